What follows belongs to an exercise in optimizing a design on an open flow for small area and few clock cycles; a production flow would make more cautious choices.
In this exercise RTL edits were held to simulation tests only and were not proved equivalent to the original.
Order is by start time. A run may have started before the one above it ended, and the first run may already hold edits.
The series may have gaps, and a smaller design here may also do less where the tests do not look.
Power is estimated from default activity; no workload was simulated.

==> design/flow/run.sh <==
#!/bin/bash
# synth_recipe.tcl (not shown) runs the flow's synth.tcl, then flattens the netlist and writes it again
# the make line also repeats each setting of config.mk as NAME=value (left out here)
make -C /OpenROAD-flow-scripts/flow DESIGN_CONFIG=/design/flow/config.mk WORK_HOME=/design/flow/orfs CLKGATE_MAP_FILE= SYNTH_SCRIPT=/design/flow/synth_recipe.tcl finish
==> design/flow/config.mk <==
export PLATFORM = sky130hd
export DESIGN_NAME = sorted_timed_command_queue_unit
export DESIGN_NICKNAME = sorted_timed_command_queue_unit
export VERILOG_FILES = /design/flow/design.v
export SDC_FILE = /design/flow/constraint.sdc
export NUM_CORES = 4
export LEC_CHECK = 0
export CAP_MARGIN = 20
export CORE_MARGIN = 2
export CORE_UTILIZATION = 40
export SLEW_MARGIN = 20
==> design/flow/constraint.sdc <==
create_clock -name core_clock -period 8.0 [get_ports {clk}]
set_input_delay 1.6000 -clock core_clock [delete_from_list [all_inputs] [get_ports {clk}]]
set_output_delay 1.6000 -clock core_clock [all_outputs]
set_load 0.01 [all_outputs]
==> design/flow/design.v <==
`timescale 1ns / 1ps
package stcq_pkg;
  localparam int unsigned DUE_W   = 32;
  localparam int unsigned CODE_W  = 8;
  localparam int unsigned PORT_PW = 32;
  typedef enum logic [1:0] {
    FN_ADD    = 2'd0,
    FN_REMOVE = 2'd1,
    FN_POLL   = 2'd2
  } func_t;
  typedef enum logic [1:0] {
    ST_DONE     = 2'd0,
    ST_FULL     = 2'd1,
    ST_BAD_SLOT = 2'd2,
    ST_NONE_DUE = 2'd3
  } status_t;
  typedef enum logic [1:0] {
    OP_HOLD   = 2'd0,
    OP_INSERT = 2'd1,
    OP_DELETE = 2'd2
  } cell_op_t;
  typedef struct packed {
    cell_op_t            op;
    logic [DUE_W-1:0]    due;
    logic [CODE_W-1:0]   cmd;
    logic [CODE_W-1:0]   sub;
  } cell_ctrl_t;
endpackage
`timescale 1ns / 1ps
module stcq_cell #(
  parameter int unsigned PAYLOAD_BITS = 32
) (
  input  logic                            clk,
  input  logic                            rst_n,
  input  stcq_pkg::cell_ctrl_t            ctrl,
  input  logic [PAYLOAD_BITS-1:0]         new_data,
  input  logic                            del_sel,
  input  logic                            left_cond,
  input  logic [stcq_pkg::DUE_W-1:0]      left_due,
  input  logic [stcq_pkg::CODE_W-1:0]     left_cmd,
  input  logic [stcq_pkg::CODE_W-1:0]     left_sub,
  input  logic [PAYLOAD_BITS-1:0]         left_data,
  input  logic                            left_valid,
  input  logic [stcq_pkg::DUE_W-1:0]      right_due,
  input  logic [stcq_pkg::CODE_W-1:0]     right_cmd,
  input  logic [stcq_pkg::CODE_W-1:0]     right_sub,
  input  logic [PAYLOAD_BITS-1:0]         right_data,
  input  logic                            right_valid,
  output logic                            cond,
  output logic [stcq_pkg::DUE_W-1:0]      due,
  output logic [stcq_pkg::CODE_W-1:0]     cmd,
  output logic [stcq_pkg::CODE_W-1:0]     sub,
  output logic [PAYLOAD_BITS-1:0]         data,
  output logic                            valid
);
  logic [stcq_pkg::DUE_W-1:0]  due_r,  due_nxt;
  logic [stcq_pkg::CODE_W-1:0] cmd_r,  cmd_nxt;
  logic [stcq_pkg::CODE_W-1:0] sub_r,  sub_nxt;
  logic [PAYLOAD_BITS-1:0]     data_r, data_nxt;
  logic                        valid_r, valid_nxt;
  assign cond = !valid_r || (due_r > ctrl.due);
  always_comb begin
    due_nxt   = due_r;
    cmd_nxt   = cmd_r;
    sub_nxt   = sub_r;
    data_nxt  = data_r;
    valid_nxt = valid_r;
    unique case (ctrl.op)
      stcq_pkg::OP_INSERT: begin
        if (cond && left_cond) begin
          due_nxt   = left_due;
          cmd_nxt   = left_cmd;
          sub_nxt   = left_sub;
          data_nxt  = left_data;
          valid_nxt = left_valid;
        end else if (cond) begin
          due_nxt   = ctrl.due;
          cmd_nxt   = ctrl.cmd;
          sub_nxt   = ctrl.sub;
          data_nxt  = new_data;
          valid_nxt = 1'b1;
        end
      end
      stcq_pkg::OP_DELETE: begin
        if (del_sel) begin
          due_nxt   = right_due;
          cmd_nxt   = right_cmd;
          sub_nxt   = right_sub;
          data_nxt  = right_data;
          valid_nxt = right_valid;
        end
      end
      default: ;
    endcase
  end
  always_ff @(posedge clk) begin
    if (!rst_n) begin
      valid_r <= 1'b0;
    end else begin
      valid_r <= valid_nxt;
    end
  end
  always_ff @(posedge clk) begin
    due_r  <= due_nxt;
    cmd_r  <= cmd_nxt;
    sub_r  <= sub_nxt;
    data_r <= data_nxt;
  end
  assign due   = due_r;
  assign cmd   = cmd_r;
  assign sub   = sub_r;
  assign data  = data_r;
  assign valid = valid_r;
endmodule
`timescale 1ns / 1ps
module sorted_timed_command_queue_unit #(
  parameter int unsigned QUEUE_DEPTH  = 16,
  parameter int unsigned PAYLOAD_BITS = 32
) (
  input  logic         clk,
  input  logic         rst_n,
  input  logic         in_tvalid,
  output logic         in_tready,
  input  logic [119:0] in_tdata,
  input  logic [1:0]   in_tuser,
  output logic         out_tvalid,
  input  logic         out_tready,
  output logic [63:0]  out_tdata,
  output logic [1:0]   out_tuser
);
  localparam int unsigned DW    = stcq_pkg::DUE_W;
  localparam int unsigned CW    = stcq_pkg::CODE_W;
  localparam int unsigned PW    = stcq_pkg::PORT_PW;
  localparam int unsigned CNT_W = $clog2(QUEUE_DEPTH + 1);
  localparam int unsigned IDX_W = $clog2(QUEUE_DEPTH);
  logic [DW-1:0] in_now, in_delay;
  logic [CW-1:0] in_cmd, in_sub;
  logic [PW-1:0] in_payload;
  logic [3:0]    in_slot_index;
  assign in_now        = in_tdata[31:0];
  assign in_delay      = in_tdata[63:32];
  assign in_cmd        = in_tdata[71:64];
  assign in_sub        = in_tdata[79:72];
  assign in_payload    = in_tdata[111:80];
  assign in_slot_index = in_tdata[115:112];
  logic             out_tvalid_r, out_tvalid_nxt;
  logic in_fire;
  assign in_tready = !out_tvalid_r || out_tready;
  assign in_fire   = in_tvalid && in_tready;
  logic [DW-1:0]           e_due   [QUEUE_DEPTH+2];
  logic [CW-1:0]           e_cmd   [QUEUE_DEPTH+2];
  logic [CW-1:0]           e_sub   [QUEUE_DEPTH+2];
  logic [PAYLOAD_BITS-1:0] e_data  [QUEUE_DEPTH+2];
  logic                    e_valid [QUEUE_DEPTH+2];
  logic [QUEUE_DEPTH:0]    cnd;
  logic [QUEUE_DEPTH-1:0]  del_sel;
  assign e_due[0]               = '0;
  assign e_cmd[0]               = '0;
  assign e_sub[0]               = '0;
  assign e_data[0]              = '0;
  assign e_valid[0]             = 1'b0;
  assign e_due[QUEUE_DEPTH+1]   = '0;
  assign e_cmd[QUEUE_DEPTH+1]   = '0;
  assign e_sub[QUEUE_DEPTH+1]   = '0;
  assign e_data[QUEUE_DEPTH+1]  = '0;
  assign e_valid[QUEUE_DEPTH+1] = 1'b0;
  assign cnd[0]                 = 1'b0;
  stcq_pkg::cell_ctrl_t    ctrl;
  logic [PAYLOAD_BITS-1:0] new_data;
  logic                    is_poll;
  logic [PW+PAYLOAD_BITS-1:0] pay_in_wide;
  assign pay_in_wide = (PW + PAYLOAD_BITS)'(in_payload);
  assign new_data    = pay_in_wide[PAYLOAD_BITS-1:0];
  for (genvar i = 0; i < QUEUE_DEPTH; i++) begin : g_cell
    assign del_sel[i] = is_poll || (32'(i) >= 32'(in_slot_index));
    stcq_cell #(
      .PAYLOAD_BITS(PAYLOAD_BITS)
    ) u_cell (
      .clk        (clk),
      .rst_n      (rst_n),
      .ctrl       (ctrl),
      .new_data   (new_data),
      .del_sel    (del_sel[i]),
      .left_cond  (cnd[i]),
      .left_due   (e_due[i]),
      .left_cmd   (e_cmd[i]),
      .left_sub   (e_sub[i]),
      .left_data  (e_data[i]),
      .left_valid (e_valid[i]),
      .right_due  (e_due[i+2]),
      .right_cmd  (e_cmd[i+2]),
      .right_sub  (e_sub[i+2]),
      .right_data (e_data[i+2]),
      .right_valid(e_valid[i+2]),
      .cond       (cnd[i+1]),
      .due        (e_due[i+1]),
      .cmd        (e_cmd[i+1]),
      .sub        (e_sub[i+1]),
      .data       (e_data[i+1]),
      .valid      (e_valid[i+1])
    );
  end
  logic [CNT_W-1:0] count_r, count_nxt;
  logic [1:0]       status_r, status_nxt;
  logic [3:0]       slot_r, slot_nxt;
  logic [CW-1:0]    ocmd_r, ocmd_nxt;
  logic [CW-1:0]    osub_r, osub_nxt;
  logic [PW-1:0]    opay_r, opay_nxt;
  logic [4:0]       ocnt_r, ocnt_nxt;
  logic [DW:0]      due_sum;
  logic [DW-1:0]    new_due;
  logic             full;
  logic             head_due;
  logic             slot_ok;
  logic [IDX_W-1:0] pos;
  logic             any_start;
  assign due_sum  = {1'b0, in_now} + {1'b0, in_delay};
  assign new_due  = due_sum[DW] ? '1 : due_sum[DW-1:0];
  assign full     = (count_r == CNT_W'(QUEUE_DEPTH));
  assign head_due = e_valid[1] && (e_due[1] < in_now);
  assign slot_ok  = (CNT_W + 4)'(in_slot_index) < (CNT_W + 4)'(count_r);
  assign is_poll  = (in_tuser == stcq_pkg::FN_POLL);
  always_comb begin
    pos       = '0;
    any_start = 1'b0;
    for (int i = 0; i < QUEUE_DEPTH; i++) begin
      if (cnd[i+1] && !cnd[i]) begin
        pos       = pos | IDX_W'(i);
        any_start = 1'b1;
      end
    end
    if (!any_start) begin
      pos = IDX_W'(count_r);
    end
  end
  logic [IDX_W+3:0]            pos_wide;
  logic [CNT_W+4:0]            cnt_wide;
  logic [PAYLOAD_BITS+PW-1:0]  head_pay_wide;
  assign pos_wide      = (IDX_W + 4)'(pos);
  assign cnt_wide      = (CNT_W + 5)'(count_nxt);
  assign head_pay_wide = (PAYLOAD_BITS + PW)'(e_data[1]);
  always_comb begin
    ctrl.op        = stcq_pkg::OP_HOLD;
    ctrl.due       = new_due;
    ctrl.cmd       = in_cmd;
    ctrl.sub       = in_sub;
    count_nxt      = count_r;
    status_nxt     = stcq_pkg::ST_NONE_DUE;
    slot_nxt       = '0;
    ocmd_nxt       = '0;
    osub_nxt       = '0;
    opay_nxt       = '0;
    unique case (in_tuser)
      stcq_pkg::FN_ADD: begin
        if (full) begin
          status_nxt = stcq_pkg::ST_FULL;
        end else begin
          ctrl.op    = stcq_pkg::OP_INSERT;
          count_nxt  = count_r + 1'b1;
          status_nxt = stcq_pkg::ST_DONE;
          slot_nxt   = pos_wide[3:0];
        end
      end
      stcq_pkg::FN_REMOVE: begin
        if (slot_ok) begin
          ctrl.op    = stcq_pkg::OP_DELETE;
          count_nxt  = count_r - 1'b1;
          status_nxt = stcq_pkg::ST_DONE;
        end else begin
          status_nxt = stcq_pkg::ST_BAD_SLOT;
        end
      end
      stcq_pkg::FN_POLL: begin
        if (head_due) begin
          ctrl.op    = stcq_pkg::OP_DELETE;
          count_nxt  = count_r - 1'b1;
          status_nxt = stcq_pkg::ST_DONE;
          ocmd_nxt   = e_cmd[1];
          osub_nxt   = e_sub[1];
          opay_nxt   = head_pay_wide[PW-1:0];
        end
      end
      default: ;
    endcase
    if (!in_fire) begin
      ctrl.op   = stcq_pkg::OP_HOLD;
      count_nxt = count_r;
    end
    ocnt_nxt       = cnt_wide[4:0];
    out_tvalid_nxt = in_fire || (out_tvalid_r && !out_tready);
  end
  always_ff @(posedge clk) begin
    if (!rst_n) begin
      count_r      <= '0;
      out_tvalid_r <= 1'b0;
    end else begin
      count_r      <= count_nxt;
      out_tvalid_r <= out_tvalid_nxt;
    end
  end
  always_ff @(posedge clk) begin
    if (in_fire) begin
      status_r <= status_nxt;
      slot_r   <= slot_nxt;
      ocmd_r   <= ocmd_nxt;
      osub_r   <= osub_nxt;
      opay_r   <= opay_nxt;
      ocnt_r   <= ocnt_nxt;
    end
  end
  assign out_tvalid = out_tvalid_r;
  assign out_tuser  = status_r;
  assign out_tdata  = {7'd0, ocnt_r, opay_r, osub_r, ocmd_r, slot_r};
endmodule
==> summary.md, run 1 <==
| Metric | Value |
|---|---|
| Setup-failing EPs final | `0` |
| EDFF count, synth | `1,339` |
| Tcrit/Tclk final | `0.951` |
| Data required, critical path | `8530 ps` |
| Leak pwr | `~0.038 uW` |
| Gr usage total | `0.224` |
| Post CTS Setup Buffer Count | `0` |
| H-Tree Depth | `4` |
| Post-cts gate resize count | `0` |
| Syn_area_per_cell | `around 11 sq um` |
| Clk pin slew, worst setup/hold paths | `around 60 ps` |
| Largest cells by area after synthesis | `edfxtp_1 (49%), mux2i_1 (12%), ha_1 (8.4%)` |
| Post-synthesis sequential area ratio | `0.496` |
| Total number of vias | `60.7k` |
| Fin. Hold Viols | `0` |
| TritonCTS Buffers | `157` |
| Setup crit start | `in_tdata[4]` |
| Max Cap Viol | `0` |
| Critical path type | `in -> reg` |
| DR WL/cell | `21.9 microns` |
| Finished Core Util | `0.477` |
| Mapped cell area | `81,900 sq um` |
| Reg2reg end | `g_cell[0].u_cell.due_r[7]` |
| Fin crit period | `7610 ps` |
| Cts hold-fix bufs | `0` |
| Cells after synthesis | `~7.7k` |
| Outcome | `timing/DRC/antenna clean` |
| Top cell by count, worst path | `buf_4` |
| Rel. slew slack | `0.215` |
| R2r startpoint | `g_cell[0].u_cell.due_r[1]` |
| Clk_skew | `55.9 ps` |
| DRC | `0` |
| Crit end category | `register` |
| P per Cell Area | `between 200 and 250 nW/um^2` |
| Unrepaired setup endpoints after global routing | `no` |
| Worst path slowest cell | `or4_1` |
| Num rows | `~170` |
| Core area | `204,000 sq um` |
| #FFs+latches synth | `1,361` |
| Die W | `roughly 460 microns` |
| Distinct cells, synth | `93` |
| CTS Root Cell | `clkbuf_16` |
| Post-DP HPWL | `roughly 170,000 microns` |
| Vias per cell | `5.54` |
| First-pass GRT wire length | `363,000 microns` |
| Post-synth top area cell | `edfxtp_1` |
| Placed cell area | `92,200 sq um` |
| Total wire length | `239,000 microns` |
| Synth top area share | `0.491` |
| Max incr delay on CP | `about 510 ps` |
| Crit path arrival time | `8140 ps` |
| Synthesis-to-layout area growth | `18.8%` |
| Drt first-iter violations | `5,688` |
| Synth Warn # | `12` |
| Post-route cell area | `a little under 100,000 sq um` |
| Synth Flop Type | `edfxtp_1` |
| Hold WC Path Type | `reg -> reg` |
| I/O Buffers | `182` |
| Final nets | `8,792` |
| Share of layout cells above drive strength 1 | `0.129` |
| DIE AREA | `208,000 sq um` |
| Antenna viol nets, final | `0` |
| Initial Util | `0.401` |
| CP Max Fanout | `12` |
| Final Max Slew Viols | `0` |
| Post-synth ARST share | `0` |
| Total grt overflow | `0` |
| Reg2reg setup slack | `just over 2000 ps` |
| Cells on worst reg2reg path | `17` |
| GPL Wtd Cong | `0.925` |
| CTS tree | `built` |
| Fin Hold WS | `around 530 ps` |
| Clock sink count | `between 1k and 1.5k` |
| Max Freq | `around 0.13 GHz` |
| Clock latency (worst-skew pair) | `850 ps` |
| Peak VDD IR | `0.226 mV` |
| Num ports | `194` |
| Deepest clock path buffer count | `3` |
| Vias in the first global route | `~60k` |
| Crit path launch type | `input pin` |
| Largest net degree at the start of global routing | `258` |
| Iteration count of the initial detailed-routing pass | `5` |
| Initial antenna violation count | `8` |
| Die height | `457 microns` |
| Critical Path End | `g_cell[13].u_cell.sub_r[2]` |
| Slew at the pin with the worst max-slew slack | `approximately 1200 ps` |
## stage by stage
step	worst slack [ps]	std cells	total power (uW)	TNS, ps
final	393	10900	22000	0
after global routing	16.3	10900	23000	0
after CTS	425	10900	22200	0
after detailed placement	-447	10600	14900	-287390
after global placement	-423	10600	14800	-210880
after floorplan	-284	7684	12500	-28330
## worst min path at each step
stage,endpoint,cells past startpoint,from
after global routing,g_cell[14].u_cell.data_r[4],2,g_cell[15].u_cell.data_r[4]
after global placement,g_cell[14].u_cell.data_r[14],2,g_cell[15].u_cell.data_r[14]
after CTS,g_cell[14].u_cell.data_r[24],2,g_cell[15].u_cell.data_r[24]
after detailed placement,g_cell[14].u_cell.data_r[14],2,g_cell[15].u_cell.data_r[14]
after floorplan,g_cell[15].u_cell.valid_r,2,g_cell[15].u_cell.valid_r
final,g_cell[14].u_cell.data_r[4],2,g_cell[15].u_cell.data_r[4]
## cell families after synthesis
| logic type | synth area share |
|---|---|
| flip-flops | 0.496 |
| XOR/XNOR | 0.00556 |
| other | 0.0000458 |
| buffers and inverters | 0.0363 |
| AO/OA/AOI/OAI | 0.137 |
| multiplexers | 0.135 |
| AND/OR/NAND/NOR | 0.104 |
| adder cells (fa/ha/maj) | 0.0852 |
## cells in the final DEF (no fill, tap or decap), types with 106 or more instances in the layout
cell type           n
o21ai_0          1163
nor2_1            165
inv_1             106
clkdlybuf4s50_1   182
buf_12            178
edfxtp_1         1339
ha_1              537
nand2_1          1344
clkbuf_16         158
buf_4             449
mux2i_1          1017
a21o_1            185
a21oi_1           156
o21ai_1           229
## worst max-delay path: cells and delay by family
family / cells / cell delay (ps)
AND/OR/NAND/NOR: 8 / 2120
buffers and inverters: 9 / 1770
AO/OA/AOI/OAI: 9 / 1570
adder cells (fa/ha/maj): 2 / 600
multiplexers: 2 / 430
## cell usage after synthesis, types with 19 or more instances
master	count
a211oi_1	50
a21o_1	186
a21oi_1	167
a221oi_1	22
and2_1	57
and3_1	24
and4_1	27
buf_2	54
buf_4	74
buf_6	19
clkbuf_1	383
dfxtp_1	22
edfxtp_1	1339
ha_1	550
inv_1	115
mux2_2	79
mux2i_1	1017
nand2_1	1351
nand2b_1	32
nand3_1	34
nand4_1	100
nor2_1	168
nor2b_1	35
nor3_1	49
o211ai_1	20
o21a_1	20
o21ai_0	1168
o21ai_1	228
xnor2_1	42
## where the power goes
| group | switching, uW | internal (uW) | leakage [uW] |
|---|---|---|---|
| registers | 333 | 8680 | 0.0125 |
| clock network | 3150 | 4020 | 0.00248 |
| logic | 3310 | 2510 | 0.0225 |
| total | 6800 | 15200 | 0.0375 |
## per-layer routing
| layer | vias to the layer above | routed length (microns) | global-route usage |
|---|---|---|---|
| met3 | 327 | 12500 | 0.0263 |
| met5 | - | 0 | 0 |
| met2 | 1699 | 107000 | 0.351 |
| li1 | 29300 | - | - |
| met4 | 0 | 7390 | 0.0750 |
| met1 | 29300 | 112000 | 0.320 |
## cell type report
| cell class | instances | area, sq um |
|---|---|---|
| Timing Repair Buffer | 809 | 8760 |
| Fill cell | 18700 | 107000 |
| Inverter | 126 | 513 |
| Antenna cell | 6 | 15.0 |
| Clock inverter | 103 | 1010 |
| Clock buffer | 188 | 4090 |
| Sequential cell | 1361 | 40600 |
| Tap cell | 2688 | 3360 |
| Multi-Input combinational cell | 5660 | 38900 |
## flip-flops by register name, indices dropped and copies added, names as in the netlist
register / count
out_tvalid_r: 1
g_cell.u_cell.data_r: 512
g_cell.u_cell.due_r: 512
g_cell.u_cell.sub_r: 128
ocmd_r: 8
ocnt_r: 5
g_cell.u_cell.valid_r: 16
slot_r: 4
opay_r: 32
osub_r: 8
g_cell.u_cell.cmd_r: 128
status_r: 2
count_r: 5
Testbench counts, summed over its fixed seeds: cycles 12,008.
==> inputs of run 2 (changes only) <==
==> design/flow/design.v (replaced) <==
`timescale 1ns / 1ps
module sorted_timed_command_queue_unit (
  input  logic         clk,
  input  logic         rst_n,
  input  logic         in_tvalid,
  output logic         in_tready,
  input  logic [119:0] in_tdata,
  input  logic [1:0]   in_tuser,
  output logic         out_tvalid,
  input  logic         out_tready,
  output logic [63:0]  out_tdata,
  output logic [1:0]   out_tuser
);
  localparam int N = 16;
  logic [31:0] in_now, in_delay, in_pay;
  logic [7:0]  in_cmd, in_sub;
  logic [3:0]  in_slot;
  assign in_now   = in_tdata[31:0];
  assign in_delay = in_tdata[63:32];
  assign in_cmd   = in_tdata[71:64];
  assign in_sub   = in_tdata[79:72];
  assign in_pay   = in_tdata[111:80];
  assign in_slot  = in_tdata[115:112];
  logic is_add, is_rem, is_poll;
  assign is_add  = (in_tuser == 2'd0);
  assign is_rem  = (in_tuser == 2'd1);
  assign is_poll = (in_tuser == 2'd2);
  logic [31:0] due_q  [N];
  logic [7:0]  cmd_q  [N];
  logic [7:0]  sub_q  [N];
  logic [31:0] pay_q  [N];
  logic [3:0]  rank_q [N];
  logic [N-1:0] valid_q;
  logic [4:0]   count_q;
  logic         out_tvalid_q;
  logic [1:0]   status_q;
  logic [3:0]   slot_q;
  logic [N-1:0] pop_q;
  logic in_fire;
  assign in_tready = !out_tvalid_q || out_tready;
  assign in_fire   = in_tvalid && in_tready;
  logic [32:0] sum;
  logic [31:0] key;
  assign sum = {1'b0, in_now} + {1'b0, in_delay | {32{is_poll}}};
  assign key = (sum[32] && !is_poll) ? 32'hFFFF_FFFF : sum[31:0];
  logic [N-1:0] le;
  logic [4:0]   pos;
  always_comb begin
    pos = '0;
    for (int j = 0; j < N; j++) begin
      le[j] = valid_q[j] && (due_q[j] <= key);
      pos   = pos + 5'(le[j]);
    end
  end
  logic [N-1:0] free_oh;
  always_comb begin
    logic seen;
    seen = 1'b0;
    for (int j = 0; j < N; j++) begin
      free_oh[j] = !valid_q[j] && !seen;
      seen       = seen || !valid_q[j];
    end
  end
  logic [3:0]   drank;
  logic [N-1:0] tgt, behind;
  assign drank = is_poll ? 4'd0 : in_slot;
  always_comb begin
    for (int j = 0; j < N; j++) begin
      tgt[j]    = valid_q[j] && (rank_q[j] == drank);
      behind[j] = valid_q[j] && (rank_q[j] >  drank);
    end
  end
  logic full, head_due, add_ok, del_ok, pop;
  assign full     = valid_q[N-1] && (&valid_q);
  assign head_due = sum[32] && (|le);
  assign add_ok   = in_fire && is_add && !full;
  assign pop      = is_poll && head_due;
  assign del_ok   = in_fire && ((is_rem && (|tgt)) || pop);
  always_ff @(posedge clk) begin
    for (int j = 0; j < N; j++) begin
      if (add_ok && free_oh[j]) begin
        due_q[j] <= key;
        cmd_q[j] <= in_cmd;
        sub_q[j] <= in_sub;
        pay_q[j] <= in_pay;
      end
      if (add_ok) begin
        if (free_oh[j])               rank_q[j] <= pos[3:0];
        else if (valid_q[j] && !le[j]) rank_q[j] <= rank_q[j] + 4'd1;
      end else if (del_ok && behind[j]) begin
        rank_q[j] <= rank_q[j] - 4'd1;
      end
    end
  end
  always_ff @(posedge clk) begin
    if (!rst_n) begin
      valid_q      <= '0;
      count_q      <= '0;
      out_tvalid_q <= 1'b0;
    end else begin
      if (add_ok) begin
        valid_q <= valid_q | free_oh;
        count_q <= count_q + 5'd1;
      end else if (del_ok) begin
        valid_q <= valid_q & ~tgt;
        count_q <= count_q - 5'd1;
      end
      out_tvalid_q <= in_fire || (out_tvalid_q && !out_tready);
    end
  end
  always_ff @(posedge clk) begin
    if (in_fire) begin
      if (is_add)       status_q <= full ? 2'd1 : 2'd0;
      else if (is_rem)  status_q <= (|tgt) ? 2'd0 : 2'd2;
      else if (is_poll) status_q <= head_due ? 2'd0 : 2'd3;
      else              status_q <= 2'd3;
      slot_q <= (is_add && !full) ? pos[3:0] : 4'd0;
      pop_q  <= pop ? tgt : '0;
    end
  end
  logic [7:0]  ocmd, osub;
  logic [31:0] opay;
  always_comb begin
    ocmd = '0;
    osub = '0;
    opay = '0;
    for (int j = 0; j < N; j++) begin
      ocmd = ocmd | (cmd_q[j] & {8{pop_q[j]}});
      osub = osub | (sub_q[j] & {8{pop_q[j]}});
      opay = opay | (pay_q[j] & {32{pop_q[j]}});
    end
  end
  assign out_tvalid = out_tvalid_q;
  assign out_tuser  = status_q;
  assign out_tdata  = {7'd0, count_q, opay, osub, ocmd, slot_q};
endmodule
==> run 2 against run 1 <==
  * Die area down 20%
  * Cell count down 29%
  * Highest routed layer is now met5
  * Synthesized cell count shrank 40%
  * Largest power group unchanged
  * Global-route usage increased by 1.9 points
  * The layout now fails its checks (setup timing)
  * Critical path type unchanged
==> summary.md, run 2 <==
| Metric | Value |
|---|---|
| Hold WC Path Type | `reg -> reg` |
| Vias per cell | `5.89` |
| Gr usage total | `0.242` |
| Core area | `161,000 sq um` |
| TritonCTS Buffers | `150` |
| Reg2reg setup slack | `1880 ps` |
| Setup TNS | `-90,210 ps` |
| CTS Root Cell | `clkbuf_16` |
| Crit path arrival time | `between 10,000 and 15,000 ps` |
| Most frequent cell after synthesis | `edfxtp_1` |
| Largest cells by area after synthesis | `edfxtp_1 (63%), ha_1 (12%), a221oi_1 (2.7%)` |
| Post-route setup slack | `-1580 ps` |
| Num ports | `194` |
| I/O Buffers | `182` |
| Fin crit period | `around 9600 ps` |
| Seq. cell area | `41,500 sq um` |
| Clock latency (worst-skew pair) | `800 ps` |
| Setup-failing EPs final | `90` |
| Most frequent cells after synthesis | `edfxtp_1 (1,366), ha_1 (633), a21oi_1 (268)` |
| Unrepaired setup endpoints after global routing | `yes` |
| Deepest clock path buffer count | `3` |
| DR WL/cell | `26.7 microns` |
| Peak VDD IR | `0.237 mV` |
| Data required, critical path | `8490 ps` |
| Max Cap Viol | `0` |
| P per Cell Area | `229 nW/um^2` |
| Cells on worst reg2reg path | `25` |
| Setup crit start | `in_tdata[34]` |
| Fin. Hold Viols | `0` |
| DIE AREA | `166,000 sq um` |
| Synth Warn # | `6` |
| Post-synth ARST share | `0` |
| Die height | `407 microns` |
| First-pass GRT wire length | `~300,000 microns` |
| DRT met1 WL | `85,900 microns` |
| Synth Flop Type | `edfxtp_1` |
| Initial antenna violation count | `7` |
| Rel. slew slack | `0.261` |
| Initial Util | `0.404` |
| Final Max Slew Viols | `0` |
| Clk_skew | `49.6 ps` |
| EDFF count, synth | `1,366` |
| Commonest non-fill, non-tap cell in the layout | `edfxtp_1` |
| Antenna viol nets, final | `0` |
| Crit path launch type | `input pin` |
| Mapped cell area | `65,000 sq um` |
| Iteration count of the initial detailed-routing pass | `5` |
| Most frequent cells in the layout | `edfxtp_1 (1,366), buf_4 (604), ha_1 (600)` |
| Post-synth top area cell | `edfxtp_1` |
| DRC | `0` |
| Largest net degree at the start of global routing | `roughly 90` |
| Failed Checks | `setup timing` |
| Final nets | `6,251` |
| Critical path type | `in -> reg` |
| Total grt overflow | `0` |
| R2r startpoint | `due_q[7][31]` |
| Post-route cell area | `between 80,000 and 90,000 sq um` |
| Crit end category | `register` |
| Synthesis-to-layout area growth | `26.6%` |
| Clk pin slew, worst setup/hold paths | `50 ps` |
| Die W | `407 microns` |
| Outcome | `failed layout checks` |
| Post-synthesis sequential area ratio | `0.638` |
| Area of the multi-input gates | `roughly 24,000 sq um` |
| H-Tree Depth | `4` |
| Distinct cells, synth | `85` |
| GPL Wtd Cong | `0.920` |
| Tcrit/Tclk final | `1.20` |
| Num rows | `approximately 150` |
| Biggest regs | `due_q (512), pay_q (512)` |
| #FFs+latches synth | `around 1.4k` |
| Critical Path End | `rank_q[5][3]` |
| Drt first-iter violations | `4,642` |
| Max Freq | `0.104 GHz` |
| CTS tree | `built` |
| Placed cell area | `74,500 sq um` |
| Post-DP HPWL | `126,000 microns` |
| Leak pwr | `0.0309 uW` |
| DR top layer | `met5` |
| Slew at the pin with the worst max-slew slack | `1110 ps` |
| Reg2reg end | `rank_q[5][3]` |
| Total wire length | `208,000 microns` |
| Share of layout cells above drive strength 1 | `0.227` |
| Max incr delay on CP | `530 ps` |
| Vias in the first global route | `around 45k` |
| Clock sink count | `1,388` |
| Worst path slowest cell | `fa_1` |
| CP Max Fanout | `7` |
| Cells after synthesis | `~4.6k` |
| Synth top area share | `0.631` |
| Fill cells | `13.5k` |
| Top cell by count, worst path | `a21oi_2` |
| Met2 wire length | `around 100,000 microns` |
| Syn_area_per_cell | `14.2 sq um` |
| Routed wl met3 | `15,700 microns` |
| Total number of vias | `45.7k` |
run 2: cell type report:
class,instances,share of cell area
Antenna cell,2,0.0000608
Clock buffer,194,0.0484
Clock inverter,78,0.0115
Inverter,174,0.00871
Multi-Input combinational cell,2884,0.297
Sequential cell,1388,0.504
Tap cell,2160,0.0328
Timing Repair Buffer,882,0.0972
run 2: kinds of logic (layout without fill, tap and decap cells):
group           count (synthesis)  count (layout)  share of synthesized area
flops                        1388            1388                      0.638
buf+inv                       321            1328                     0.0197
other cells                     1               9                  0.0000577
fa+ha+maj                     647             647                      0.126
compound gates               1195            1195                      0.131
xor+xnor                       47              47                    0.00633
mux                             3               3                   0.000654
simple gates                  985             985                     0.0789
run 2: repair_timing:
action | 4_1_cts | 5_1_grt
hold buffers | 0 | 0
hold endpoints to repair | 0 | 0
gates cloned | 2 | 2
endpoints found under the setup margin | 171 | 171
setup buffers | 32 | 54
gates resized for setup | 108 | 307
pin swaps | 68 | 127
run 2: per-layer routing:
layer,vias to the layer above,GRT usage
met5,-,0
met4,10,0.0868
met3,356,0.0394
met2,1955,0.397
met1,23100,0.325
li1,20300,-
run 2: critical path: cells and delay by family:
family,cells,cell delay [ps]
compound gates,12,1980
xor+xnor,2,340
fa+ha+maj,7,2680
buf+inv,11,1940
simple gates,9,1500
run 2: power by group:
part	internal (uW)	switching (uW)
Clock	4000	2960
Sequential	8180	10.6
Combinational	1580	2100
Total	13800	5070
run 2: how the worst min path moves through the flow:
stage               startpoint  cells past startpoint          to  slack, ps
floorplan           count_q[2]                      2  count_q[2]        510
global placement    count_q[3]                      2  count_q[3]        500
detailed placement  count_q[3]                      2  count_q[3]        500
CTS                 count_q[3]                      2  count_q[3]        510
global route        count_q[3]                      2  count_q[3]        520
finish              count_q[3]                      2  count_q[3]        490
run 2: through the flow:
step,total power (uW),hold WS (ps),instances,setup WS (ps),utilization
2_1_floorplan,9870,513,4593,-1820,-
3_3_place_gp,11600,496,7404,-3700,0.463
3_5_place_dp,11700,498,7407,-3890,0.463
4_1_cts,18700,508,7712,-1890,0.499
5_1_grt,19500,516,7761,-1880,0.511
6_report,18800,489,7762,-1580,0.511
Testbench counts for the RTL of run 2, summed over its fixed seeds: cycles 12,008.
==> inputs of run 3 (changes only) <==
--- a/design/flow/design.v
+++ b/design/flow/design.v
@@ -26,10 +26,10 @@
   assign is_rem  = (in_tuser == 2'd1);
   assign is_poll = (in_tuser == 2'd2);
-  logic [31:0] due_q  [N];
-  logic [7:0]  cmd_q  [N];
-  logic [7:0]  sub_q  [N];
-  logic [31:0] pay_q  [N];
-  logic [3:0]  rank_q [N];
+  logic [31:0]  due_q  [N];
+  logic [7:0]   cmd_q  [N];
+  logic [7:0]   sub_q  [N];
+  logic [31:0]  pay_q  [N];
   logic [N-1:0] valid_q;
+  logic [3:0]   perm_q [N];
   logic [4:0]   count_q;
   logic         out_tvalid_q;
@@ -41,53 +41,81 @@
   assign in_fire   = in_tvalid && in_tready;
   logic [32:0] sum;
-  logic [31:0] key;
+  logic        sat;
   assign sum = {1'b0, in_now} + {1'b0, in_delay | {32{is_poll}}};
-  assign key = (sum[32] && !is_poll) ? 32'hFFFF_FFFF : sum[31:0];
+  assign sat = sum[32] && !is_poll;
+  function automatic logic gt32(input logic [31:0] a, input logic [31:0] b);
+    logic c;
+    c = 1'b0;
+    for (int i = 0; i < 32; i++) c = (a[i] & ~b[i]) | (a[i] & c) | (~b[i] & c);
+    gt32 = c;
+  endfunction
   logic [N-1:0] le;
-  logic [4:0]   pos;
   always_comb begin
-    pos = '0;
-    for (int j = 0; j < N; j++) begin
-      le[j] = valid_q[j] && (due_q[j] <= key);
-      pos   = pos + 5'(le[j]);
+    for (int j = 0; j < N; j++) le[j] = sat || !gt32(due_q[j], sum[31:0]);
+  end
+  logic [N-1:0] held, thr;
+  logic [3:0]   pos;
+  always_comb begin
+    for (int r = 0; r < N; r++) begin
+      held[r] = (5'(r) < count_q);
+      thr[r]  = held[r] && le[perm_q[r]];
+    end
+    pos[3] = thr[7];
+    pos[2] = (thr[3] && !thr[7]) || thr[11];
+    pos[1] = (thr[1] && !thr[3]) || (thr[5] && !thr[7]) || (thr[9] && !thr[11]) || thr[13];
+    pos[0] = 1'b0;
+    for (int r = 0; r < N; r += 2) begin
+      pos[0] = pos[0] || (thr[r] && ((r == N - 2) || !thr[r + 1]));
     end
   end
   logic [N-1:0] free_oh;
+  logic [3:0]   free_idx;
   always_comb begin
     logic seen;
-    seen = 1'b0;
+    seen     = 1'b0;
+    free_idx = '0;
     for (int j = 0; j < N; j++) begin
       free_oh[j] = !valid_q[j] && !seen;
+      if (free_oh[j]) free_idx = 4'(j);
       seen       = seen || !valid_q[j];
     end
   end
   logic [3:0]   drank;
-  logic [N-1:0] tgt, behind;
+  logic [3:0]   dslot;
+  logic [N-1:0] dslot_oh, head_oh;
   assign drank = is_poll ? 4'd0 : in_slot;
+  assign dslot = perm_q[drank];
   always_comb begin
     for (int j = 0; j < N; j++) begin
-      tgt[j]    = valid_q[j] && (rank_q[j] == drank);
-      behind[j] = valid_q[j] && (rank_q[j] >  drank);
+      dslot_oh[j] = (dslot == 4'(j));
+      head_oh[j]  = (perm_q[0] == 4'(j));
     end
   end
-  logic full, head_due, add_ok, del_ok, pop;
-  assign full     = valid_q[N-1] && (&valid_q);
-  assign head_due = sum[32] && (|le);
+  logic full, head_due, slot_ok, add_ok, del_ok, pop;
+  assign full     = (count_q == 5'd16);
+  assign head_due = sum[32] && thr[0];
+  assign slot_ok  = ({1'b0, in_slot} < count_q);
   assign add_ok   = in_fire && is_add && !full;
   assign pop      = is_poll && head_due;
-  assign del_ok   = in_fire && ((is_rem && (|tgt)) || pop);
+  assign del_ok   = in_fire && ((is_rem && slot_ok) || pop);
   always_ff @(posedge clk) begin
     for (int j = 0; j < N; j++) begin
       if (add_ok && free_oh[j]) begin
-        due_q[j] <= key;
+        due_q[j] <= sum[31:0] | {32{sat}};
         cmd_q[j] <= in_cmd;
         sub_q[j] <= in_sub;
         pay_q[j] <= in_pay;
       end
+    end
+  end
+  always_ff @(posedge clk) begin
+    for (int r = 0; r < N; r++) begin
       if (add_ok) begin
-        if (free_oh[j])               rank_q[j] <= pos[3:0];
-        else if (valid_q[j] && !le[j]) rank_q[j] <= rank_q[j] + 4'd1;
-      end else if (del_ok && behind[j]) begin
-        rank_q[j] <= rank_q[j] - 4'd1;
+        if (!thr[r]) begin
+          if (r == 0 || thr[(r + N - 1) % N]) perm_q[r] <= free_idx;
+          else                                perm_q[r] <= perm_q[(r + N - 1) % N];
+        end
+      end else if (del_ok) begin
+        if (4'(r) >= drank)   perm_q[r] <= perm_q[(r + 1) % N];
       end
     end
@@ -103,5 +131,5 @@
         count_q <= count_q + 5'd1;
       end else if (del_ok) begin
-        valid_q <= valid_q & ~tgt;
+        valid_q <= valid_q & ~dslot_oh;
         count_q <= count_q - 5'd1;
       end
@@ -112,9 +140,9 @@
     if (in_fire) begin
       if (is_add)       status_q <= full ? 2'd1 : 2'd0;
-      else if (is_rem)  status_q <= (|tgt) ? 2'd0 : 2'd2;
+      else if (is_rem)  status_q <= slot_ok ? 2'd0 : 2'd2;
       else if (is_poll) status_q <= head_due ? 2'd0 : 2'd3;
       else              status_q <= 2'd3;
-      slot_q <= (is_add && !full) ? pos[3:0] : 4'd0;
-      pop_q  <= pop ? tgt : '0;
+      slot_q <= (is_add && !full) ? pos : 4'd0;
+      pop_q  <= pop ? head_oh : '0;
     end
   end
==> run 3 against run 2 <==
  * Now clean on timing, DRC and antenna
  * Final area shrank 6.6%
  * Register-to-register slack gained 550 ps
  * Sequential share of layout area grew 3.6 points
  * Setup slack gained 1800 ps
  * Hold slack gained 34 ps
  * Sequential cell count is the same
  * Critical endpoint is now slot_q[0]
==> summary.md, run 3 <==
| Metric | Value |
|---|---|
| Fin. Hold Viols | `0` |
| Slew at the pin with the worst max-slew slack | `1130 ps` |
| DR top layer | `met5` |
| Share of layout cells above drive strength 1 | `0.193` |
| Synthesis-to-layout area growth | `20.4%` |
| Deepest clock path buffer count | `3` |
| Fin Hold WS | `approximately 520 ps` |
| Commonest non-fill, non-tap cell in the layout | `edfxtp_1` |
| Switching part of the total power | `0.277` |
| DIE AREA | `163,000 sq um` |
| Total number of vias | `46.4k` |
| Most frequent cells in the layout | `edfxtp_1 (1,366), buf_4 (619), nand2_1 (300)` |
| Rel. slew slack | `0.244` |
| Outcome | `timing/DRC/antenna clean` |
| GPL Wtd Cong | `about 0.94` |
| Num rows | `146` |
| Core area | `158,000 sq um` |
| Unrepaired setup endpoints after global routing | `no` |
| DRT met1 WL | `approximately 85,000 microns` |
| Clock latency (worst-skew pair) | `about 800 ps` |
| Vias in the first global route | `45.1k` |
| #FFs+latches synth | `1,388` |
| Largest net degree at the start of global routing | `81` |
| Syn_area_per_cell | `about 14 sq um` |
| Data required, critical path | `roughly 8500 ps` |
| Synth Warn # | `6` |
| First-pass GRT wire length | `294,000 microns` |
| Sequential Power Share | `0.445` |
| CP Max Fanout | `7` |
| Most frequent cells after synthesis | `edfxtp_1 (1,366), nand2_1 (301), nor2_1 (246)` |
| Most frequent cell after synthesis | `edfxtp_1` |
| Die W | `403 microns` |
| Final Max Slew Viols | `0` |
| Max Cap Viol | `0` |
| Final nets | `5,532` |
| Synth Flop Type | `edfxtp_1` |
| Crit path launch type | `input pin` |
| Mapped cell area | `63,800 sq um` |
| Cts hold-fix bufs | `0` |
| H-Tree Depth | `4` |
| Comb power frac | `0.202` |
| Routed wl met3 | `14,900 microns` |
| Vias per cell | `6.14` |
| CTS Root Cell | `clkbuf_16` |
| Crit path arrival time | `between 8000 and 9000 ps` |
| Met2 wire length | `94,600 microns` |
| Finished Core Util | `0.485` |
| Antenna viol nets, final | `0` |
| Peak VDD IR | `approximately 0.22 mV` |
| Synth top area share | `0.643` |
| Cells after synthesis | `4,709` |
| Fin crit period | `~7700 ps` |
| Initial antenna violation count | `12` |
| P_sw | `5150 uW` |
| Iteration count of the initial detailed-routing pass | `12` |
| Max Freq | `0.129 GHz` |
| TritonCTS Buffers | `143` |
| DRC | `0` |
| Critical path type | `in -> reg` |
| Post-DP HPWL | `123,000 microns` |
| Post-synth top area cell | `edfxtp_1` |
| Leak pwr | `0.0261 uW` |
| Gr usage total | `0.241` |
| EDFF count, synth | `1,366` |
| Num ports | `194` |
| DR WL/cell | `26.5 microns` |
| Total wire length | `around 200,000 microns` |
| Clock power share | `0.353` |
| Crit end category | `register` |
| Clk pin slew, worst setup/hold paths | `roughly 50 ps` |
| Post-synthesis sequential area ratio | `0.650` |
| Largest cells by area after synthesis | `edfxtp_1 (64%), a22o_1 (2.9%), a221oi_1 (2.9%)` |
| P per Cell Area | `about 240 nW/um^2` |
| Initial Util | `0.403` |
| Drt first-iter violations | `5,243` |
| I/O Buffers | `182` |
| Setup-failing EPs final | `0` |
| Clk_skew | `32.9 ps` |
| Clock sink count | `1,388` |
| Power Internal | `13,500 uW` |
| Pwr Total | `18,600 uW` |
| Die height | `approximately 400 microns` |
| Biggest regs | `due_q (512), pay_q (512)` |
| Hold WC Path Type | `reg -> reg` |
| CTS tree | `built` |
| Post-synth ARST share | `0` |
| Total grt overflow | `0` |
| Distinct cells, synth | `approximately 140` |
| Tcrit/Tclk final | `0.967` |
-- run 3: power by group through the flow --
stage	Clock [uW]	Sequential [uW]	Combinational, uW
6_report	6580	8280	3770
4_1_cts	6670	8280	3710
5_1_grt	6930	8280	4050
3_5_place_dp	0	8430	3690
2_1_floorplan	0	8380	2020
3_3_place_gp	0	8430	3660
-- run 3: final timing paths --
check	start	endpoint	slack [ps]	cells past startpoint
min	out_tvalid_q	out_tvalid_q	520	2
max	in_tuser[0]	slot_q[0]	260	27
min reg2reg	out_tvalid_q	out_tvalid_q	520	2
max reg2reg	due_q[14][0]	slot_q[0]	2430	20
-- run 3: stage by stage --
step | setup TNS [ps] | cells | instance area [sq um] | setup slack (ps)
6_report | 0 | 7552 | 76800 | 263
5_1_grt | 0 | 7552 | 76800 | 7.88
4_1_cts | 0 | 7548 | 76800 | 116
3_5_place_dp | -57440 | 7292 | 72200 | -664
3_3_place_gp | -56850 | 7292 | 72200 | -702
2_1_floorplan | -159770 | 4715 | 63900 | -996
-- run 3: timing repair --
item / in CTS / in global routing
setup buffers: 0 / 2
endpoints found under the setup margin: 0 / 61
resized for setup: 0 / 10
-- run 3: critical path: stages --
cell	delay, ps
clkdlybuf4s50_1	460
nand2b_2	140
buf_12	170
nand2b_1	80
ha_1	190
inv_1	80
fa_1	460
buf_4	200
maj3_1	350
maj3_1	370
maj3_1	390
maj3_1	380
maj3_1	390
o2111ai_1	110
o311a_1	260
o31a_1	150
buf_4	140
o32ai_1	90
buf_4	140
buf_4	150
nor2_4	280
inv_1	170
mux4_2	520
a31oi_2	280
o21ai_2	200
a22oi_1	280
a31oi_1	150
-- run 3: layer usage --
layer  vias to the layer above  GRT usage
li1                      20600          -
met1                     23500      0.333
met2                      1907      0.391
met3                       352     0.0364
met4                        12     0.0742
met5                         -          0
-- run 3: cell families (layout without fill, tap and decap cells) --
family                     Yosys count  after routing  share of synthesized area
buffers and inverters              420           1183                     0.0303
DFF                               1388           1388                      0.650
other                                1              9                  0.0000588
adders and majority gates          105            105                     0.0183
AOI/OAI and AO/OA                 1579           1579                      0.191
xor gates and xnor gates            21             21                    0.00359
muxes                               88             88                     0.0185
and+or+nand+nor                   1107           1107                     0.0883
-- run 3: area by class of cell --
type | instances | area [sq um]
fill | 13600 | 81500
sequential | 1388 | 41500
multi-input combinational | 2907 | 20700
timing repair buffer | 833 | 7110
clock buffer | 181 | 3760
tap | 2072 | 2590
clock inverter | 75 | 823
inverter | 94 | 353
antenna | 2 | 5.00
Testbench counts for the RTL of run 3, summed over its fixed seeds: cycles 12,008.
==> inputs of run 4 (changes only) <==
--- a/design/flow/config.mk
+++ b/design/flow/config.mk
@@ -6,6 +6,8 @@
 export NUM_CORES = 4
 export LEC_CHECK = 0
-export CAP_MARGIN = 20
+export CAP_MARGIN = 0
 export CORE_MARGIN = 2
 export CORE_UTILIZATION = 40
-export SLEW_MARGIN = 20
+export CTS_CLUSTER_DIAMETER = 80
+export CTS_CLUSTER_SIZE = 30
+export SLEW_MARGIN = 0
==> run 4 against run 3 <==
  * Clock skew rose by 26 ps
  * Largest cell class unchanged
  * Global-route usage fell by 0.31 points
  * Cell count fell by 2.0%
  * Die area did not move
  * Maximum frequency fell by 0.90%
  * Sequential cell count did not move
  * Via count fell by 1.2%
  * Highest routed layer unchanged
==> summary.md, run 4 <==
| Metric | Value |
|---|---|
| Outcome | `timing/DRC/antenna clean` |
| XOR/XNOR share of the synthesized area | `0.00359` |
| EDFF count, synth | `about 1.4k` |
| Clk_skew | `slightly below 60 ps` |
| #FFs+latches synth | `1,388` |
| CTS tree | `built` |
| Synth Flop Type | `edfxtp_1` |
| Antenna viol nets, final | `0` |
| Simple-gate portion of the synthesized area | `0.0883` |
| Total wire length | `about 200,000 microns` |
| Post-DP HPWL | `123,000 microns` |
| Reg2reg setup slack | `2420 ps` |
| Critical path type | `in -> reg` |
| Hold WC Path Type | `reg -> reg` |
| Vias in the first global route | `44.2k` |
| Total grt overflow | `0` |
| Post-synth ARST share | `0` |
| DR WL/cell | `around 27 microns` |
| Rel. slew slack | `0.193` |
| Share of layout cells above drive strength 1 | `0.182` |
| Final nets | `between 5k and 6k` |
| Post-route insts no fill | `around 7.4k` |
| Post-synthesis sequential area ratio | `0.650` |
| DIE AREA | `163,000 sq um` |
| Iteration count of the initial detailed-routing pass | `7` |
| Main combinational cell family by area after synthesis | `compound AO/OA/AOI/OAI gates` |
| Total number of vias | `45.8k` |
| Leak pwr | `between 0.02 and 0.025 uW` |
| Met2 usage | `0.392` |
| Data required, critical path | `8430 ps` |
| Most frequent cells in the layout | `edfxtp_1 (1,366), buf_4 (621), nand2_1 (300)` |
| Synth Warn # | `6` |
| Core area | `158,000 sq um` |
| Num ports | `slightly below 200` |
| Drt first-iter violations | `~5.4k` |
| Clock sink count | `between 1k and 1.5k` |
| Largest net degree at the start of global routing | `~80` |
| Fin. Hold Viols | `0` |
| Crit path arrival time | `about 8200 ps` |
| CTS Root Cell | `clkbuf_16` |
| Setup-failing EPs final | `0` |
| Compound-Gate Fraction of Synth Area | `0.191` |
| Initial antenna violation count | `15` |
| Crit end category | `register` |
| Gr usage total | `0.238` |
| Post-synth top area cell | `edfxtp_1` |
| GPL Wtd Cong | `0.939` |
| Die W | `403 microns` |
| Tcrit/Tclk final | `0.976` |
| Hold path depth | `2` |
| Crit path launch type | `input pin` |
| P per Cell Area | `217 nW/um^2` |
| Setup TNS | `0 ps` |
| Syn_area_per_cell | `about 14 sq um` |
| Die height | `403 microns` |
| Slew at the pin with the worst max-slew slack | `1210 ps` |
| Clk pin slew, worst setup/hold paths | `100 ps` |
| Most frequent cells after synthesis | `edfxtp_1 (1,366), nand2_1 (301), nor2_1 (246)` |
| Synth top area share | `0.643` |
| Most frequent cell after synthesis | `edfxtp_1` |
| Distinct cells, synth | `about 140` |
| Mux contribution to synthesized area | `0.0185` |
| TritonCTS Buffers | `66` |
| GRT met1 Usage | `0.330` |
| Fin crit period | `just under 8000 ps` |
| Biggest regs | `due_q (512), pay_q (512)` |
| Peak VDD IR | `0.165 mV` |
| Dpl cells | `7,292` |
| I/O Buffers | `182` |
| CP Max Fanout | `7` |
| DRC | `0` |
| Cells on worst reg2reg path | `20` |
| H-Tree Depth | `3` |
| First-pass GRT wire length | `291,000 microns` |
| Num rows | `around 150` |
| Cells after synthesis | `approximately 4.7k` |
| Max Cap Viol | `0` |
| Synthesis-to-layout area growth | `16.6%` |
| Commonest non-fill, non-tap cell in the layout | `edfxtp_1` |
| Largest cells by area after synthesis | `edfxtp_1 (64%), a22o_1 (2.9%), a221oi_1 (2.9%)` |
| Deepest clock path buffer count | `3` |
| Met3 usage | `0.0334` |
| Adder-Cell Fraction of Synth Area | `0.0182` |
| Clock latency (worst-skew pair) | `about 720 ps` |
| Mapped cell area | `63,800 sq um` |
| Initial Util | `0.403` |
| Final Max Slew Viols | `0` |
| Vias per cell | `6.19` |
| Max Freq | `~0.13 GHz` |
| Most Crowded Layer GR | `met2` |
[run 4: cell count changes in the layout (fill, tap and decap cells not counted), sizes merged]
cell      change
clkbuf      -108
inv          +12
diode         +2
buf           +2
clkinv       -46
bufinv        -8
clkinvlp      -3
[run 4: cell families (layout without fill, tap and decap cells)]
kind of cell,count (synthesis),count (layout)
compound gates,1579,1579
flops,1388,1388
simple gates,1107,1107
buf+inv,420,1032
fa+ha+maj,105,105
mux,88,88
xor+xnor,21,21
other cells,1,11
[run 4: area by class of cell]
cell class,instances,area [sq um]
Clock inverter,30,387
Clock buffer,73,1700
Antenna cell,4,10.0
Multi-Input combinational cell,2907,20800
Sequential cell,1388,41500
Tap cell,2072,2590
Timing Repair Buffer,835,7120
Inverter,94,353
Fill cell,13800,83900
[run 4: per-layer routing]
layer / share of wire / up-vias
met4: 0.023 / 14
li1: - / 20400
met2: 0.48 / 1836
met1: 0.42 / 23300
met5: 0.00051 / -
met3: 0.074 / 287
[run 4: metrics by stage]
stage	worst slack, ps	utilization	power, uW	cell area [sq um]	hold slack (ps)
after detailed placement	-659	0.456	12100	72200	520
after global routing	-17.2	0.470	16800	74400	589
after global placement	-702	0.456	12100	72200	510
after floorplan	-996	-	10400	63900	523
final	193	0.470	16200	74400	533
after CTS	54.5	0.469	16200	74300	534
[run 4: what timing repair did]
action,CTS,global route
hold buffers,0,0
setup endpoints to repair,0,120
gates resized for setup,0,26
setup buffers,0,4
[run 4: critical path, stage by stage]
cell             delay, ps
clkdlybuf4s50_1        410
nand2b_2               210
buf_12                 160
nand2b_1                90
ha_1                   160
inv_1                   60
fa_1                   500
buf_4                  190
maj3_1                 350
maj3_1                 370
maj3_1                 390
maj3_1                 380
maj3_1                 390
o2111ai_1              120
o311a_1                280
o31a_1                 150
buf_4                  150
o32ai_1                 90
buf_4                  140
buf_4                  150
nor2_4                 290
inv_1                  170
mux4_2                 540
a31oi_4                270
o21ai_4                150
a22oi_1                270
a31oi_1                150
[run 4: report_power, final]
group | switching (uW) | internal [uW] | total [uW]
Combinational | 2230 | 1560 | 3780
Clock | 2400 | 1710 | 4110
Sequential | 74.5 | 8190 | 8270
[run 4: path summary, 6_finish.rpt]
kind	from	end
hold reg to reg	out_tvalid_q	out_tvalid_q
setup / recovery	in_tuser[0]	slot_q[0]
setup reg to reg	due_q[14][0]	slot_q[0]
hold / removal	out_tvalid_q	out_tvalid_q
==> inputs of run 5 (changes only) <==
--- a/design/flow/config.mk
+++ b/design/flow/config.mk
@@ -6,8 +6,9 @@
 export NUM_CORES = 4
 export LEC_CHECK = 0
-export CAP_MARGIN = 0
+export CAP_MARGIN = 20
 export CORE_MARGIN = 2
 export CORE_UTILIZATION = 40
 export CTS_CLUSTER_DIAMETER = 80
 export CTS_CLUSTER_SIZE = 30
-export SLEW_MARGIN = 0
+export GPL_TIMING_DRIVEN = 0
+export SLEW_MARGIN = 20
==> run 5 against run 4 <==
  * Sequential cell count unchanged
  * Clock skew down 7.5 ps
  * Synthesized cell count unchanged
  * Via count up 2.1%
  * Highest routed layer unchanged
  * Setup slack worse by 15 ps
==> summary.md, run 5 <==
| Metric | Value |
|---|---|
| Post-route insts no fill | `7,235` |
| Crit path arrival time | `8260 ps` |
| Finished Core Util | `0.466` |
| CP Max Fanout | `10` |
| Cts hold-fix bufs | `0` |
| #FFs+latches synth | `1,388` |
| Max Freq | `0.128 GHz` |
| Hold WC Path Type | `reg -> reg` |
| Power Internal | `11,200 uW` |
| Gr usage total | `0.263` |
| P_sw | `5000 uW` |
| Cells after synthesis | `between 4k and 5k` |
| GPL Wtd Cong | `~0.96` |
| Slew at the pin with the worst max-slew slack | `1270 ps` |
| Post-synth ARST share | `0` |
| CTS Root Cell | `clkbuf_16` |
| DR top layer | `met5` |
| Synth top area share | `0.643` |
| First-pass GRT wire length | `313,000 microns` |
| Final nets | `5,278` |
| Iteration count of the initial detailed-routing pass | `7` |
| Largest cells by area after synthesis | `edfxtp_1 (64%), a22o_1 (2.9%), a221oi_1 (2.9%)` |
| Vias in the first global route | `44.6k` |
| Total grt overflow | `0` |
| Synthesis-to-layout area growth | `15.6%` |
| Post-route cell area | `roughly 74,000 sq um` |
| Mapped cell area | `63,800 sq um` |
| Synth Warn # | `6` |
| Deepest clock path buffer count | `3` |
| P per Cell Area | `219 nW/um^2` |
| DRT met1 WL | `around 89,000 microns` |
| Post-DP HPWL | `156,000 microns` |
| Share of layout cells above drive strength 1 | `0.140` |
| DR WL/cell | `30.5 microns` |
| Critical path type | `in -> reg` |
| Commonest non-fill, non-tap cell in the layout | `edfxtp_1` |
| Biggest regs | `due_q (512), pay_q (512)` |
| Initial Util | `0.403` |
| Syn_area_per_cell | `about 14 sq um` |
| DIE AREA | `163,000 sq um` |
| Clock sink count | `1,388` |
| Post-synth top area cell | `edfxtp_1` |
| Max Cap Viol | `0` |
| I/O Buffers | `182` |
| Final Max Slew Viols | `0` |
| Clk pin slew, worst setup/hold paths | `90 ps` |
| Dpl cells | `7,070` |
| Clk_skew | `slightly above 50 ps` |
| Core area | `around 160,000 sq um` |
| Reg2reg setup slack | `2330 ps` |
| Setup TNS | `0 ps` |
| Num rows | `146` |
| Outcome | `timing/DRC/antenna clean` |
| Met2 wire length | `102,000 microns` |
| Die height | `403 microns` |
| Fin. Hold Viols | `0` |
| Initial antenna violation count | `17` |
| Top cell by count, worst path | `buf_4` |
| Worst path slowest cell | `a2111o_1` |
| Fill cells | `about 14k` |
| EDFF count, synth | `~1.4k` |
| Distinct cells, synth | `142` |
| Num ports | `194` |
| Post-synthesis sequential area ratio | `0.650` |
| DRC | `0` |
| Drt first-iter violations | `around 6.6k` |
| Most frequent cell after synthesis | `edfxtp_1` |
| Setup-failing EPs final | `0` |
| Clock latency (worst-skew pair) | `720 ps` |
| Tcrit/Tclk final | `0.978` |
| Switching part of the total power | `0.309` |
| Pwr Total | `16,200 uW` |
| Unrepaired setup endpoints after global routing | `yes` |
| CTS tree | `built` |
| Leak pwr | `0.0239 uW` |
| Clock power share | `0.267` |
| Comb power frac | `0.224` |
| Largest net degree at the start of global routing | `35` |
| Synth Flop Type | `edfxtp_1` |
| Most frequent cells in the layout | `edfxtp_1 (1,366), nand2_1 (301), nor2_1 (235)` |
| Antenna viol nets, final | `0` |
| Crit path launch type | `input pin` |
| Total number of vias | `46.8k` |
| Total wire length | `221,000 microns` |
| Max incr delay on CP | `490 ps` |
| H-Tree Depth | `3` |
| Fin crit period | `7820 ps` |
| Die W | `between 400 and 500 microns` |
| Peak VDD IR | `0.163 mV` |
| Vias per cell | `between 6 and 7` |
| Placed cell area | `70,200 sq um` |
| Data required, critical path | `between 8000 and 9000 ps` |
| Sequential Power Share | `0.509` |
| Rel. slew slack | `0.155` |
| Most frequent cells after synthesis | `edfxtp_1 (1,366), nand2_1 (301), nor2_1 (246)` |
| TritonCTS Buffers | `70` |
| Routed wl met3 | `around 22,000 microns` |
| Crit end category | `register` |
[run 5: cells by family (layout without fill, tap and decap cells)]
logic type                 count (synthesis)  after routing  share of synthesized area
muxes                                     88             88                     0.0185
DFF                                     1388           1388                      0.650
xor gates and xnor gates                  21             21                    0.00359
adders and majority gates                105            105                     0.0183
buffers and inverters                    420            863                     0.0303
AOI/OAI and AO/OA                       1579           1579                      0.191
and+or+nand+nor                         1107           1107                     0.0883
other                                      1             12                  0.0000588
[run 5: timing repair]
| item | in CTS | in global routing |
|---|---|---|
| pin swaps | 34 | 12 |
| setup buffers | 39 | 9 |
| gates resized for setup | 166 | 45 |
| gates cloned | 0 | 1 |
| setup endpoints to repair | 663 | 157 |
[run 5: cell type report]
cell class	instances	area [sq um]	share of cell area
inverter	94	357	0.00483
tap	2072	2590	0.0351
clock buffer	73	1780	0.0242
sequential	1388	41500	0.562
timing repair buffer	332	3970	0.0538
buffer	320	1700	0.0230
clock inverter	44	504	0.00683
antenna	5	12.5	0.000170
multi-input combinational	2907	21400	0.290
[run 5: critical path: cells and delay by family]
family | cells | cell delay, ps
AO/OA/AOI/OAI | 13 | 3000
buffers and inverters | 11 | 2280
multiplexers | 2 | 750
AND/OR/NAND/NOR | 3 | 320
adder cells (fa/ha/maj) | 1 | 270
[run 5: final timing paths]
check,startpoint,to,cells past startpoint
worst max-delay path,in_tuser[0],slot_q[0],30
worst min-delay path,out_tvalid_q,out_tvalid_q,2
worst max register to register,due_q[7][0],slot_q[1],17
worst min register to register,out_tvalid_q,out_tvalid_q,2
[run 5: routing by layer]
layer,track usage,vias up
li1,-,20100
met1,0.360,23700
met5,0,-
met3,0.0513,394
met4,0.0871,28
met2,0.422,2578
[run 5: per-stage QoR]
step	hold slack, ps	setup WS [ps]
finish	540	177
global route	598	-29.7
CTS	540	67.2
detailed placement	526	-3300
global placement	515	-8580
floorplan	523	-996
[run 5: power groups by stage]
stage / combinational [uW] / clock, uW / sequential, uW
6_report: 3620 / 4320 / 8230
3_3_place_gp: 3260 / 0 / 8400
4_1_cts: 3490 / 4360 / 8230
3_5_place_dp: 3290 / 0 / 8400
2_1_floorplan: 2020 / 0 / 8380
5_1_grt: 3830 / 4580 / 8240
==> inputs of run 6 (changes only) <==
==> design/flow/design.v (replaced) <==
`timescale 1ns / 1ps
module sorted_timed_command_queue_unit (
  input  logic         clk,
  input  logic         rst_n,
  input  logic         in_tvalid,
  output logic         in_tready,
  input  logic [119:0] in_tdata,
  input  logic [1:0]   in_tuser,
  output logic         out_tvalid,
  input  logic         out_tready,
  output logic [63:0]  out_tdata,
  output logic [1:0]   out_tuser
);
  localparam int N  = 16;
  localparam int NP = 4;        
  localparam int SP = N / NP;   
  logic [31:0] in_now, in_delay, in_pay;
  logic [7:0]  in_cmd, in_sub;
  logic [3:0]  in_slot;
  assign in_now   = in_tdata[31:0];
  assign in_delay = in_tdata[63:32];
  assign in_cmd   = in_tdata[71:64];
  assign in_sub   = in_tdata[79:72];
  assign in_pay   = in_tdata[111:80];
  assign in_slot  = in_tdata[115:112];
  logic is_add, is_rem, is_poll;
  assign is_add  = (in_tuser == 2'd0);
  assign is_rem  = (in_tuser == 2'd1);
  assign is_poll = (in_tuser == 2'd2);
  logic [31:0]  due_q [N];
  logic [7:0]   cmd_q [N];
  logic [7:0]   sub_q [N];
  logic [31:0]  pay_q [N];
  logic [N-1:0] valid_q;    
  logic [N-1:0] popv_q;     
  logic [31:0]  s_due_q;
  logic [7:0]   s_cmd_q, s_sub_q;
  logic [31:0]  s_pay_q;
  logic         s_valid_q;
  logic         s_pop_q;
  logic [4:0]   list_q [N];
  logic [4:0]   count_q;
  logic         out_tvalid_q;
  logic [1:0]   status_q;
  logic [3:0]   slot_q;
  logic [32:0] sum;
  logic        sat;
  logic [31:0] new_due;
  assign sum     = {1'b0, in_now} + {1'b0, in_delay | {32{is_poll}}};
  assign sat     = sum[32] && !is_poll;
  assign new_due = sum[31:0] | {32{sat}};
  function automatic logic gt32(input logic [31:0] a, input logic [31:0] b);
    logic c;
    c = 1'b0;
    for (int i = 0; i < 32; i++) c = (a[i] & ~b[i]) | (a[i] & c) | (~b[i] & c);
    gt32 = c;
  endfunction
  logic [N-1:0] le;
  logic         s_le;
  always_comb begin
    for (int x = 0; x < N; x++) le[x] = sat || !gt32(due_q[x], sum[31:0]);
    s_le = sat || !gt32(s_due_q, sum[31:0]);
  end
  logic [N-1:0] held, thr;
  logic [3:0]   pos;
  always_comb begin
    for (int r = 0; r < N; r++) begin
      held[r] = (5'(r) < count_q);
      thr[r]  = held[r] && (list_q[r][4] ? s_le : le[list_q[r][3:0]]);
    end
    pos[3] = thr[7];
    pos[2] = (thr[3] && !thr[7]) || thr[11];
    pos[1] = (thr[1] && !thr[3]) || (thr[5] && !thr[7]) || (thr[9] && !thr[11]) || thr[13];
    pos[0] = 1'b0;
    for (int r = 0; r < N; r += 2) pos[0] = pos[0] || (thr[r] && !thr[r + 1]);
  end
  logic [NP-1:0] pfree, pwr;
  logic          any_free;
  logic [3:0]    wplace;
  always_comb begin
    logic seen;
    seen   = 1'b0;
    wplace = '0;
    for (int k = 0; k < NP; k++) begin
      pfree[k] = !valid_q[(SP * k + N - 1) % N] && !popv_q[(SP * k + N - 1) % N];
      if (pfree[k] && !seen) wplace = 4'(SP * k);
      seen     = seen || pfree[k];
    end
    any_free = seen;
  end
  logic in_fire, full, stall;
  assign full      = (count_q == 5'd16);
  assign stall     = is_add && !full && s_valid_q && !any_free;
  assign in_tready = (!out_tvalid_q || out_tready) && !stall;
  assign in_fire   = in_tvalid && in_tready;
  logic [3:0] drank;
  logic [4:0] dloc;
  assign drank = is_poll ? 4'd0 : in_slot;
  assign dloc  = list_q[drank];
  logic head_due, slot_ok, add_ok, del_ok, pop;
  assign head_due = sum[32] && thr[0];
  assign slot_ok  = ({1'b0, in_slot} < count_q);
  assign add_ok   = in_fire && is_add && !full;
  assign pop      = is_poll && head_due;
  assign del_ok   = in_fire && ((is_rem && slot_ok) || pop);
  logic drain, direct, wr, wvalid, s_del;
  assign drain  = s_valid_q && any_free;
  assign direct = add_ok && !s_valid_q && any_free;
  assign wr     = drain || direct;
  assign s_del  = del_ok && dloc[4];
  assign wvalid = s_valid_q ? !s_del : 1'b1;
  always_comb for (int k = 0; k < NP; k++) pwr[k] = wr && (wplace == 4'(SP * k));
  logic [31:0] w_due, w_pay;
  logic [7:0]  w_cmd, w_sub;
  assign w_due = s_valid_q ? s_due_q : new_due;
  assign w_cmd = s_valid_q ? s_cmd_q : in_cmd;
  assign w_sub = s_valid_q ? s_sub_q : in_sub;
  assign w_pay = s_valid_q ? s_pay_q : in_pay;
  logic [N-1:0] del_oh, head_oh;
  always_comb begin
    for (int x = 0; x < N; x++) begin
      del_oh[x]  = del_ok && !dloc[4] && (dloc[3:0] == 4'(x));
      head_oh[x] = !list_q[0][4] && (list_q[0][3:0] == 4'(x));
    end
  end
  always_ff @(posedge clk) begin
    for (int x = 0; x < N; x++) begin
      if (x % SP == 0 && pwr[x / SP]) begin
        due_q[x] <= w_due;
        cmd_q[x] <= w_cmd;
        sub_q[x] <= w_sub;
        pay_q[x] <= w_pay;
      end else begin
        due_q[x] <= due_q[(x + N - 1) % N];
        cmd_q[x] <= cmd_q[(x + N - 1) % N];
        sub_q[x] <= sub_q[(x + N - 1) % N];
        pay_q[x] <= pay_q[(x + N - 1) % N];
      end
    end
  end
  always_ff @(posedge clk) begin
    if (add_ok && (s_valid_q || !any_free)) begin
      s_due_q <= new_due;
      s_cmd_q <= in_cmd;
      s_sub_q <= in_sub;
      s_pay_q <= in_pay;
    end
  end
  logic [4:0] mv [N];
  logic [4:0] nloc;
  always_comb begin
    for (int r = 0; r < N; r++) begin
      if (list_q[r][4]) mv[r] = drain ? {1'b0, wplace} : 5'd16;
      else              mv[r] = {1'b0, list_q[r][3:0] + 4'd1};
    end
    nloc = direct ? {1'b0, wplace} : 5'd16;
  end
  always_ff @(posedge clk) begin
    for (int r = 0; r < N; r++) begin
      if (add_ok && !thr[r]) begin
        if (r == 0 || thr[(r + N - 1) % N]) list_q[r] <= nloc;
        else                                list_q[r] <= mv[(r + N - 1) % N];
      end else if (del_ok && 4'(r) >= drank) begin
        list_q[r] <= mv[(r + 1) % N];
      end else begin
        list_q[r] <= mv[r];
      end
    end
  end
  logic out_fire;
  assign out_fire = out_tvalid_q && out_tready;
  always_ff @(posedge clk) begin
    if (!rst_n) begin
      valid_q      <= '0;
      popv_q       <= '0;
      s_valid_q    <= 1'b0;
      s_pop_q      <= 1'b0;
      count_q      <= '0;
      out_tvalid_q <= 1'b0;
    end else begin
      for (int x = 0; x < N; x++) begin
        if (x % SP == 0 && pwr[x / SP]) valid_q[x] <= wvalid;
        else valid_q[x] <= valid_q[(x + N - 1) % N] && !del_oh[(x + N - 1) % N];
      end
      if (add_ok && (s_valid_q || !any_free)) s_valid_q <= 1'b1;
      else if (drain || s_del)               s_valid_q <= 1'b0;
      if (in_fire) begin
        for (int x = 0; x < N; x++) popv_q[x] <= pop && head_oh[(x + N - 1) % N];
        s_pop_q <= pop && list_q[0][4];
      end else if (out_fire) begin
        popv_q  <= '0;
        s_pop_q <= 1'b0;
      end else begin
        for (int x = 0; x < N; x++) popv_q[x] <= popv_q[(x + N - 1) % N];
      end
      if (add_ok)      count_q <= count_q + 5'd1;
      else if (del_ok) count_q <= count_q - 5'd1;
      out_tvalid_q <= in_fire || (out_tvalid_q && !out_tready);
    end
  end
  always_ff @(posedge clk) begin
    if (in_fire) begin
      if (is_add)       status_q <= full ? 2'd1 : 2'd0;
      else if (is_rem)  status_q <= slot_ok ? 2'd0 : 2'd2;
      else if (is_poll) status_q <= head_due ? 2'd0 : 2'd3;
      else              status_q <= 2'd3;
      slot_q <= (is_add && !full) ? pos : 4'd0;
    end
  end
  logic [7:0]  ocmd, osub;
  logic [31:0] opay;
  always_comb begin
    ocmd = s_cmd_q & {8{s_pop_q}};
    osub = s_sub_q & {8{s_pop_q}};
    opay = s_pay_q & {32{s_pop_q}};
    for (int x = 0; x < N; x++) begin
      ocmd = ocmd | (cmd_q[x] & {8{popv_q[x]}});
      osub = osub | (sub_q[x] & {8{popv_q[x]}});
      opay = opay | (pay_q[x] & {32{popv_q[x]}});
    end
  end
  assign out_tvalid = out_tvalid_q;
  assign out_tuser  = status_q;
  assign out_tdata  = {7'd0, count_q, opay, osub, ocmd, slot_q};
endmodule
--- a/design/flow/config.mk
+++ b/design/flow/config.mk
@@ -11,4 +11,3 @@
 export CTS_CLUSTER_DIAMETER = 80
 export CTS_CLUSTER_SIZE = 30
-export GPL_TIMING_DRIVEN = 0
 export SLEW_MARGIN = 20
==> run 6 against run 5 <==
  * Non-clock buffer count up 294
  * Sequential power up 17%
  * Largest power group unchanged
  * Clock skew up 17 ps
  * Critical path depth down 2
  * Combinational power up 76%
  * Critical path type unchanged
  * Via count up 11%
  * Synthesized area down 6.1%
  * Cell count up 21%
==> summary.md, run 6 <==
| Metric | Value |
|---|---|
| Outcome | `timing/DRC/antenna clean` |
| Cells after synthesis | `between 6k and 7k` |
| Rel. slew slack | `0.267` |
| Total grt overflow | `0` |
| Most frequent cells in the layout | `dfxtp_1 (1,382), buf_4 (725), nand2_1 (682)` |
| Largest net degree at the start of global routing | `162` |
| Post-synth ARST share | `0` |
| P_sw | `7370 uW` |
| Biggest regs | `due_q (512), pay_q (512)` |
| Initial antenna violation count | `5` |
| TritonCTS Buffers | `72` |
| Most frequent cell after synthesis | `dfxtp_1` |
| Crit end category | `register` |
| R2r startpoint | `due_q[12][0]` |
| Sequential Power Share | `0.469` |
| First-pass GRT wire length | `314,000 microns` |
| Iteration count of the initial detailed-routing pass | `9` |
| Drt first-iter violations | `about 5.4k` |
| Clk pin slew, worst setup/hold paths | `around 120 ps` |
| Synth top area share | `0.468` |
| Deepest clock path buffer count | `3` |
| Fill cells | `14.1k` |
| Hold WC Path Type | `reg -> reg` |
| Slew at the pin with the worst max-slew slack | `1100 ps` |
| Total wire length | `roughly 210,000 microns` |
| Largest cells by area after synthesis | `dfxtp_1 (47%), a22oi_1 (4.7%), edfxtp_1 (4.3%)` |
| Hold Path End | `due_q[6][16]` |
| Crit path arrival time | `approximately 8400 ps` |
| Mapped cell area | `59,900 sq um` |
| Leak pwr | `0.0273 uW` |
| Most frequent cells after synthesis | `dfxtp_1 (1,400), nand2_1 (683), o21ai_0 (509)` |
| Post-route cell area | `just over 70,000 sq um` |
| Area of the multi-input gates | `27,700 sq um` |
| Fin. Hold Viols | `0` |
| Switching part of the total power | `0.359` |
| Seq. cell area | `about 31,000 sq um` |
| Power Internal | `13,200 uW` |
| Critical path type | `in -> reg` |
| Cells on worst reg2reg path | `22` |
| Hold path depth | `0` |
| CTS Root Cell | `clkbuf_16` |
| I/O Buffers | `182` |
| Max Cap Viol | `0` |
| #FFs+latches synth | `approximately 1.5k` |
| CP Max Fanout | `12` |
| Data required, critical path | `8600 ps` |
| Commonest non-fill, non-tap cell in the layout | `dfxtp_1` |
| Hold Startpoint | `due_q[5][16]` |
| Final Max Slew Viols | `0` |
| Vias in the first global route | `50.3k` |
| Post-synth top area cell | `dfxtp_1` |
| Crit path launch type | `input pin` |
| Vias per cell | `5.92` |
| Clk_skew | `67.9 ps` |
| Synth Warn # | `7` |
| DRC | `0` |
| Cts hold-fix bufs | `0` |
| Synth Flop Type | `dfxtp_1` |
| DR WL/cell | `23.9 microns` |
| GPL Wtd Cong | `roughly 0.97` |
| Final nets | `6,951` |
| Total number of vias | `51.9k` |
| H-Tree Depth | `3` |
| DIE AREA | `153,000 sq um` |
| Clock power share | `0.221` |
| Antenna viol nets, final | `0` |
| Num ports | `194` |
| Core area | `149,000 sq um` |
| Synthesis-to-layout area growth | `19.4%` |
| Max Freq | `0.128 GHz` |
| Distinct cells, synth | `124` |
| Die height | `a little under 400 microns` |
| EDFF count, synth | `86` |
| Syn_area_per_cell | `9.69 sq um` |
| Gr usage total | `0.266` |
| Num rows | `142` |
| Initial Util | `0.401` |
| CTS tree | `built` |
| Comb power frac | `0.310` |
| Share of layout cells above drive strength 1 | `0.167` |
| Tcrit/Tclk final | `0.977` |
| Peak VDD IR | `0.193 mV` |
| Fin Hold WS | `just over 300 ps` |
| Placed cell area | `68,600 sq um` |
| Setup-failing EPs final | `0` |
| Reg2reg setup slack | `2350 ps` |
| Reg2reg end | `slot_q[0]` |
| Clock latency (worst-skew pair) | `760 ps` |
| P per Cell Area | `287 nW/um^2` |
| Fin crit period | `7810 ps` |
| Post-DP HPWL | `147,000 microns` |
| Die W | `391 microns` |
| Setup TNS | `0 ps` |
| Post-synthesis sequential area ratio | `0.511` |
| Clock sink count | `1,486` |
[run 6: changes by cell type in the layout (fill, tap and decap cells not counted), moves of 68 or more]
cell	before	now
nand3_1	67	139
nor2_1	235	329
a22oi_1	50	379
o21ai_0	164	505
nand2_1	301	682
buf_2	70	2
clkbuf_1	129	24
buf_4	118	725
a221oi_1	209	30
edfxtp_1	1366	86
dfxtp_1	22	1382
a22o_1	212	31
mux2i_1	54	194
[run 6: worst max-delay path by stage]
stage	start	end	slack, ps	depth (start not counted)
floorplan	in_tuser[0]	slot_q[0]	10	26
global placement	in_tuser[0]	slot_q[0]	-820	31
detailed placement	in_tuser[0]	slot_q[0]	-910	31
CTS	in_tuser[0]	slot_q[0]	20	27
global route	in_tuser[0]	slot_q[0]	-30	28
finish	in_tuser[0]	list_q[11][0]	190	28
[run 6: cell families after synthesis]
kind of cell             after synthesis  share of synthesized area
buffers and inverters                537                     0.0362
flip-flops                          1486                      0.511
other                                  1                  0.0000626
AND/OR/NAND/NOR                     1689                      0.132
multiplexers                         249                     0.0477
XOR/XNOR                              45                    0.00658
AO/OA/AOI/OAI                       2029                      0.239
adder cells (fa/ha/maj)              149                     0.0276
[run 6: worst max-delay path, stage by stage]
cell	delay, ps
clkdlybuf4s50_1	490
nand2b_4	150
buf_12	140
nand2b_1	70
ha_1	190
inv_1	80
fa_2	460
buf_4	200
maj3_1	360
maj3_1	370
maj3_1	360
maj3_1	400
a2111oi_4	340
o21ai_2	110
a31oi_1	190
buf_4	180
o2111ai_1	190
a21oi_1	230
buf_4	190
nor4_1	60
or4_4	570
o32ai_4	210
nand3_2	170
buf_12	190
buf_12	160
a22oi_4	330
mux2i_1	270
o2bb2ai_1	100
[run 6: routing by layer]
layer / wire length [microns] / global-route usage
met4: 8380 / 0.102
met3: 13900 / 0.0352
met2: 96500 / 0.435
met1: 90600 / 0.357
met5: 32 / 0
[run 6: power by group through the flow]
stage,clock network (uW),logic [uW],registers (uW)
after floorplan,0,3920,9010
after global placement,0,6060,9720
after detailed placement,0,6110,9740
after CTS,4610,6150,9570
after global routing,4880,6870,9720
final,4550,6360,9630
[run 6: final cells by class]
cell class | count | area share
sequential | 1486 | 0.428
multi-input combinational | 4168 | 0.387
timing repair buffer | 946 | 0.112
tap | 1944 | 0.0340
clock buffer | 101 | 0.0280
clock inverter | 32 | 0.00619
inverter | 93 | 0.00488
antenna | 3 | 0.000105
[run 6: metrics by stage]
step / instances / setup slack, ps / power (uW) / util
after CTS: 8763 / 18.6 / 20300 / 0.477
after floorplan: 6191 / 15.0 / 12900 / -
after global placement: 8629 / -825 / 15800 / 0.460
final: 8773 / 188 / 20500 / 0.479
after detailed placement: 8629 / -911 / 15800 / 0.460
after global routing: 8771 / -27.7 / 21500 / 0.479
[run 6: timing repair]
| item | in CTS | in global routing |
|---|---|---|
| endpoints found under the hold margin | 0 | 0 |
| gates cloned | 0 | 0 |
| gates resized for setup | 11 | 79 |
| pin swaps | 3 | 29 |
| setup buffers | 1 | 7 |
| endpoints found under the setup margin | 59 | 99 |
Testbench counts for the RTL of run 6, summed over its fixed seeds: cycles 12,315.
==> inputs of run 7 (changes only) <==
==> design/flow/design.v: back to that of run 3 <==
==> design/flow/flow/run.sh (new file) <==
#!/bin/bash
set -e
ls -la > workdir_listing.log
cp standard.sh standard_copy.log
export BUFFER_PORTS_ARGS="-buffer_cell sky130_fd_sc_hd__buf_2"
bash standard.sh > standard.log 2>&1
==> design/flow/standard.sh (new file) <==
#!/bin/bash
# synth_recipe.tcl (not shown) runs the flow's synth.tcl, then flattens the netlist and writes it again
# the make line also repeats each setting of config.mk as NAME=value (left out here)
make -C /OpenROAD-flow-scripts/flow DESIGN_CONFIG=/design/flow/config.mk WORK_HOME=/design/flow/orfs CLKGATE_MAP_FILE= SYNTH_SCRIPT=/design/flow/synth_recipe.tcl "${@:-finish}"
removed: design/flow/run.sh
==> run 7 against run 6 <==
  * Sequential power down 14%
  * Sequential share of layout area up 14 points
  * Synthesized cell count is 24% lower
  * Non-clock buffer count is 175 lower
  * Cell count is 16% lower
  * Via count fell by 12%
  * First-iteration DRC count rose by 3.3%
  * Sequential cell count fell by 98
  * Utilization decreased by 1.7 points
  * Clock power decreased by 3%
  * Clock-buffer cell count fell by 28
  * Critical path depth down 1
  * Largest power group unchanged
==> summary.md, run 7 <==
| Metric | Value |
|---|---|
| Cells on worst reg2reg path | `19` |
| Post-synthesis sequential area ratio | `0.650` |
| Total wire length | `197,000 microns` |
| Hold path depth | `2` |
| Synth Flop Type | `edfxtp_1` |
| Drt first-iter violations | `5,537` |
| Crit end category | `register` |
| Total number of vias | `45.7k` |
| DIE AREA | `163,000 sq um` |
| Hold Startpoint | `out_tvalid_q` |
| Most frequent cells in the layout | `edfxtp_1 (1,366), buf_4 (558), nand2_1 (300)` |
| Commonest non-fill, non-tap cell in the layout | `edfxtp_1` |
| Cts hold-fix bufs | `0` |
| Initial antenna violation count | `17` |
| CP Max Fanout | `19` |
| Synth top area share | `0.643` |
| Vias in the first global route | `approximately 44k` |
| Fin crit period | `7710 ps` |
| DRC | `0` |
| First-pass GRT wire length | `288,000 microns` |
| CTS Root Cell | `clkbuf_16` |
| Synth Warn # | `6` |
| Crit path launch type | `input pin` |
| Max incr delay on CP | `650 ps` |
| Vias per cell | `6.21` |
| Mapped cell area | `63,800 sq um` |
| Total grt overflow | `0` |
| Seq. cell area | `41,500 sq um` |
| Iteration count of the initial detailed-routing pass | `7` |
| Core area | `158,000 sq um` |
| Post-synth ARST share | `0` |
| Synthesis-to-layout area growth | `14.7%` |
| Hold WC Path Type | `reg -> reg` |
| Post CTS Setup Buffer Count | `0` |
| Unrepaired setup endpoints after global routing | `no` |
| I/O Buffers | `182` |
| EDFF count, synth | `1,366` |
| Final Max Slew Viols | `0` |
| Crit path arrival time | `8120 ps` |
| TritonCTS Buffers | `69` |
| Post-cts gate resize count | `0` |
| Reg2reg setup slack | `between 2000 and 2500 ps` |
| GPL Wtd Cong | `~0.93` |
| Worst path slowest cell | `a211oi_1` |
| Biggest regs | `due_q (512), pay_q (512)` |
| Deepest clock path buffer count | `3` |
| Max Freq | `approximately 0.13 GHz` |
| Critical path type | `in -> reg` |
| Distinct cells, synth | `142` |
| R2r startpoint | `due_q[15][0]` |
| Hold Path End | `out_tvalid_q` |
| Largest net degree at the start of global routing | `91` |
| Placed cell area | `~70,000 sq um` |
| Most frequent cell after synthesis | `edfxtp_1` |
| #FFs+latches synth | `1,388` |
| Slew at the pin with the worst max-slew slack | `1100 ps` |
| Peak VDD IR | `0.247 mV` |
| Die height | `403 microns` |
| DR WL/cell | `26.8 microns` |
| Max Cap Viol | `0` |
| H-Tree Depth | `3` |
| Num ports | `194` |
| P per Cell Area | `224 nW/um^2` |
| Outcome | `timing/DRC/antenna clean` |
| Final nets | `5,396` |
| Num rows | `146` |
| Finished Core Util | `0.462` |
| Initial Util | `0.403` |
| Clk pin slew, worst setup/hold paths | `90 ps` |
| Gr usage total | `0.236` |
| Share of layout cells above drive strength 1 | `0.205` |
| Area of the multi-input gates | `20,700 sq um` |
| Post-DP HPWL | `126,000 microns` |
| Post-route cell area | `73,200 sq um` |
| Setup-failing EPs final | `0` |
| Clock latency (worst-skew pair) | `~710 ps` |
| Reg2reg end | `perm_q[15][0]` |
| Leak pwr | `0.0247 uW` |
| Rel. slew slack | `0.263` |
| Fill cells | `roughly 14k` |
| Die W | `403 microns` |
| Fin. Hold Viols | `0` |
| CP bufs+invs | `6` |
| Tcrit/Tclk final | `0.964` |
| Largest cells by area after synthesis | `edfxtp_1 (64%), a22o_1 (2.9%), a221oi_1 (2.9%)` |
| Clk_skew | `41.0 ps` |
| Top cell by count, worst path | `buf_4` |
| Most frequent cells after synthesis | `edfxtp_1 (1,366), nand2_1 (301), nor2_1 (246)` |
| Data required, critical path | `8410 ps` |
| Pwr Total | `16,400 uW` |
| CTS tree | `built` |
| Antenna viol nets, final | `0` |
| Cells after synthesis | `between 4k and 5k` |
| Syn_area_per_cell | `13.6 sq um` |
| Post-synth top area cell | `edfxtp_1` |
| Clock sink count | `roughly 1.4k` |
| Delay-heaviest family, CP | `compound AO/OA/AOI/OAI gates` |
## run 7: changes by cell type after synthesis, sizes merged, moves of 45 or more
cell	change
nand3	-70
o21ai	-309
nor2	-89
mux2i	-140
a21oi	-45
dfxtp	-1378
edfxtp	+1280
a22o	+182
a22oi	-330
a221oi	+181
clkbuf	-155
nand2	-382
## run 7: metal layers
layer,share of wire,GRT usage,wire length [microns]
met1,0.42,0.329,83700
met2,0.47,0.388,93300
met3,0.078,0.0346,15400
met4,0.023,0.0620,4560
met5,0.00071,0,140
## run 7: tightest hold or removal path, cell delays in order, from the launching register on
cell      delay, ps
dfxtp_1         320
nand2b_1        100
a21oi_1          70
## run 7: worst max path at each step
| stage | startpoint | endpoint | slack (ps) | cells after the start |
|---|---|---|---|---|
| after global placement | in_tuser[0] | perm_q[15][0] | -450 | 30 |
| after floorplan | out_tready | cmd_q[11][0] | -1000 | 7 |
| final | in_tuser[0] | perm_q[15][0] | 290 | 27 |
| after CTS | in_tuser[0] | perm_q[10][0] | 200 | 26 |
| after detailed placement | in_tuser[0] | perm_q[10][0] | -510 | 26 |
| after global routing | in_tuser[0] | perm_q[6][0] | 30 | 30 |
## run 7: cell type report
cell class                      instances  share of cell area
Antenna cell                            5            0.000171
Clock buffer                           73              0.0241
Clock inverter                         43             0.00895
Inverter                               94             0.00482
Multi-Input combinational cell       2907               0.283
Sequential cell                      1388               0.566
Tap cell                             2072              0.0354
Timing Repair Buffer                  771              0.0780
## run 7: cells by family after synthesis
kind of cell / Yosys count / synth area share
flops: 1388 / 0.650
mux: 88 / 0.0185
fa+ha+maj: 105 / 0.0183
xor+xnor: 21 / 0.00359
simple gates: 1107 / 0.0883
buf+inv: 420 / 0.0303
compound gates: 1579 / 0.191
other cells: 1 / 0.0000588
## run 7: report_power, final
group | internal [uW] | switching [uW]
sequential | 8190 | 79.3
clock | 1920 | 2510
combinational | 1470 | 2200
total | 11600 | 4790
## run 7: through the flow
stage | hold slack (ps) | TNS [ps] | setup WS (ps) | std cells
2_1_floorplan | 523 | -159770 | -996 | 4715
3_3_place_gp | 500 | -37340 | -453 | 7231
3_5_place_dp | 516 | -42540 | -510 | 7232
4_1_cts | 530 | 0 | 202 | 7348
5_1_grt | 572 | 0 | 32.1 | 7352
6_report | 530 | 0 | 291 | 7353
Testbench counts for the RTL of run 7, summed over its fixed seeds: cycles 12,008.
==> inputs of run 8 (changes only) <==
==> design/flow/design.v: back to that of run 6 <==
==> design/flow/flow/run.sh (replaced) <==
#!/bin/bash
set -e
export BUFFER_PORTS_ARGS="-buffer_cell sky130_fd_sc_hd__buf_2"
bash standard.sh > standard.log 2>&1
--- a/design/flow/config.mk
+++ b/design/flow/config.mk
@@ -11,3 +11,4 @@
 export CTS_CLUSTER_DIAMETER = 80
 export CTS_CLUSTER_SIZE = 30
+export GPL_TIMING_DRIVEN = 0
 export SLEW_MARGIN = 20
==> run 8 against run 7 <==
  * Total power increased by 26%
  * The layout now fails its checks (setup timing)
  * Cell count grew 16%
  * Critical path type unchanged
  * Critical endpoint is now list_q[2][0]
  * Non-clock buffer count fell by 40
  * Final area is 6.4% lower
==> summary.md, run 8 <==
| Metric | Value |
|---|---|
| Commonest non-fill, non-tap cell in the layout | `dfxtp_1` |
| Post-route cell area | `68,500 sq um` |
| Final Max Slew Viols | `0` |
| Setup-failing EPs final | `1` |
| GPL Wtd Cong | `1.01` |
| R2r startpoint | `count_q[1]` |
| TritonCTS Buffers | `between 70 and 80` |
| H-Tree Depth | `3` |
| Final nets | `6,736` |
| Gr usage total | `0.325` |
| Hold WC Path Type | `reg -> reg` |
| DRC | `0` |
| Most frequent cell after synthesis | `dfxtp_1` |
| Power Internal | `approximately 13,000 uW` |
| P_sw | `7970 uW` |
| Distinct cells, synth | `124` |
| Post-place setup slack | `-4080 ps` |
| Total grt overflow | `0` |
| Comb power frac | `0.318` |
| Max Cap Viol | `0` |
| Cells after synthesis | `around 6.2k` |
| #FFs+latches synth | `1,486` |
| Slew at the pin with the worst max-slew slack | `1290 ps` |
| Data required, critical path | `8620 ps` |
| Post-DP HPWL | `188,000 microns` |
| Most frequent cells in the layout | `dfxtp_1 (1,400), nand2_1 (675), o21ai_0 (494)` |
| Crit path arrival time | `8620 ps` |
| Most frequent cells after synthesis | `dfxtp_1 (1,400), nand2_1 (683), o21ai_0 (509)` |
| Largest cells by area after synthesis | `dfxtp_1 (47%), a22oi_1 (4.7%), edfxtp_1 (4.3%)` |
| Die height | `391 microns` |
| Setup crit start | `in_tuser[0]` |
| EDFF count, synth | `86` |
| Rel. slew slack | `0.138` |
| CP Max Fanout | `10` |
| Crit end category | `register` |
| Total wire length | `approximately 260,000 microns` |
| Vias in the first global route | `50.9k` |
| Biggest regs | `due_q (512), pay_q (512)` |
| Post-synth ARST share | `0` |
| Num rows | `roughly 140` |
| Vias per cell | `6.34` |
| Fin. Hold Viols | `0` |
| Synth top area share | `0.468` |
| Drt first-iter violations | `about 7.3k` |
| Deepest clock path buffer count | `3` |
| Clk_skew | `63.2 ps` |
| Largest net degree at the start of global routing | `32` |
| Clock power share | `0.228` |
| Mapped cell area | `59,900 sq um` |
| Fin crit period | `8010 ps` |
| Reg2reg setup slack | `1160 ps` |
| Max Freq | `roughly 0.12 GHz` |
| Peak VDD IR | `0.181 mV` |
| Failed Checks | `setup timing` |
| Initial Util | `0.401` |
| Reg2reg end | `due_q[0][1]` |
| Hold Path End | `due_q[11][15]` |
| Antenna viol nets, final | `0` |
| Fin Hold WS | `329 ps` |
| Post-route setup slack | `-6.96 ps` |
| Synth Flop Type | `dfxtp_1` |
| Post-synthesis sequential area ratio | `0.511` |
| DIE AREA | `153,000 sq um` |
| Num ports | `194` |
| DR WL/cell | `30.2 microns` |
| Post-synth top area cell | `dfxtp_1` |
| Synth Warn # | `7` |
| Switching part of the total power | `0.387` |
| I/O Buffers | `181` |
| Iteration count of the initial detailed-routing pass | `8` |
| Outcome | `failed layout checks` |
| Initial antenna violation count | `7` |
| N_diodes | `0` |
| Critical path type | `in -> reg` |
| Hold path depth | `0` |
| CTS Root Cell | `clkbuf_16` |
| Cells on worst reg2reg path | `18` |
| Placed cell area | `roughly 64,000 sq um` |
| Crit path launch type | `input pin` |
| Leak pwr | `roughly 0.026 uW` |
| Share of layout cells above drive strength 1 | `0.142` |
| Clock sink count | `around 1.5k` |
| Die W | `just under 400 microns` |
| Cts hold-fix bufs | `0` |
| Synthesis-to-layout area growth | `14.4%` |
| First-pass GRT wire length | `approximately 360,000 microns` |
| Fill cells | `between 10k and 15k` |
| CTS tree | `built` |
| Tcrit/Tclk final | `1.00` |
| Clock latency (worst-skew pair) | `770 ps` |
| Syn_area_per_cell | `approximately 9.7 sq um` |
| Total number of vias | `54.3k` |
| Hold Startpoint | `due_q[10][15]` |
| Clk pin slew, worst setup/hold paths | `120 ps` |
| P per Cell Area | `300 nW/um^2` |
| Core area | `149,000 sq um` |
| Sequential Power Share | `0.454` |
## run 8: cell count changes after synthesis, sizes merged, moves of 39 or more
| cell | before | now |
|---|---|---|
| clkbuf | 170 | 325 |
| a222oi | 45 | 84 |
| a22oi | 51 | 381 |
| o21ai | 224 | 533 |
| edfxtp | 1366 | 86 |
| mux2i | 56 | 196 |
| nand3 | 71 | 141 |
| nand2 | 304 | 686 |
| a22o | 214 | 32 |
| a21oi | 182 | 227 |
| a221oi | 213 | 32 |
| nor2 | 251 | 340 |
| dfxtp | 22 | 1400 |
## run 8: cells by family (layout without fill, tap and decap cells)
group,after synthesis,in the layout,synth area share
other cells,1,7,0.0000626
simple gates,1689,1689,0.132
buf+inv,537,957,0.0362
compound gates,2029,2029,0.239
mux,249,249,0.0477
fa+ha+maj,149,149,0.0276
xor+xnor,45,45,0.00658
flops,1486,1486,0.511
## run 8: how the worst max path moves through the flow
| stage | slack (ps) | endpoint | cells after the start |
|---|---|---|---|
| 3_3_place_gp | -5290 | s_due_q[5] | 10 |
| 6_report | -7 | list_q[2][0] | 27 |
| 2_1_floorplan | 10 | slot_q[0] | 26 |
| 3_5_place_dp | -4080 | slot_q[0] | 29 |
| 4_1_cts | -20 | slot_q[0] | 26 |
| 5_1_grt | -50 | list_q[11][1] | 34 |
## run 8: timing repair
| action | in CTS | in global routing |
|---|---|---|
| setup buffers | 61 | 39 |
| endpoints found under the setup margin | 273 | 123 |
| gates cloned | 0 | 3 |
| pin swaps | 52 | 54 |
| resized for setup | 225 | 162 |
## run 8: cell type report
type | count | area [sq um] | share of cell area
Clock buffer | 97 | 1930 | 0.0281
Timing Repair Buffer | 300 | 2040 | 0.0298
Sequential cell | 1486 | 30600 | 0.447
Inverter | 93 | 349 | 0.00509
Tap cell | 1944 | 2430 | 0.0355
Multi-Input combinational cell | 4168 | 28500 | 0.416
Clock inverter | 36 | 598 | 0.00873
Buffer | 431 | 2060 | 0.0301
## run 8: critical path, cell delays in order
cell       delay, ps
buf_2            130
nand2b_4         200
clkbuf_16        200
clkbuf_16        180
nand2b_1          80
ha_2             190
inv_1             60
fa_2             570
maj3_1           420
maj3_1           380
maj3_1           390
maj3_1           370
maj3_1           380
maj3_1           400
o221ai_2         300
a21oi_1          250
o221ai_2         310
nand2_1          280
nand3_1          230
a32oi_2          160
o32ai_4          210
nand3_4          200
buf_12           200
buf_12           160
a32oi_4          300
mux2i_1          300
o22ai_1          120
## run 8: routing by layer
layer / vias up / global-route usage / wire (microns)
met5: - / 0 / 65
met4: 8 / 0.170 / 16100
met3: 634 / 0.0637 / 25000
met2: 3065 / 0.506 / 113000
met1: 26700 / 0.427 / 105000
li1: 23800 / - / -
## run 8: power groups by stage
stage	Combinational [uW]	Clock (uW)	Sequential, uW
after floorplan	3920	0	9010
after global placement	5780	0	9430
after detailed placement	5830	0	9440
after CTS	6170	4700	9280
after global routing	6930	4970	9400
final	6550	4690	9340
## run 8: through the flow
step           std cells  power (uW)  setup TNS, ps   util
2_1_floorplan       6191       12900              0      -
3_3_place_gp        8316       15200       -1262730  0.424
3_5_place_dp        8332       15300        -673960  0.427
4_1_cts             8516       20200          -17.2  0.453
5_1_grt             8555       21300           -203  0.459
6_report            8555       20600          -6.96  0.459
Testbench counts for the RTL of run 8, summed over its fixed seeds: cycles 12,315.
==> inputs of run 9 (changes only) <==
--- a/design/flow/config.mk
+++ b/design/flow/config.mk
@@ -8,7 +8,6 @@
 export CAP_MARGIN = 20
 export CORE_MARGIN = 2
-export CORE_UTILIZATION = 40
+export CORE_UTILIZATION = 60
 export CTS_CLUSTER_DIAMETER = 80
 export CTS_CLUSTER_SIZE = 30
-export GPL_TIMING_DRIVEN = 0
 export SLEW_MARGIN = 20
==> run 9 against run 8 <==
  * Sequential share of layout area rose by 0.13 points
  * Highest routed layer unchanged
  * Synthesized cell count is the same
  * Critical path type unchanged
  * Register-to-register slack improved by 1000 ps
  * The run now finishes clean
  * Critical endpoint is now slot_q[0]
  * Clock skew down 34 ps
  * Clock power decreased by 15%
  * Sequential power up 3.0%
  * Largest power group unchanged
  * Non-clock buffer count increased by 136
==> summary.md, run 9 <==
| Metric | Value |
|---|---|
| Final Max Slew Viols | `0` |
| Clock latency (worst-skew pair) | `740 ps` |
| P_sw | `7140 uW` |
| Antenna viol nets, final | `0` |
| Syn_area_per_cell | `9.69 sq um` |
| Compound-Gate Fraction of Synth Area | `0.239` |
| Total grt overflow | `0` |
| Largest cells by area after synthesis | `dfxtp_1 (47%), a22oi_1 (4.7%), edfxtp_1 (4.3%)` |
| Crit path launch type | `input pin` |
| Outcome | `timing/DRC/antenna clean` |
| Iteration count of the initial detailed-routing pass | `8` |
| Post-DP HPWL | `between 100,000 and 150,000 microns` |
| DR WL/cell | `approximately 25 microns` |
| Top cell by count, worst path | `maj3_1` |
| Drt first-iter violations | `6,586` |
| Total number of vias | `52.9k` |
| Num ports | `just under 200` |
| Synth Warn # | `7` |
| Cells on worst reg2reg path | `13` |
| Num rows | `115` |
| Clk pin slew, worst setup/hold paths | `110 ps` |
| Clock power share | `0.202` |
| Routed wl met3 | `19,900 microns` |
| Crit path arrival time | `8370 ps` |
| Vias in the first global route | `51.0k` |
| Worst path slowest cell | `fa_1` |
| Dpl cells | `a little under 8k` |
| First-pass GRT wire length | `slightly above 300,000 microns` |
| Critical path type | `in -> reg` |
| Setup TNS | `0 ps` |
| Most frequent cell after synthesis | `dfxtp_1` |
| Tcrit/Tclk final | `0.986` |
| Simple-gate portion of the synthesized area | `0.132` |
| Initial antenna violation count | `10` |
| Fin. Hold Viols | `0` |
| DRC | `0` |
| CTS tree | `built` |
| Synth Flop Type | `dfxtp_1` |
| XOR/XNOR share of the synthesized area | `0.00658` |
| EDFF count, synth | `86` |
| Cells after synthesis | `6,185` |
| Post-synthesis sequential area ratio | `0.511` |
| Hold Path End | `pay_q[3][31]` |
| Switching part of the total power | `0.360` |
| Deepest clock path buffer count | `3` |
| Post-route insts no fill | `8,015` |
| CTS Root Cell | `clkbuf_16` |
| Reg2reg setup slack | `2170 ps` |
| Total wire length | `204,000 microns` |
| Max incr delay on CP | `590 ps` |
| Data required, critical path | `8480 ps` |
| Max Cap Viol | `0` |
| R2r startpoint | `count_q[1]` |
| GPL Wtd Cong | `0.988` |
| P per Cell Area | `about 290 nW/um^2` |
| Clk_skew | `28.9 ps` |
| CP Max Fanout | `8` |
| H-Tree Depth | `2` |
| Synth top area share | `0.468` |
| Die height | `320 microns` |
| Hold WC Path Type | `reg -> reg` |
| Most frequent cells in the layout | `dfxtp_1 (1,382), nand2_1 (681), buf_4 (654)` |
| Mux contribution to synthesized area | `0.0477` |
| Met2 wire length | `91,000 microns` |
| Rel. slew slack | `0.244` |
| I/O Buffers | `182` |
| Most frequent cells after synthesis | `dfxtp_1 (1,400), nand2_1 (683), o21ai_0 (509)` |
| Power Internal | `12,700 uW` |
| Share of layout cells above drive strength 1 | `0.175` |
| Die W | `320 microns` |
| DR top layer | `met5` |
| Final nets | `6,861` |
| Core area | `98,700 sq um` |
| Hold path depth | `0` |
| Main combinational cell family by area after synthesis | `compound AO/OA/AOI/OAI gates` |
| Gr usage total | `0.385` |
| Commonest non-fill, non-tap cell in the layout | `dfxtp_1` |
| Delay-heaviest family, CP | `compound AO/OA/AOI/OAI gates` |
| Post-synth top area cell | `dfxtp_1` |
| Post-synth ARST share | `0` |
| Vias per cell | `between 6 and 7` |
| Clock sink count | `between 1k and 1.5k` |
| Max Freq | `0.127 GHz` |
| Mapped cell area | `59,900 sq um` |
| Peak VDD IR | `approximately 0.27 mV` |
| Hold Startpoint | `pay_q[2][31]` |
| Slew at the pin with the worst max-slew slack | `1130 ps` |
| Largest net degree at the start of global routing | `109` |
| Distinct cells, synth | `124` |
| DIE AREA | `102,000 sq um` |
| Initial Util | `0.607` |
| TritonCTS Buffers | `61` |
| Reg2reg end | `pay_q[4][6]` |
| Setup-failing EPs final | `0` |
| Sequential Power Share | `0.485` |
| Biggest regs | `due_q (512), pay_q (512)` |
| #FFs+latches synth | `1,486` |
| Crit end category | `register` |
| Comb power frac | `0.313` |
| Fin crit period | `between 7000 and 8000 ps` |
| DRT met1 WL | `83,300 microns` |
| CP bufs+invs | `5` |
| Pwr Total | `19,800 uW` |
| Adder-Cell Fraction of Synth Area | `0.0276` |
| Synthesis-to-layout area growth | `14.2%` |
| Leak pwr | `about 0.027 uW` |
## run 9: cell counts after synthesis
No cell type changed its count.
## run 9: power by group through the flow
stage | registers (uW) | clock network, uW | logic (uW)
2_1_floorplan | 9010 | 0 | 3920
3_3_place_gp | 9680 | 0 | 5890
3_5_place_dp | 9710 | 0 | 5970
4_1_cts | 9540 | 4010 | 6010
5_1_grt | 9710 | 4270 | 6640
6_report | 9620 | 4000 | 6200
## run 9: logic make-up (layout without fill, tap and decap cells)
family,Yosys count,count (layout)
xor+xnor,45,45
other cells,1,10
compound gates,2029,2029
flops,1486,1486
fa+ha+maj,149,149
buf+inv,537,1071
mux,249,249
simple gates,1689,1689
## run 9: final cells by class
type | instances | area [sq um]
inverter | 93 | 349
multi-input combinational | 4168 | 27400
tap | 1287 | 1610
clock buffer | 90 | 1660
clock inverter | 21 | 312
sequential | 1486 | 30600
antenna | 3 | 7.51
timing repair buffer | 867 | 6420
fill | 7906 | 30300
## run 9: per-stage QoR
| stage | util | worst slack [ps] | hold WS [ps] | area, sq um |
|---|---|---|---|---|
| after floorplan | - | 15.0 | 324 | 59900 |
| after global placement | 0.672 | -768 | 327 | 66300 |
| after detailed placement | 0.672 | -758 | 329 | 66300 |
| after CTS | 0.692 | 20.7 | 345 | 68300 |
| after global routing | 0.693 | -1.77 | 338 | 68400 |
| final | 0.693 | 109 | 344 | 68400 |
## run 9: timing repair
action                                  CTS  global route
endpoints found under the setup margin    1           110
pin swaps                                 0             1
gates resized for setup                   1            23
hold buffers                              0             0
setup buffers                             0             3
## run 9: worst max path at each step
stage	startpoint	slack (ps)	end	cells past startpoint
after CTS	in_tuser[0]	20	slot_q[0]	31
after global placement	in_tuser[0]	-770	slot_q[0]	30
after detailed placement	in_tuser[0]	-760	slot_q[0]	30
after floorplan	in_tuser[0]	10	slot_q[0]	26
final	in_tuser[0]	110	slot_q[0]	25
after global routing	in_tuser[0]	-2	valid_q[1]	33
## run 9: routing by layer
| metal | vias to the layer above | global-route usage |
|---|---|---|
| li1 | 24100 | - |
| met1 | 25500 | 0.511 |
| met2 | 2723 | 0.610 |
| met3 | 534 | 0.0766 |
| met4 | 10 | 0.172 |
| met5 | - | 0 |
## run 9: worst register-to-register path, cell delays in order, from the launching register on
cell and delay (ps):
dfxtp_1 660, inv_1 270, ha_1 280, and4_1 200, or3_1 530, inv_1 200
a31oi_1 120, nand2_1 310, inv_1 360, nand2_1 950, nor3_2 260, o21ai_4 910
buf_12 410, o21ai_0 230
==> inputs of run 10 (changes only) <==
--- a/design/flow/config.mk
+++ b/design/flow/config.mk
@@ -8,6 +8,7 @@
 export CAP_MARGIN = 20
 export CORE_MARGIN = 2
-export CORE_UTILIZATION = 60
+export CORE_UTILIZATION = 70
 export CTS_CLUSTER_DIAMETER = 80
 export CTS_CLUSTER_SIZE = 30
+export PLACE_DENSITY = 0.75
 export SLEW_MARGIN = 20
==> run 10 against run 9 <==
  * Final area decreased by 0.79%
  * Sequential power grew 0.5%
  * Die area fell by 14%
  * Synthesized cell count unchanged
  * Wire length is 1.5% lower
  * Combinational power shrank 2%
  * Sequential share of layout area is 0.35 points higher
  * Critical path depth rose by 1
  * First-iteration DRC count grew 0.18%
  * Critical endpoint is now list_q[13][0]
  * Largest cell class unchanged
  * Largest power group unchanged
==> summary.md, run 10 <==
| Metric | Value |
|---|---|
| CTS Root Cell | `clkbuf_16` |
| Max Freq | `roughly 0.13 GHz` |
| GPL Wtd Cong | `1.05` |
| Cells after synthesis | `6,185` |
| Final Max Slew Viols | `0` |
| Post-synthesis sequential area ratio | `0.511` |
| Reg2reg end | `list_q[12][1]` |
| Clk pin slew, worst setup/hold paths | `110 ps` |
| Post-DP HPWL | `139,000 microns` |
| Initial antenna violation count | `13` |
| I/O Buffers | `182` |
| Die height | `297 microns` |
| Vias per cell | `6.90` |
| Hold Startpoint | `pay_q[8][3]` |
| Die W | `about 300 microns` |
| Hold WC Path Type | `reg -> reg` |
| Largest cells by area after synthesis | `dfxtp_1 (47%), a22oi_1 (4.7%), edfxtp_1 (4.3%)` |
| Largest net degree at the start of global routing | `~130` |
| First-pass GRT wire length | `about 300,000 microns` |
| Seq. cell area | `30,600 sq um` |
| DR WL/cell | `25.6 microns` |
| Syn_area_per_cell | `9.69 sq um` |
| DIE AREA | `87,900 sq um` |
| Finished Core Util | `0.798` |
| Slew at the pin with the worst max-slew slack | `1110 ps` |
| Post-synth ARST share | `0` |
| Gr usage total | `0.441` |
| Crit path arrival time | `roughly 8500 ps` |
| P per Cell Area | `289 nW/um^2` |
| Crit end category | `register` |
| Most frequent cell after synthesis | `dfxtp_1` |
| Synth Warn # | `7` |
| Outcome | `timing/DRC/antenna clean` |
| #FFs+latches synth | `1,486` |
| Peak VDD IR | `0.325 mV` |
| TritonCTS Buffers | `59` |
| Post-route setup slack | `140 ps` |
| Setup-failing EPs final | `0` |
| Tcrit/Tclk final | `0.983` |
| Rel. slew slack | `0.256` |
| Data required, critical path | `~8600 ps` |
| EDFF count, synth | `86` |
| Unrepaired setup endpoints after global routing | `no` |
| Area of the multi-input gates | `27,400 sq um` |
| Synthesis-to-layout area growth | `13.3%` |
| Fill cells | `5,554` |
| Fin crit period | `7860 ps` |
| Hold path depth | `0` |
| Crit path launch type | `input pin` |
| Drt first-iter violations | `between 6k and 7k` |
| Placed cell area | `roughly 66,000 sq um` |
| Hold Path End | `pay_q[9][3]` |
| Biggest regs | `due_q (512), pay_q (512)` |
| H-Tree Depth | `2` |
| Iteration count of the initial detailed-routing pass | `9` |
| DRC | `0` |
| Synth Flop Type | `dfxtp_1` |
| Max Cap Viol | `0` |
| Num rows | `107` |
| Vias in the first global route | `52.4k` |
| Total number of vias | `54.1k` |
| CTS tree | `built` |
| Clock sink count | `roughly 1.5k` |
| Setup TNS | `0 ps` |
| Distinct cells, synth | `124` |
| Pwr Total | `19,600 uW` |
| R2r startpoint | `due_q[7][0]` |
| Post-route cell area | `67,900 sq um` |
| Share of layout cells above drive strength 1 | `0.170` |
| Post-place setup slack | `-674 ps` |
| Reg2reg setup slack | `2240 ps` |
| Post-synth top area cell | `dfxtp_1` |
| Leak pwr | `0.0266 uW` |
| Mapped cell area | `59,900 sq um` |
| Clk_skew | `between 40 and 50 ps` |
| Initial Util | `0.705` |
| Final nets | `6,831` |
| Antenna viol nets, final | `0` |
| Synth top area share | `0.468` |
| Commonest non-fill, non-tap cell in the layout | `dfxtp_1` |
| Most frequent cells after synthesis | `dfxtp_1 (1,400), nand2_1 (683), o21ai_0 (509)` |
| Critical path type | `in -> reg` |
| Fin. Hold Viols | `0` |
| Total grt overflow | `0` |
| Clock latency (worst-skew pair) | `730 ps` |
| Most frequent cells in the layout | `dfxtp_1 (1,382), nand2_1 (682), buf_4 (633)` |
| Num ports | `194` |
| CP Max Fanout | `7` |
| Cells on worst reg2reg path | `18` |
| Core area | `85,000 sq um` |
| Deepest clock path buffer count | `3` |
| Total wire length | `201,000 microns` |
## run 10: cell counts after synthesis
Identical to the previous run, type by type.
## run 10: routing by layer
metal  GRT usage  wire length, microns
met3       0.110                 25000
met1       0.559                 74800
met5           0                    77
met2       0.695                 89100
met4       0.238                 11700
## run 10: logic make-up (layout without fill, tap and decap cells)
family	Yosys count	after routing	share of synthesized area
flip-flops	1486	1486	0.511
AO/OA/AOI/OAI	2029	2029	0.239
other	1	20	0.0000626
XOR/XNOR	45	45	0.00658
AND/OR/NAND/NOR	1689	1689	0.132
adder cells (fa/ha/maj)	149	149	0.0276
buffers and inverters	537	1037	0.0362
multiplexers	249	249	0.0477
## run 10: cell type report
cell class | instances | area share
Tap cell | 1144 | 0.0211
Timing Repair Buffer | 839 | 0.0903
Inverter | 93 | 0.00514
Antenna cell | 13 | 0.000479
Clock inverter | 13 | 0.00291
Clock buffer | 92 | 0.0246
Sequential cell | 1486 | 0.451
Multi-Input combinational cell | 4168 | 0.404
## run 10: worst max path at each step
stage,cells past startpoint,start,end,slack [ps]
floorplan,26,in_tuser[0],slot_q[0],10
global placement,25,in_tuser[0],list_q[6][4],-670
detailed placement,25,in_tuser[0],list_q[6][4],-670
CTS,25,in_tuser[0],list_q[3][3],10
global route,31,in_tuser[0],list_q[7][0],20
finish,26,in_tuser[0],list_q[13][0],140
## run 10: where the power goes
part           leakage, uW  switching (uW)  total [uW]  internal (uW)
registers           0.0123            1290        9670           8380
logic               0.0133            3370        6050           2680
clock network     0.000898            2390        3890           1510
## run 10: repair_timing
| action | CTS | global route |
|---|---|---|
| resized for setup | 1 | 24 |
| cloned | 0 | 0 |
| pin swaps | 0 | 2 |
| hold buffers | 0 | 0 |
| setup buffers | 0 | 3 |
| setup endpoints to repair | 1 | 117 |
## run 10: worst max-delay path: stages
cell and delay, ps:
buf_2 100, nand2b_2 320, nand2b_1 160, ha_2 270
inv_1 80, fa_1 590, buf_4 220, maj3_1 350
maj3_1 390, maj3_1 370, maj3_1 370, a21oi_1 270
o31ai_1 240, a31oi_1 220, nand3_1 250, a211o_4 470
a22o_1 330, buf_4 200, mux4_2 450, o2bb2ai_1 270
o41ai_4 180, buf_4 220, nand2_2 130, nor2b_1 90
a22oi_1 180, o21ai_0 100
## run 10: stage by stage
stage / hold slack (ps) / std cells
final: 330 / 7848
after global routing: 337 / 7840
after CTS: 328 / 7832
after detailed placement: 328 / 7727
after global placement: 327 / 7726
after floorplan: 324 / 6191
==> inputs of run 11 (changes only) <==
--- a/design/flow/design.v
+++ b/design/flow/design.v
@@ -47,18 +47,22 @@
   logic        sat;
   logic [31:0] new_due;
-  assign sum     = {1'b0, in_now} + {1'b0, in_delay | {32{is_poll}}};
-  assign sat     = sum[32] && !is_poll;
+  assign sum     = {1'b0, in_now} + {1'b0, in_delay};
+  assign sat     = sum[32];
   assign new_due = sum[31:0] | {32{sat}};
-  function automatic logic gt32(input logic [31:0] a, input logic [31:0] b);
+  logic [31:0] key;
+  logic        cin;
+  assign key = is_poll ? in_now : sum[31:0];
+  assign cin = is_poll;
+  function automatic logic after(input logic [31:0] a, input logic [31:0] b, input logic ci);
     logic c;
-    c = 1'b0;
+    c = ci;
     for (int i = 0; i < 32; i++) c = (a[i] & ~b[i]) | (a[i] & c) | (~b[i] & c);
-    gt32 = c;
+    after = c;
   endfunction
   logic [N-1:0] le;
   logic         s_le;
   always_comb begin
-    for (int x = 0; x < N; x++) le[x] = sat || !gt32(due_q[x], sum[31:0]);
-    s_le = sat || !gt32(s_due_q, sum[31:0]);
+    for (int x = 0; x < N; x++) le[x] = (sat && !is_poll) || !after(due_q[x], key, cin);
+    s_le = (sat && !is_poll) || !after(s_due_q, key, cin);
   end
   logic [N-1:0] held, thr;
@@ -83,5 +87,5 @@
     wplace = '0;
     for (int k = 0; k < NP; k++) begin
-      pfree[k] = !valid_q[(SP * k + N - 1) % N] && !popv_q[(SP * k + N - 1) % N];
+      pfree[k] = !valid_q[(SP * k + N - 1) % N] && !(popv_q[(SP * k + N - 1) % N] && !out_tready);
       if (pfree[k] && !seen) wplace = 4'(SP * k);
       seen     = seen || pfree[k];
@@ -99,5 +103,5 @@
   assign dloc  = list_q[drank];
   logic head_due, slot_ok, add_ok, del_ok, pop;
-  assign head_due = sum[32] && thr[0];
+  assign head_due = thr[0];
   assign slot_ok  = ({1'b0, in_slot} < count_q);
   assign add_ok   = in_fire && is_add && !full;
--- a/design/flow/config.mk
+++ b/design/flow/config.mk
@@ -8,7 +8,7 @@
 export CAP_MARGIN = 20
 export CORE_MARGIN = 2
-export CORE_UTILIZATION = 70
+export CORE_UTILIZATION = 60
 export CTS_CLUSTER_DIAMETER = 80
 export CTS_CLUSTER_SIZE = 30
-export PLACE_DENSITY = 0.75
+export GPL_TIMING_DRIVEN = 0
 export SLEW_MARGIN = 20
==> run 11 against run 10 <==
  * The layout now fails its checks (setup timing)
  * Die area increased by 18%
  * Critical endpoint is now slot_q[0]
  * Via count is 6.0% higher
  * Global-route usage rose by 3.0 points
  * Highest routed layer unchanged
  * Clock skew shrank 12 ps
  * Setup slack got worse by 350 ps
  * Synthesized area is 1.4% higher
==> summary.md, run 11 <==
| Metric | Value |
|---|---|
| Met3 usage | `0.149` |
| Placed cell area | `63,700 sq um` |
| Mapped cell area | `roughly 61,000 sq um` |
| Crit end category | `register` |
| EDFF count, synth | `86` |
| Post-route insts no fill | `8,084` |
| Seq. cell area | `30,600 sq um` |
| Slew at the pin with the worst max-slew slack | `1320 ps` |
| Critical path type | `in -> reg` |
| Hold WC Path Type | `reg -> reg` |
| Clock sink count | `1,486` |
| Post-synth top area cell | `dfxtp_1` |
| Synth Warn # | `7` |
| Most frequent cell after synthesis | `dfxtp_1` |
| Leak pwr | `0.0257 uW` |
| Sequential Power Share | `0.470` |
| Delay-heaviest family, CP | `compound AO/OA/AOI/OAI gates` |
| GPL Wtd Cong | `between 1 and 1.5` |
| Comb power frac | `0.309` |
| Fin Hold WS | `around 340 ps` |
| DRC | `0` |
| Most frequent cells in the layout | `dfxtp_1 (1,400), nand2_1 (690), o21ai_0 (492)` |
| Die W | `approximately 320 microns` |
| Post-route setup slack | `-209 ps` |
| P per Cell Area | `294 nW/um^2` |
| Pwr Total | `just under 20,000 uW` |
| Failed Checks | `setup timing` |
| Unrepaired setup endpoints after global routing | `yes` |
| Vias in the first global route | `53.1k` |
| Antenna viol nets, final | `0` |
| CTS Root Cell | `clkbuf_16` |
| Initial antenna violation count | `13` |
| Clk_skew | `between 30 and 40 ps` |
| Setup-failing EPs final | `38` |
| Met2 usage | `0.689` |
| Power Internal | `roughly 12,000 uW` |
| Num rows | `116` |
| Share of layout cells above drive strength 1 | `0.112` |
| Fin crit period | `8210 ps` |
| Largest net degree at the start of global routing | `32` |
| Max incr delay on CP | `430 ps` |
| TritonCTS Buffers | `66` |
| Finished Core Util | `0.669` |
| H-Tree Depth | `3` |
| Synthesis-to-layout area growth | `10.4%` |
| DR WL/cell | `31.4 microns` |
| Switching part of the total power | `0.377` |
| CTS tree | `built` |
| Rel. slew slack | `0.118` |
| Fill cells | `8,326` |
| Syn_area_per_cell | `9.55 sq um` |
| Largest cells by area after synthesis | `dfxtp_1 (46%), a22oi_1 (4.9%), nand2_1 (4.3%)` |
| Core area | `100,000 sq um` |
| Crit path arrival time | `8630 ps` |
| Tcrit/Tclk final | `1.03` |
| Deepest clock path buffer count | `3` |
| DIE AREA | `about 100,000 sq um` |
| WP depth | `25` |
| Clock latency (worst-skew pair) | `just over 700 ps` |
| Total number of vias | `57.4k` |
| Final nets | `6,844` |
| Biggest regs | `due_q (512), pay_q (512)` |
| GRT met1 Usage | `0.595` |
| Peak VDD IR | `~0.26 mV` |
| Initial Util | `0.606` |
| Fin. Hold Viols | `0` |
| Cells on worst reg2reg path | `12` |
| #FFs+latches synth | `roughly 1.5k` |
| CP Max Fanout | `10` |
| I/O Buffers | `182` |
| Cells after synthesis | `approximately 6.4k` |
| Outcome | `failed layout checks` |
| Post-synthesis sequential area ratio | `0.504` |
| Num ports | `194` |
| Clock power share | `0.221` |
| Max Cap Viol | `0` |
| Synth Flop Type | `dfxtp_1` |
| Distinct cells, synth | `120` |
| Post-synth ARST share | `0` |
| Total grt overflow | `0` |
| Die height | `322 microns` |
| Area of the multi-input gates | `approximately 29,000 sq um` |
| First-pass GRT wire length | `358,000 microns` |
| Most Crowded Layer GR | `met2` |
| Commonest non-fill, non-tap cell in the layout | `dfxtp_1` |
| P_sw | `7440 uW` |
| Top cell by count, worst path | `buf_2` |
| Drt first-iter violations | `between 9k and 10k` |
| Iteration count of the initial detailed-routing pass | `11` |
| Post-DP HPWL | `184,000 microns` |
| Synth top area share | `0.461` |
| Vias per cell | `7.10` |
| Crit path launch type | `input pin` |
| Hold path depth | `0` |
| Max Freq | `between 0.1 and 0.15 GHz` |
| Most frequent cells after synthesis | `dfxtp_1 (1,400), nand2_1 (693), o21ai_0 (499)` |
| Gr usage total | `0.471` |
| Clk pin slew, worst setup/hold paths | `120 ps` |
| Worst path slowest cell | `a22oi_1` |
| Total wire length | `~250,000 microns` |
| Post-route cell area | `approximately 67,000 sq um` |
| Final Max Slew Viols | `0` |
| CP bufs+invs | `6` |
| Data required, critical path | `8420 ps` |
| Dpl cells | `7,923` |
==> run 11: cell types whose count changed in the layout (fill, tap and decap cells not counted), moves of 19 or more <==
cell      change
maj3_1       -47
buf_4       -563
o22ai_1      +33
buf_2        +83
clkbuf_2     +45
and3_1       +19
clkbuf_1    +248
buf_1        +34
xnor2_1      +31
mux2i_1      +19
==> run 11: final cells by class <==
class	instances	share of cell area
multi-input cells	4306	0.426
repair buffers	225	0.0203
clock buffers	97	0.0273
clock inverters	23	0.00549
inverters	109	0.00610
well taps	1357	0.0253
plain buffers	466	0.0322
flip-flops and latches	1486	0.456
diodes	15	0.000560
==> run 11: power groups by stage <==
stage,Combinational (uW),Clock [uW],Sequential [uW]
finish,6090,4360,9290
global route,6390,4580,9340
CTS,5670,4300,9210
detailed placement,5510,0,9360
global placement,5440,0,9340
floorplan,3830,0,9040
==> run 11: final timing paths <==
check / start / endpoint / slack, ps
worst max-delay path: in_tdata[5] / slot_q[0] / -210
worst min-delay path: due_q[1][5] / due_q[2][5] / 340
worst max register to register: popv_q[3] / pay_q[4][4] / 1850
worst min register to register: due_q[1][5] / due_q[2][5] / 340
==> run 11: repair_timing <==
item | CTS | global route
setup endpoints to repair | 125 | 121
setup buffers | 10 | 21
pin swaps | 12 | 26
gates resized for setup | 115 | 120
hold buffers | 0 | 0
==> run 11: logic make-up after synthesis <==
kind of cell,count (synthesis),synth area share
buffers and inverters,580,0.0403
AO/OA/AOI/OAI,2126,0.245
adder cells (fa/ha/maj),97,0.0185
XOR/XNOR,63,0.00908
AND/OR/NAND/NOR,1742,0.135
multiplexers,271,0.0480
other,1,0.0000617
flip-flops,1486,0.504
==> run 11: stage by stage <==
| stage | worst slack [ps] | TNS [ps] |
|---|---|---|
| global route | -110 | -373 |
| global placement | -5120 | -678460 |
| CTS | 2.26 | 0 |
| detailed placement | -2700 | -262890 |
| floorplan | 982 | 0 |
| finish | -209 | -2700 |
==> run 11: layer usage <==
metal | vias to the layer above | routed length (microns) | part of all wire
met5 | - | 60 | 0.00024
met4 | 10 | 20400 | 0.080
met3 | 1022 | 35300 | 0.14
met2 | 4548 | 106000 | 0.42
met1 | 27400 | 92300 | 0.36
li1 | 24400 | - | -
Testbench counts for the RTL of run 11, summed over its fixed seeds: cycles 12,243.
==> inputs of run 12 (changes only) <==
--- a/design/flow/config.mk
+++ b/design/flow/config.mk
@@ -11,4 +11,3 @@
 export CTS_CLUSTER_DIAMETER = 80
 export CTS_CLUSTER_SIZE = 30
-export GPL_TIMING_DRIVEN = 0
 export SLEW_MARGIN = 20
==> run 12 against run 11 <==
  * The run now finishes clean
  * Wire length decreased by 19%
  * Sequential share of layout area fell by 0.42 points
  * Final area is 1.0% higher
  * Sequential power is 3.7% higher
  * Register-to-register slack improved by 230 ps
  * Clock skew decreased by 5.4 ps
  * Critical path depth is the same
  * Synthesized area unchanged
  * Via count is 7.2% lower
  * Global-route usage fell by 8.4 points
  * Critical path type unchanged
  * Largest cell class unchanged
  * Largest power group unchanged
==> summary.md, run 12 <==
| Metric | Value |
|---|---|
| P per Cell Area | `287 nW/um^2` |
| Core area | `100,000 sq um` |
| Num ports | `194` |
| Total wire length | `206,000 microns` |
| Largest net degree at the start of global routing | `85` |
| Rel. slew slack | `0.227` |
| Post-place setup slack | `-255 ps` |
| Peak VDD IR | `0.396 mV` |
| Post-DP HPWL | `143,000 microns` |
| Outcome | `timing/DRC/antenna clean` |
| Share of layout cells above drive strength 1 | `0.139` |
| Setup-failing EPs final | `0` |
| Top cell by count, worst path | `buf_4` |
| Synthesis-to-layout area growth | `11.5%` |
| Post-synthesis sequential area ratio | `0.504` |
| Commonest non-fill, non-tap cell in the layout | `dfxtp_1` |
| CTS Root Cell | `clkbuf_16` |
| Data required, critical path | `8580 ps` |
| Clk pin slew, worst setup/hold paths | `roughly 110 ps` |
| Iteration count of the initial detailed-routing pass | `8` |
| Unrepaired setup endpoints after global routing | `no` |
| Final nets | `6,818` |
| Drt first-iter violations | `6,481` |
| Total number of vias | `~53k` |
| Deepest clock path buffer count | `3` |
| Cells after synthesis | `6,366` |
| Crit path arrival time | `8190 ps` |
| Antenna viol nets, final | `0` |
| Vias in the first global route | `50.2k` |
| Post-route insts no fill | `about 8k` |
| Fin crit period | `~7600 ps` |
| Die W | `approximately 320 microns` |
| Clock latency (worst-skew pair) | `700 ps` |
| TritonCTS Buffers | `66` |
| CTS tree | `built` |
| Mapped cell area | `60,800 sq um` |
| Distinct cells, synth | `120` |
| Max incr delay on CP | `540 ps` |
| Max Freq | `0.131 GHz` |
| Reg2reg setup slack | `approximately 2100 ps` |
| CP Max Fanout | `5` |
| DIE AREA | `between 100,000 and 150,000 sq um` |
| Max Cap Viol | `0` |
| Num rows | `around 120` |
| Die height | `322 microns` |
| #FFs+latches synth | `around 1.5k` |
| Crit end category | `register` |
| R2r startpoint | `due_q[8][1]` |
| Most frequent cell after synthesis | `dfxtp_1` |
| Fin. Hold Viols | `0` |
| Largest cells by area after synthesis | `dfxtp_1 (46%), a22oi_1 (4.9%), nand2_1 (4.3%)` |
| Dpl cells | `7,922` |
| Synth Flop Type | `dfxtp_1` |
| Initial antenna violation count | `12` |
| First-pass GRT wire length | `308,000 microns` |
| Hold WC Path Type | `reg -> reg` |
| Seq. cell area | `30,600 sq um` |
| Post-synth ARST share | `0` |
| Post-synth top area cell | `dfxtp_1` |
| Final Max Slew Viols | `0` |
| Fill cells | `8,248` |
| Syn_area_per_cell | `9.55 sq um` |
| Most frequent cells after synthesis | `dfxtp_1 (1,400), nand2_1 (693), o21ai_0 (499)` |
| GPL Wtd Cong | `1.00` |
| Post-route setup slack | `388 ps` |
| Setup crit start | `in_tdata[0]` |
| Vias per cell | `~6.6` |
| DR WL/cell | `roughly 26 microns` |
| Synth Warn # | `7` |
| Cts hold-fix bufs | `0` |
| H-Tree Depth | `3` |
| Total grt overflow | `0` |
| Gr usage total | `0.387` |
| I/O Buffers | `about 180` |
| Tcrit/Tclk final | `0.951` |
| Setup TNS | `0 ps` |
| Finished Core Util | `0.675` |
| Fin Hold WS | `350 ps` |
| Slew at the pin with the worst max-slew slack | `1160 ps` |
| Clock sink count | `1,486` |
| Initial Util | `0.606` |
| Synth top area share | `0.461` |
| Most frequent cells in the layout | `dfxtp_1 (1,382), nand2_1 (689), o21ai_0 (499)` |
| Hold Startpoint | `pay_q[1][1]` |
| Critical path type | `in -> reg` |
| Worst path slowest cell | `or4_1` |
| Biggest regs | `due_q (512), pay_q (512)` |
| Clk_skew | `between 20 and 30 ps` |
| EDFF count, synth | `86` |
| Crit path launch type | `input pin` |
| Area of the multi-input gates | `~28,000 sq um` |
| DRC | `0` |
| Leak pwr | `0.0267 uW` |
[run 12: cell counts after synthesis]
Identical to the previous run, type by type.
[run 12: cell type report]
cell class	count	area share
sequential	1486	0.452
inverter	109	0.00604
tap	1357	0.0251
timing repair buffer	665	0.0725
antenna	8	0.000296
clock buffer	98	0.0274
clock inverter	22	0.00508
multi-input combinational	4306	0.411
[run 12: critical path, delay by kind of cell]
family | cells | cell delay, ps
fa+ha+maj | 2 | 680
buf+inv | 6 | 1150
mux | 2 | 390
simple gates | 3 | 1140
compound gates | 12 | 3200
[run 12: routing by layer]
metal  global-route usage  up-vias  wire length (microns)
met5                    0        -                     50
met4                0.158        8                   8730
met3               0.0811      481                  21800
met2                0.590     2870                  89300
met1                0.535    25600                  86500
li1                     -    24300                      -
[run 12: power by group]
part / leakage [uW] / switching (uW) / internal (uW)
Sequential: 0.0123 / 1240 / 8390
Combinational: 0.0133 / 3180 / 2360
Clock: 0.00106 / 2520 / 1780
[run 12: kinds of logic after synthesis]
kind of cell,count (synthesis),share of synthesized area
AND/OR/NAND/NOR,1742,0.135
AO/OA/AOI/OAI,2126,0.245
XOR/XNOR,63,0.00908
other,1,0.0000617
adder cells (fa/ha/maj),97,0.0185
flip-flops,1486,0.504
buffers and inverters,580,0.0403
multiplexers,271,0.0480
[run 12: per-stage QoR]
| step | total power, uW | area (sq um) |
|---|---|---|
| 3_5_place_dp | 15100 | 65500 |
| 3_3_place_gp | 15000 | 65500 |
| 5_1_grt | 20300 | 67700 |
| 6_report | 19500 | 67700 |
| 4_1_cts | 19300 | 67700 |
| 2_1_floorplan | 12900 | 60800 |
[run 12: path summary, 6_finish.rpt]
kind	depth (start not counted)	endpoint
worst max-delay path	25	list_q[8][2]
worst min-delay path	0	pay_q[2][1]
worst max register to register	24	list_q[8][2]
worst min register to register	0	pay_q[2][1]
[run 12: repair_timing]
action	4_1_cts	5_1_grt
setup buffers	0	1
hold endpoints to repair	0	0
resized for setup	0	1
setup endpoints to repair	0	3

## port drivers added, routing unchanged
The flow's constraints put no driver on any port. The routed layouts listed below were extracted and timed again, unchanged, in two steps. Step 1, drivers: a clkbuf_16 drives clk and a buf_2 each remaining input, both assumed. Step 2 adds t to the input delays and takes it off the output delays; t is the mean of the earliest and latest rising clock arrival at the registers after step 1. Input paths then give back, and output paths get back, about the clock's delay inside the block. Slacks: ideal / step 1 / step 2; pairs: ideal / step 1.
| run | t (ns) | slack for setup (ns) | worst register clock-pin slew, ns |
|---|---|---|---|
| run 1 | 0.909 | 0.393 / 0.452 / -0.457 | 0.07 / 0.07 |
| run 2 | 0.859 | -1.577 / -1.517 / -2.376 | 0.07 / 0.07 |
| run 3 | 0.855 | 0.263 / 0.311 / -0.545 | 0.07 / 0.07 |
| run 4 | 0.763 | 0.193 / 0.234 / -0.529 | 0.11 / 0.11 |
| run 5 | 0.787 | 0.177 / 0.225 / -0.562 | 0.12 / 0.12 |
| run 6 | 0.801 | 0.188 / 0.242 / -0.559 | 0.12 / 0.12 |
| run 7 | 0.772 | 0.291 / 0.349 / -0.423 | 0.12 / 0.12 |
| run 8 | 0.816 | -0.007 / 0.037 / -0.779 | 0.12 / 0.12 |
| run 9 | 0.798 | 0.109 / 0.157 / -0.641 | 0.12 / 0.12 |
| run 10 | 0.779 | 0.140 / 0.186 / -0.593 | 0.12 / 0.12 |
| run 11 | 0.762 | -0.209 / -0.155 / -0.917 | 0.12 / 0.12 |
| run 12 | 0.750 | 0.388 / 0.432 / -0.318 | 0.12 / 0.12 |
With both steps, setup timing fails in 9 of these runs, where it was met with ideal ports. For run 1, which loses most, drivers alone change the setup slack by +0.059 ns; drivers and shift together by -0.850 ns.
